This design comes from an exercise in tuning for small area on the open sky130 flow, not from production work. Only simulation tests tie the RTL to the original design; equivalence was not proved. Order is by start time. A run may have started before the one above it ended, and the first run may already hold edits. Some runs may be left out. An edit can pass the tests and still lose a function that they never use. No activity file was given, so power comes from the tool's default toggle rates.

<file path="design/flow/config.mk">
export PLATFORM = sky130hd
export DESIGN_NAME = packet_filter_fifo
export DESIGN_NICKNAME = packet_filter_fifo
export VERILOG_FILES = /design/flow/design.v
export SDC_FILE = /design/flow/constraint.sdc
export NUM_CORES = 4
export LEC_CHECK = 0
export CAP_MARGIN = 20
export CORE_MARGIN = 2
export CORE_UTILIZATION = 45
export SLEW_MARGIN = 20
</file>
<file path="design/flow/constraint.sdc">
create_clock -name core_clock -period 6.0 [get_ports {clk_host}]
set_input_delay 1.2000 -clock core_clock [delete_from_list [all_inputs] [get_ports {clk_host}]]
set_output_delay 1.2000 -clock core_clock [all_outputs]
set_load 0.01 [all_outputs]
</file>
<file path="design/flow/design.v">
module packet_filter_fifo #(
  parameter int WIDTH_DATA_BYTES  = 8,
  parameter int WIDTH_HDR_A_BYTES = 6,
  parameter int WIDTH_HDR_B_BYTES = 4,
  parameter int FIFO_DEPTH        = 16,
  parameter int MAX_PKT_BEATS     = 8
) (
  input  logic                               clk_host,
  input  logic                               rst_n,
  input  logic                               in_valid,
  input  logic                               in_sop,
  input  logic                               in_eop,
  input  logic [WIDTH_DATA_BYTES-1:0]        in_byteen,
  input  logic [WIDTH_DATA_BYTES*8-1:0]      in_data,
  input  logic [WIDTH_HDR_A_BYTES*8-1:0]     in_headerA,
  input  logic [WIDTH_HDR_B_BYTES*8-1:0]     in_headerB,
  output logic                               out_valid,
  input  logic                               out_ready,
  output logic                               out_sop,
  output logic                               out_eop,
  output logic [WIDTH_DATA_BYTES-1:0]        out_byteen,
  output logic [WIDTH_DATA_BYTES*8-1:0]      out_data,
  output logic [WIDTH_HDR_B_BYTES*8-1:0]     out_headerB,
  input  logic                               cfg_match_en,
  input  logic [WIDTH_HDR_A_BYTES*8-1:0]     cfg_match_addr,
  output logic [$clog2(FIFO_DEPTH):0]        fifo_level,
  output logic [15:0]                        cnt_accepted,
  output logic [15:0]                        cnt_drop_filter,
  output logic [15:0]                        cnt_drop_full,
  output logic [15:0]                        cnt_truncated
);
  localparam int AW = $clog2(FIFO_DEPTH);
  localparam int LW = AW + 1;
  localparam int BW = $clog2(MAX_PKT_BEATS + 1);
  localparam int EW = 2 + WIDTH_DATA_BYTES * 9 + WIDTH_HDR_B_BYTES * 8;   
  typedef enum logic [1:0] {S_IDLE, S_ACCEPT, S_DISCARD} state_t;
  typedef struct packed {
    logic                           sop;
    logic                           eop;
    logic [WIDTH_DATA_BYTES-1:0]    be;
    logic [WIDTH_DATA_BYTES*8-1:0]  data;
    logic [WIDTH_HDR_B_BYTES*8-1:0] hdrb;
  } entry_t;
  state_t          state, state_nxt;
  logic [BW-1:0]   beat_cnt;
  entry_t          stg;
  logic            stg_vld;
  logic [EW-1:0]   mem [0:FIFO_DEPTH-1];
  entry_t          head, wr_entry;
  logic [AW-1:0]   wr_ptr, rd_ptr;
  logic [LW-1:0]   fifo_cnt;
  logic sop_in, filt_rej, space_rej, admit;
  logic take, take_eop, trunc_max, flush_early, fifo_wr, pop;
  assign fifo_level = fifo_cnt + {{AW{1'b0}}, stg_vld};
  always_comb begin
    sop_in    = in_valid && in_sop;
    filt_rej  = cfg_match_en && (in_headerA != cfg_match_addr) && (in_headerA != '1);
    space_rej = (LW'(FIFO_DEPTH) - fifo_level) < LW'(MAX_PKT_BEATS);
    admit     = sop_in && !filt_rej && !space_rej;
  end
  always_ff @(posedge clk_host or negedge rst_n) begin
    if (!rst_n) state <= S_IDLE;
    else        state <= state_nxt;
  end
  always_comb begin
    state_nxt = state;
    if (sop_in) begin
      if (!admit)          state_nxt = S_DISCARD;
      else if (in_eop) state_nxt = S_IDLE;
      else                 state_nxt = S_ACCEPT;
    end else if (in_valid) begin
      case (state)
        S_ACCEPT: begin
          if (in_eop)     state_nxt = S_IDLE;
          else if (trunc_max) state_nxt = S_DISCARD;
        end
        S_DISCARD: if (in_eop) state_nxt = S_IDLE;
        default: ;
      endcase
    end
  end
  always_comb begin
    trunc_max   = (state == S_ACCEPT) && in_valid && !in_sop && !in_eop &&
                  (beat_cnt == BW'(MAX_PKT_BEATS - 1));
    take        = admit || ((state == S_ACCEPT) && in_valid && !in_sop);
    take_eop    = in_eop || trunc_max;
    flush_early = stg_vld && !stg.eop && sop_in;
    fifo_wr     = stg_vld && (stg.eop || sop_in || take);
    wr_entry     = stg;
    wr_entry.eop = stg.eop || flush_early;
  end
  assign pop = out_valid && out_ready;
  function automatic logic [15:0] sat_inc(input logic [15:0] v, input logic en);
    sat_inc = (en && v != 16'hFFFF) ? v + 16'd1 : v;
  endfunction
  always_ff @(posedge clk_host or negedge rst_n) begin
    if (!rst_n) begin
      stg             <= '0;
      stg_vld         <= 1'b0;
      beat_cnt        <= '0;
      wr_ptr          <= '0;
      rd_ptr          <= '0;
      fifo_cnt        <= '0;
      cnt_accepted    <= '0;
      cnt_drop_filter <= '0;
      cnt_drop_full   <= '0;
      cnt_truncated   <= '0;
    end else begin
      if (take) begin
        stg_vld  <= 1'b1;
        stg.sop  <= in_sop;
        stg.eop  <= take_eop;
        stg.be   <= in_byteen;
        stg.data <= in_data;
        stg.hdrb <= in_headerB;
      end else if (fifo_wr) begin
        stg_vld  <= 1'b0;
      end
      if (admit)     beat_cnt <= BW'(1);
      else if (take) beat_cnt <= beat_cnt + 1'b1;
      if (fifo_wr) wr_ptr <= wr_ptr + 1'b1;
      if (pop)     rd_ptr <= rd_ptr + 1'b1;
      case ({fifo_wr, pop})
        2'b10:   fifo_cnt <= fifo_cnt + 1'b1;
        2'b01:   fifo_cnt <= fifo_cnt - 1'b1;
        default: ;
      endcase
      cnt_accepted    <= sat_inc(cnt_accepted, admit);
      cnt_drop_filter <= sat_inc(cnt_drop_filter, sop_in && filt_rej);
      cnt_drop_full   <= sat_inc(cnt_drop_full, sop_in && !filt_rej && space_rej);
      cnt_truncated   <= sat_inc(cnt_truncated, trunc_max || flush_early);
    end
  end
  always_ff @(posedge clk_host) begin
    if (fifo_wr) mem[wr_ptr] <= wr_entry;
  end
  assign head            = mem[rd_ptr];
  assign out_valid   = (fifo_cnt != '0);
  assign out_sop     = out_valid && head.sop;
  assign out_eop     = out_valid && head.eop;
  assign out_byteen  = out_valid ? head.be   : '0;
  assign out_data    = out_valid ? head.data : '0;
  assign out_headerB = out_valid ? head.hdrb : '0;
endmodule
</file>
<file path="design/flow/run.sh">
#!/bin/bash
# synth_recipe.tcl (not shown) runs the flow's synth.tcl, then flattens the netlist and writes it again
# the make line also repeats each setting of config.mk as NAME=value (left out here)
make -C /OpenROAD-flow-scripts/flow DESIGN_CONFIG=/design/flow/config.mk WORK_HOME=/design/flow/orfs CLKGATE_MAP_FILE= SYNTH_SCRIPT=/design/flow/synth_recipe.tcl finish
</file>
==> results of run 1 <==
path summary, 6_finish.rpt:
| kind | endpoint | start | cells past startpoint |
|---|---|---|---|
| setup reg to reg | stg[58]$_DFFE_PN0P_ | stg_vld$_DFFE_PN0P_ | 9 |
| setup / recovery | out_headerB[19] | rd_ptr[0]$_DFFE_PN0P_ | 6 |
| hold / removal | stg[18]$_DFFE_PN0P_ | rst_n | 1 |
| hold reg to reg | cnt_truncated[7]$_DFFE_PN0P_ | cnt_truncated[7]$_DFFE_PN0P_ | 1 |
| min in group core_clock | cnt_truncated[7]$_DFFE_PN0P_ | cnt_truncated[7]$_DFFE_PN0P_ | 1 |
| max in group asynchronous | stg[80]$_DFFE_PN0P_ | rst_n | 2 |
Yosys cell counts, drive strengths merged:
cell type	count
a41oi	1
nand3	30
mux2i	3
o221ai	1
mux2	113
and4	6
clkbuf	106
mux4	530
nor4	5
edfxtp	1696
and2	119
o21ai	8
nand4	50
or2	1
ha	15
nor2	38
nand2b	3
nand4b	1
dfrtp	190
and3	9
nor3	18
o31ai	2
a222oi	2
nand2	38
o31a	1
nor4bb	1
or4	5
a21oi	3
xor2	27
a31oi	2
inv	13
or3	6
a311o	1
xnor2	96
buf	50
per-stage QoR:
| stage | instances | worst slack [ns] | power [uW] | instance area [um2] | TNS [ns] |
|---|---|---|---|---|---|
| 2_1_floorplan | 3190 | -1.27 | 25700 | 72900 | -1930.74 |
| 3_3_place_gp | 5665 | 1.25 | 30700 | 80300 | 0 |
| 3_5_place_dp | 5666 | 1.34 | 30800 | 80300 | 0 |
| 4_1_cts | 6030 | 0.651 | 43200 | 86900 | 0 |
| 5_1_grt | 6032 | 0.595 | 44400 | 86900 | 0 |
| 6_report | 6033 | 0.805 | 42600 | 86900 | 0 |
registers in the layout (all words and copies together) (netlist names):
name / flops
mem: 1696
stg: 106
cnt_accepted: 16
cnt_drop_filter: 16
cnt_drop_full: 16
cnt_truncated: 16
fifo_cnt: 5
beat_cnt: 4
rd_ptr: 4
wr_ptr: 4
state: 2
stg_vld: 1
metal layers:
layer  vias up  wire length (um)  GRT usage
met5         -                49          0
met4         8              2680     0.0474
met3       202             10200     0.0409
met2       995             86100      0.349
met1     18440             72400      0.291
li1      14383                 -          -
critical path: cells and delay by family, from the launching register on:
family / cells / cell delay, ns
flops: 1 / 0.68
mux: 2 / 1.09
buf+inv: 3 / 1.16
simple gates: 1 / 0.21
cell usage in the layout (no fill, tap or decap), types with 8 or more instances in the layout:
cell	instances
clkbuf_16	196
nand3_1	30
clkdlybuf4s50_1	381
and2_1	119
buf_4	36
clkbuf_8	21
edfxtp_1	1696
buf_12	53
inv_1	13
nand2_1	37
bufinv_16	25
nand4_1	50
dfrtp_1	186
nor2_4	12
mux2_2	109
o21ai_0	8
clkinv_1	21
nor3_1	14
and3_1	9
mux4_2	530
clkinv_2	30
nor2_1	25
xnor2_1	95
clkbuf_1	53
ha_1	15
xor2_1	27
cell type report:
cell class	instances	area share
inverters	13	0.000562
repair buffers	472	0.0596
clock inverters	94	0.0137
well taps	2160	0.0311
clock buffers	270	0.0621
multi-input cells	1135	0.192
diodes	3	0.0000864
flip-flops and latches	1886	0.641
cells by family after synthesis:
| kind of cell | share of synthesized area |
|---|---|
| flip-flops | 0.764 |
| multiplexers | 0.182 |
| AND/OR/NAND/NOR | 0.0253 |
| buffers and inverters | 0.00973 |
| XOR/XNOR | 0.0149 |
| AO/OA/AOI/OAI | 0.00206 |
| adder cells (fa/ha/maj) | 0.00257 |
report_power, final:
| part | switching, uW | internal (uW) | leakage [uW] |
|---|---|---|---|
| combinational | 4940 | 6270 | 0.00713 |
| sequential | 2090 | 17000 | 0.0176 |
| clock | 4980 | 7360 | 0.00321 |
| total | 12000 | 30600 | 0.0280 |
==> results.sh, run 1 <==
export IMPL_p_leak_uw=0.0280
export IMPL_critPathCaptureType="output pin"
export IMPL_finalClockSkew_ns=0.0300
export IMPL_grt_use_total=0.210
export IMPL_path_cells="buf_4 -> buf_12 -> mux4_2 -> mux4_2 -> and2_1 -> clkdlybuf4s50_1"
export IMPL_postRouteWirelength_mm=171
export IMPL_die_area_mm2=0.165
export IMPL_drive_gt1_frac=0.270
export IMPL_grt_overflow=0
export IMPL_final_util=0.540
export IMPL_syn_area_per_cell_um2=22.9
export IMPL_synth_area_top_cells="edfxtp_1, mux4_2, dfrtp_1"
export IMPL_insertion_delay_ns=0.82
export IMPL_pin_count=383
export IMPL_synth_nets=3412
export IMPL_crit_arrival_ns=3.99
export IMPL_cts_path_max_buffers=3
export IMPL_ys_types=43
export IMPL_cts_root_buf="clkbuf_16"
export IMPL_setup_viol_count_final=0
export IMPL_start_util=0.454
export IMPL_crit_required_ns=4.80
export IMPL_cts_tree="built"
export IMPL_status="finished clean"
export IMPL_rows=147
export IMPL_clk_pin_slew_ns=0.06
export IMPL_whs_ns=0.330
export IMPL_min_path_type="input port to async pin"
export IMPL_clock_sinks=1886
export IMPL_detailed_place_hpwl_mm=88.7
export IMPL_dr_pass1_iters=5
export IMPL_hold_violations=0
export IMPL_yosys_area_top_type_share=0.699
export IMPL_worstSetupStartpointType="flip-flop"
export IMPL_path_common_cell="mux4_2"
export IMPL_critPathSlowestCell="dfrtp_4"
export IMPL_netlist_area_mm2=0.0729
export IMPL_regArea_mm2=0.0557
export IMPL_critPathKind="flip-flop to output pin"
export IMPL_area_growth_pct=19.2
export IMPL_max_slew_margin_rel=0.366
export IMPL_grt_pass1_vias=36032
export IMPL_drv_cap=0
export IMPL_grt_first_pass_wirelength_mm=250
export IMPL_irDropWorstVdd_uv=323
export IMPL_wl_per_cell_um=28.4
export IMPL_hold_buffers=0
export IMPL_ys_ff_latch=1886
export IMPL_synth_area_leader_cell="edfxtp_1"
export IMPL_drc=0
export IMPL_viasPerCell=5.64
export IMPL_crit_fanout=36
export IMPL_port_buffers=382
export IMPL_numCtsBuffers=193
export IMPL_die_w_um=407
export IMPL_critPathMaxStageDelay_ns=0.68
export IMPL_finalCritPeriodShare=0.866
export IMPL_tightest_slew_ns=0.951
export IMPL_drv_slew=0
export IMPL_ant_nets=0
export IMPL_rsz0062_at_grt="false"
export IMPL_ctsResizeCount=0
export IMPL_yosysSeqAreaShare=0.764
export IMPL_drt_iter0_markers=3025
export IMPL_grt_start_max_net_pins=94
export IMPL_fp_dieH_um=407
export IMPL_antenna_found_initial=12
export IMPL_yosys_warnings=1
export IMPL_cts_htree_levels=4
export IMPL_r2r_slack_ns=2.54
export IMPL_postCtsSetupBuffers=0
export IMPL_vias=34028
export IMPL_multi_input_area_mm2=0.0167
export IMPL_powerDensity_mw_per_mm2=490
export IMPL_core_mm2=0.161
export IMPL_layout_nets=3923
export IMPL_fmax_ghz=0.192
export IMPL_period_minus_slack_ns=5.19
export IMPL_gp_congestion=0.853
export IMPL_fillers=12279
export IMPL_synthCells=3190
==> run 2, diff against run 1 <==
==> design/flow/design.v (replaced) <==
module packet_filter_fifo #(
  parameter int WIDTH_DATA_BYTES  = 8,
  parameter int WIDTH_HDR_A_BYTES = 6,
  parameter int WIDTH_HDR_B_BYTES = 4,
  parameter int FIFO_DEPTH        = 16,
  parameter int MAX_PKT_BEATS     = 8
) (
  input  logic                               clk_host,
  input  logic                               rst_n,
  input  logic                               in_valid,
  input  logic                               in_sop,
  input  logic                               in_eop,
  input  logic [WIDTH_DATA_BYTES-1:0]        in_byteen,
  input  logic [WIDTH_DATA_BYTES*8-1:0]      in_data,
  input  logic [WIDTH_HDR_A_BYTES*8-1:0]     in_headerA,
  input  logic [WIDTH_HDR_B_BYTES*8-1:0]     in_headerB,
  output logic                               out_valid,
  input  logic                               out_ready,
  output logic                               out_sop,
  output logic                               out_eop,
  output logic [WIDTH_DATA_BYTES-1:0]        out_byteen,
  output logic [WIDTH_DATA_BYTES*8-1:0]      out_data,
  output logic [WIDTH_HDR_B_BYTES*8-1:0]     out_headerB,
  input  logic                               cfg_match_en,
  input  logic [WIDTH_HDR_A_BYTES*8-1:0]     cfg_match_addr,
  output logic [$clog2(FIFO_DEPTH):0]        fifo_level,
  output logic [15:0]                        cnt_accepted,
  output logic [15:0]                        cnt_drop_filter,
  output logic [15:0]                        cnt_drop_full,
  output logic [15:0]                        cnt_truncated
);
  localparam int AW = $clog2(FIFO_DEPTH);
  localparam int LW = AW + 1;
  localparam int CW = $clog2(MAX_PKT_BEATS);
  localparam int DW = WIDTH_DATA_BYTES * 9 + WIDTH_HDR_B_BYTES * 8;   
  logic            acc, pend, head_sop;
  logic [CW-1:0]   beat_cnt;
  logic [LW-1:0]   level;
  logic [AW-1:0]   rd_ptr, wr_ptr;
  logic [DW-1:0]   mem [0:FIFO_DEPTH-1];
  logic [FIFO_DEPTH-1:0] mem_eop;
  logic [DW-1:0]   head;
  logic sop_in, filt_rej, space_rej, admit, beat_in;
  logic take, take_eop, trunc_max, flush_early, pop;
  assign fifo_level = level;
  assign out_valid  = (level[LW-1:1] != '0) || (level[0] && !(acc || pend));
  assign wr_ptr     = rd_ptr + level[AW-1:0];
  always_comb begin
    sop_in      = in_valid && in_sop;
    beat_in     = acc && in_valid && !in_sop;
    filt_rej    = cfg_match_en && (in_headerA != cfg_match_addr) && (in_headerA != '1);
    space_rej   = level > LW'(FIFO_DEPTH - MAX_PKT_BEATS);
    admit       = sop_in && !filt_rej && !space_rej;
    trunc_max   = beat_in && !in_eop && (beat_cnt == CW'(MAX_PKT_BEATS - 1));
    take        = admit || beat_in;
    take_eop    = in_eop || trunc_max;
    flush_early = acc && sop_in;
    pop         = out_valid && out_ready;
  end
  function automatic logic [15:0] sat_inc(input logic [15:0] v, input logic en);
    sat_inc = (en && v != 16'hFFFF) ? v + 16'd1 : v;
  endfunction
  always_ff @(posedge clk_host or negedge rst_n) begin
    if (!rst_n) begin
      acc             <= 1'b0;
      pend            <= 1'b0;
      head_sop        <= 1'b1;
      beat_cnt        <= '0;
      level           <= '0;
      rd_ptr          <= '0;
      cnt_accepted    <= '0;
      cnt_drop_filter <= '0;
      cnt_drop_full   <= '0;
      cnt_truncated   <= '0;
    end else begin
      if (take) begin
        acc  <= !take_eop;
        pend <= take_eop;
      end else begin
        if (in_valid) acc <= 1'b0;
        pend <= 1'b0;
      end
      if (admit)     beat_cnt <= CW'(1);
      else if (take) beat_cnt <= beat_cnt + 1'b1;
      level <= level + LW'(take) - LW'(pop);
      if (pop) begin
        rd_ptr   <= rd_ptr + 1'b1;
        head_sop <= mem_eop[rd_ptr];
      end
      cnt_accepted    <= sat_inc(cnt_accepted, admit);
      cnt_drop_filter <= sat_inc(cnt_drop_filter, sop_in && filt_rej);
      cnt_drop_full   <= sat_inc(cnt_drop_full, sop_in && !filt_rej && space_rej);
      cnt_truncated   <= sat_inc(cnt_truncated, trunc_max || flush_early);
    end
  end
  always_ff @(posedge clk_host) begin
    for (int i = 0; i < FIFO_DEPTH; i++) begin
      if (take && wr_ptr == AW'(i)) begin
        mem[i]     <= {in_byteen, in_data, in_headerB};
        mem_eop[i] <= take_eop;
      end else if (flush_early && wr_ptr == AW'(i + 1)) begin
        mem_eop[i] <= 1'b1;
      end
    end
  end
  assign head        = mem[rd_ptr];
  assign out_sop     = head_sop;
  assign out_eop     = mem_eop[rd_ptr];
  assign out_byteen  = head[DW-1 -: WIDTH_DATA_BYTES];
  assign out_data    = head[WIDTH_HDR_B_BYTES*8 +: WIDTH_DATA_BYTES*8];
  assign out_headerB = head[WIDTH_HDR_B_BYTES*8-1:0];
endmodule
==> run 2 against run 1 <==
  * Still clean
  * Register-to-register slack got worse by 0.74 ns
  * Final area decreased by 10%
  * Hold slack improved by 0.11 ns
  * Synthesized cell count increased by 12%
  * Flip-flop and latch count decreased by 127
  * Die area decreased by 11%
  * Cell count increased by 1.9%
  * Worst setup slack got worse by 0.72 ns
  * Non-clock buffer count increased by 68
  * First-iteration DRC count increased by 42%
  * Maximum frequency decreased by 12%
  * Via count increased by 11%
  * Critical path type unchanged
==> results.sh, run 2 <==
export IMPL_setup_viol_count_final=0
export IMPL_hold_buffers=0
export IMPL_synth_area_leader_cell="edfxtp_1"
export IMPL_cts_tree="built"
export IMPL_rsz0062_at_grt="false"
export IMPL_regMostFlops="mem"
export IMPL_min_path_type="input port to async pin"
export IMPL_port_buffers=382
export IMPL_ctsResizeCount=0
export IMPL_core_mm2=0.143
export IMPL_ys_ff_latch=1759
export IMPL_synthCells=3586
export IMPL_drv_slew=0
export IMPL_insertion_delay_ns=0.81
export IMPL_hold_violations=0
export IMPL_irDropWorstVdd_uv=356
export IMPL_fillers=11271
export IMPL_wl_per_cell_um=30.9
export IMPL_postCtsSetupBuffers=0
export IMPL_die_area_mm2=0.147
export IMPL_p_leak_uw=0.0246
export IMPL_drc=0
export IMPL_synth_area_top_cells="edfxtp_1, a22oi_1, dfrtp_1"
export IMPL_yosys_area_top_type_share=0.777
export IMPL_mostFrequentLayoutCell="edfxtp_1"
export IMPL_ys_types=54
export IMPL_whs_ns=0.445
export IMPL_clock_sinks=1759
export IMPL_fp_dieH_um=384
export IMPL_grt_first_pass_wirelength_mm=269
export IMPL_critPathKind="flip-flop to output pin"
export IMPL_grt_use_total=0.253
export IMPL_pin_count=383
export IMPL_tightest_slew_ns=0.999
export IMPL_status="finished clean"
export IMPL_grt_overflow=0
export IMPL_cts_root_buf="clkbuf_16"
export IMPL_drive_gt1_frac=0.110
export IMPL_crit_arrival_ns=4.71
export IMPL_syn_area_per_cell_um2=18.1
export IMPL_worstSetupStartpointType="flip-flop"
export IMPL_dr_pass1_iters=10
export IMPL_cts_path_max_buffers=3
export IMPL_yosys_warnings=2
export IMPL_synth_enable_flop_cells=1680
export IMPL_detailed_place_hpwl_mm=104
export IMPL_ant_nets=0
export IMPL_final_util=0.542
export IMPL_final_cell_mix="edfxtp_1, clkdlybuf4s50_1, a22oi_1, clkbuf_16, nor2_1"
export IMPL_crit_required_ns=4.80
export IMPL_start_util=0.453
export IMPL_antenna_found_initial=19
export IMPL_cts_htree_levels=4
export IMPL_max_slew_margin_rel=0.334
export IMPL_largest_reg_flops=1664
export IMPL_area_growth_pct=19.8
export IMPL_period_minus_slack_ns=5.91
export IMPL_fmax_ghz=0.169
export IMPL_drt_iter0_markers=4300
export IMPL_finalCritPeriodShare=0.986
export IMPL_synth_nets=3816
export IMPL_drv_cap=0
export IMPL_clk_pin_slew_ns=0.06
export IMPL_rr_worst_depth=8
export IMPL_yosysMostFrequentCell="edfxtp_1"
export IMPL_grt_pass1_vias=37127
export IMPL_finalClockSkew_ns=0.0255
export IMPL_layout_nets=4324
export IMPL_gp_congestion=0.823
export IMPL_powerDensity_mw_per_mm2=455
export IMPL_grt_start_max_net_pins=80
export IMPL_die_w_um=384
export IMPL_critPathCaptureType="output pin"
export IMPL_yosysSeqAreaShare=0.807
export IMPL_rows=139
export IMPL_postRouteWirelength_mm=190
export IMPL_ys_dominant_reg_cell="edfxtp_1"
export IMPL_netlist_area_mm2=0.0649
export IMPL_numCtsBuffers=177
export IMPL_vias=37859
export IMPL_synth_common_cells="edfxtp_1, a22oi_1, nor2_1, a22o_1, clkbuf_1"
export IMPL_crit_fanout=26
export IMPL_viasPerCell=6.16
export IMPL_async_reset_ff_frac=0.0449
==> run 2: changes by cell type in the layout (fill, tap and decap cells not counted), moves of 77 or more <==
cell / delta
dfrtp_1: -109
a22oi_1: +308
buf_4: +80
a222oi_1: +81
a22o_1: +167
mux2_2: -99
nor2_1: +143
a41oi_1: +77
a221oi_1: +156
mux4_2: -525
and2_1: -110
==> run 2: power by group <==
part	total, uW	switching, uW	internal (uW)
clock	10600	4610	5940
combinational	10700	6450	4220
sequential	14100	238	13900
==> run 2: worst paths after layout <==
path                                              from                      endpoint  slack (ns)
max                              rd_ptr[2]$_DFFE_PN0P_                  out_data[15]        0.09
min reg2reg                cnt_accepted[5]$_DFFE_PN0P_   cnt_accepted[5]$_DFFE_PN0P_        0.49
max reg2reg                      rd_ptr[2]$_DFFE_PN0P_          mem[3][64]$_DFFE_PP_        1.80
min in group core_clock    cnt_accepted[5]$_DFFE_PN0P_   cnt_accepted[5]$_DFFE_PN0P_        0.49
max in group asynchronous                        rst_n         rd_ptr[3]$_DFFE_PN0P_        4.99
min                                              rst_n  cnt_drop_full[9]$_DFFE_PN0P_        0.44
==> run 2: metal layers <==
layer	vias up	share of wire	wire, um	GRT usage
met5	-	0.00068	130	0
met4	20	0.022	4190	0.0692
met3	268	0.090	17100	0.0519
met2	1856	0.48	90300	0.404
met1	19722	0.41	78200	0.356
li1	15993	-	-	-
==> run 2: worst max-delay path: stages (launching register included) <==
cell and delay (ns):
dfrtp_1 0.64, nor2_2 0.69, and2_4 0.67, buf_4 0.41, a22o_1 0.20, a221oi_1 0.05
a41oi_1 0.56, clkdlybuf4s50_1 0.66
==> run 2: cell families after synthesis <==
family | count (synthesis) | share of synthesized area
muxes | 34 | 0.00649
and+or+nand+nor | 530 | 0.0404
buffers and inverters | 234 | 0.0141
xor gates and xnor gates | 117 | 0.0158
AOI/OAI and AO/OA | 889 | 0.111
adders and majority gates | 23 | 0.00466
DFF | 1759 | 0.807
==> run 2: layout make-up <==
| cell class | instances | area, um2 | area share |
|---|---|---|---|
| Sequential cell | 1759 | 52400 | 0.674 |
| Multi-Input combinational cell | 1596 | 11800 | 0.152 |
| Inverter | 20 | 75.1 | 0.000965 |
| Timing Repair Buffer | 540 | 5540 | 0.0712 |
| Clock inverter | 105 | 817 | 0.0105 |
| Tap cell | 1903 | 2380 | 0.0306 |
| Clock buffer | 222 | 4700 | 0.0605 |
| Antenna cell | 3 | 7.51 | 0.0000965 |
==> run 2: through the flow <==
step / area, um2 / cells / power (uW) / TNS (ns) / setup WS, ns
final: 77800 / 6148 / 35400 / 0 / 0.0853
after global routing: 77800 / 6147 / 36700 / 0 / 0.0723
after CTS: 77700 / 6142 / 35500 / 0 / 0.0276
after detailed placement: 72200 / 5815 / 25000 / 0 / 0.887
after global placement: 72200 / 5815 / 25000 / 0 / 0.858
after floorplan: 64900 / 3586 / 19200 / -2443.71 / -1.68
==> run 3, diff against run 2 <==
--- a/design/flow/design.v
+++ b/design/flow/design.v
@@ -36,7 +36,7 @@
   logic            acc, pend, head_sop;
   logic [CW-1:0]   beat_cnt;
   logic [LW-1:0]   level;
-  logic [AW-1:0]   rd_ptr, wr_ptr;
+  logic [AW-1:0]   rd_idx;
   logic [DW-1:0]   mem [0:FIFO_DEPTH-1];
   logic [FIFO_DEPTH-1:0] mem_eop;
   logic [DW-1:0]   head;
@@ -44,7 +44,7 @@
   logic take, take_eop, trunc_max, flush_early, pop;
   assign fifo_level = level;
   assign out_valid  = (level[LW-1:1] != '0) || (level[0] && !(acc || pend));
-  assign wr_ptr     = rd_ptr + level[AW-1:0];
+  assign rd_idx     = level[AW-1:0] - 1'b1;
   always_comb begin
     sop_in      = in_valid && in_sop;
     beat_in     = acc && in_valid && !in_sop;
@@ -67,7 +67,6 @@
       head_sop        <= 1'b1;
       beat_cnt        <= '0;
       level           <= '0;
-      rd_ptr          <= '0;
       cnt_accepted    <= '0;
       cnt_drop_filter <= '0;
       cnt_drop_full   <= '0;
@@ -83,10 +82,7 @@
       if (admit)     beat_cnt <= CW'(1);
       else if (take) beat_cnt <= beat_cnt + 1'b1;
       level <= level + LW'(take) - LW'(pop);
-      if (pop) begin
-        rd_ptr   <= rd_ptr + 1'b1;
-        head_sop <= mem_eop[rd_ptr];
-      end
+      if (pop) head_sop <= out_eop;
       cnt_accepted    <= sat_inc(cnt_accepted, admit);
       cnt_drop_filter <= sat_inc(cnt_drop_filter, sop_in && filt_rej);
       cnt_drop_full   <= sat_inc(cnt_drop_full, sop_in && !filt_rej && space_rej);
@@ -94,18 +90,17 @@
     end
   end
   always_ff @(posedge clk_host) begin
-    for (int i = 0; i < FIFO_DEPTH; i++) begin
-      if (take && wr_ptr == AW'(i)) begin
-        mem[i]     <= {in_byteen, in_data, in_headerB};
-        mem_eop[i] <= take_eop;
-      end else if (flush_early && wr_ptr == AW'(i + 1)) begin
-        mem_eop[i] <= 1'b1;
-      end
+    if (take) begin
+      mem[0]     <= {in_byteen, in_data, in_headerB};
+      mem_eop    <= {mem_eop[FIFO_DEPTH-2:1], mem_eop[0] || flush_early, take_eop};
+      for (int i = 1; i < FIFO_DEPTH; i++) mem[i] <= mem[i-1];
+    end else if (flush_early) begin
+      mem_eop[0] <= 1'b1;
     end
   end
-  assign head        = mem[rd_ptr];
+  assign head        = mem[rd_idx];
   assign out_sop     = head_sop;
-  assign out_eop     = mem_eop[rd_ptr];
+  assign out_eop     = mem_eop[rd_idx];
   assign out_byteen  = head[DW-1 -: WIDTH_DATA_BYTES];
   assign out_data    = head[WIDTH_HDR_B_BYTES*8 +: WIDTH_DATA_BYTES*8];
   assign out_headerB = head[WIDTH_HDR_B_BYTES*8-1:0];
==> run 3 against run 2 <==
  * Total power up 13%
  * Sequential power increased by 8%
  * Register-to-register slack improved by 0.39 ns
  * Core utilization is 0.24 points higher
  * Via count is 2.1% lower
  * Sequential share of layout area is 0.43 points lower
  * Flip-flop and latch count down 4
  * Die area about the same
  * Critical path type unchanged
  * Largest power group unchanged
==> results.sh, run 3 <==
export IMPL_status="finished clean"
export IMPL_mostFrequentLayoutCell="edfxtp_1"
export IMPL_cp_startpoint="level[2]$_DFF_PN0_"
export IMPL_yosys_area_top_type_share=0.777
export IMPL_r2r_slack_ns=2.19
export IMPL_max_slew_margin_rel=0.427
export IMPL_crit_required_ns=4.80
export IMPL_finalCritPeriodShare=0.964
export IMPL_ys_types=57
export IMPL_pin_count=383
export IMPL_min_path_type="input port to async pin"
export IMPL_area_growth_pct=20.3
export IMPL_cts_root_buf="clkbuf_16"
export IMPL_gp_congestion=0.809
export IMPL_grt_use_total=0.224
export IMPL_period_minus_slack_ns=5.78
export IMPL_cts_htree_levels=4
export IMPL_worstSetupStartpointType="flip-flop"
export IMPL_final_cell_mix="edfxtp_1, a22oi_1, clkdlybuf4s50_1, clkbuf_16, buf_4"
export IMPL_setup_viol_count_final=0
export IMPL_final_area_mm2=0.0781
export IMPL_grt_start_max_net_pins=115
export IMPL_wl_per_cell_um=27.2
export IMPL_netlist_area_mm2=0.0649
export IMPL_fillers=11297
export IMPL_n_antenna_cell=0
export IMPL_rsz0062_at_grt="false"
export IMPL_drt_iter0_markers=4565
export IMPL_start_util=0.452
export IMPL_critPathKind="flip-flop to output pin"
export IMPL_ys_dominant_reg_cell="edfxtp_1"
export IMPL_grt_pass1_vias=37427
export IMPL_p_leak_uw=0.0249
export IMPL_power_uw=39900
export IMPL_clk_pin_slew_ns=0.06
export IMPL_clock_sinks=1755
export IMPL_fmax_ghz=0.173
export IMPL_final_util=0.544
export IMPL_antenna_found_initial=1
export IMPL_synth_enable_flop_cells=1680
export IMPL_powerDensity_mw_per_mm2=511
export IMPL_async_reset_ff_frac=0.0427
export IMPL_die_area_mm2=0.147
export IMPL_dr_pass1_iters=8
export IMPL_vias=37050
export IMPL_yosysSeqAreaShare=0.806
export IMPL_drive_gt1_frac=0.116
export IMPL_ys_ff_latch=1755
export IMPL_hold_violations=0
export IMPL_syn_area_per_cell_um2=18.3
export IMPL_r2r_start="level[0]$_DFF_PN0_"
export IMPL_postRouteWirelength_mm=167
export IMPL_irDropWorstVdd_uv=542
export IMPL_critPathSlowestCell="clkdlybuf4s50_1"
export IMPL_core_mm2=0.143
export IMPL_synth_area_leader_cell="edfxtp_1"
export IMPL_numCtsBuffers=181
export IMPL_ant_nets=0
export IMPL_cts_path_max_buffers=3
export IMPL_synth_nets=3774
export IMPL_place_area_mm2=0.0721
export IMPL_largest_reg_flops=1664
export IMPL_drc=0
export IMPL_grt_overflow=0
export IMPL_port_buffers=382
export IMPL_layout_nets=4313
export IMPL_tightest_slew_ns=0.860
export IMPL_synth_area_top_cells="edfxtp_1, a22oi_1, dfrtp_1"
export IMPL_yosysMostFrequentCell="edfxtp_1"
export IMPL_crit_arrival_ns=4.58
export IMPL_synthCells=3547
export IMPL_fp_dieH_um=384
export IMPL_synth_common_cells="edfxtp_1, a22oi_1, and3_1, a221oi_1, a22o_1"
export IMPL_path_cells="inv_1 -> ha_1 -> nand2b_4 -> xnor2_4 -> buf_12 -> nand2_1 -> a2111o_2 -> buf_4 -> a41oi_1 -> clkdlybuf4s50_1"
export IMPL_hold_buffers=0
export IMPL_crit_fanout=42
export IMPL_viasPerCell=6.04
export IMPL_rows=139
export IMPL_finalClockSkew_ns=0.0297
export IMPL_die_w_um=384
export IMPL_critPathMaxStageDelay_ns=0.65
export IMPL_grt_first_pass_wirelength_mm=246
export IMPL_drv_cap=0
export IMPL_yosys_warnings=2
export IMPL_insertion_delay_ns=0.82
export IMPL_drv_slew=0
export IMPL_critPathCaptureType="output pin"
export IMPL_cts_tree="built"
export IMPL_regMostFlops="mem"
export IMPL_detailed_place_hpwl_mm=98.7
## run 3: metal layers
layer,global-route usage,routed length (um),up-vias
met5,0,7,-
met4,0.0727,4790,2
met3,0.0505,14400,280
met2,0.336,76100,1790
met1,0.325,71500,19044
li1,-,-,15934
## run 3: cells by family (layout without fill, tap and decap cells)
family,after synthesis,in the layout,share of synthesized area
AO/OA/AOI/OAI,879,879,0.109
XOR/XNOR,116,117,0.0159
adder cells (fa/ha/maj),20,20,0.00397
buffers and inverters,229,914,0.0168
flip-flops,1755,1755,0.806
multiplexers,10,10,0.00260
AND/OR/NAND/NOR,538,541,0.0458
## run 3: repair_timing
| action | in CTS | in global routing |
|---|---|---|
| hold endpoints to repair | 0 | 0 |
| setup buffers | 19 | 7 |
| gates resized for setup | 4 | 2 |
| gates cloned | 3 | 1 |
| endpoints found under the setup margin | 64 | 25 |
| pin swaps | 4 | 3 |
## run 3: area by class of cell
cell class	count	area, um2	share of cell area
multi-input cells	1567	11700	0.150
repair buffers	570	6000	0.0768
inverters	11	41.3	0.000529
well taps	1903	2380	0.0305
clock buffers	240	4860	0.0622
clock inverters	93	778	0.00996
flip-flops and latches	1755	52300	0.670
## run 3: per-stage QoR
step	cells	setup WS [ns]	hold WS, ns	setup TNS [ns]
floorplan	3547	-3.52	0.417	-5904.90
global placement	5776	0.742	0.419	0
detailed placement	5776	0.691	0.422	0
CTS	6131	0.00281	0.431	0
global route	6139	0.0274	0.429	0
finish	6139	0.215	0.410	0
## run 3: worst max-delay path, delay by kind of cell, from the launching register on
kind	cells	cell delay, ns
AO/OA/AOI/OAI	2	1.17
XOR/XNOR	1	0.15
flip-flops	1	0.59
buffers and inverters	4	1.30
AND/OR/NAND/NOR	2	0.27
adder cells (fa/ha/maj)	1	0.26
## run 3: worst paths after layout
path | to | depth (start not counted)
max | out_headerB[26] | 10
min | cnt_truncated[1]$_DFFE_PN0P_ | 1
max reg2reg | level[4]$_DFF_PN0_ | 16
min reg2reg | mem[14][68]$_DFFE_PP_ | 0
max in group asynchronous | cnt_drop_full[7]$_DFFE_PN0P_ | 1
min in group core_clock | mem[14][68]$_DFFE_PP_ | 0
## run 3: power breakdown
part | internal, uW | total [uW] | switching (uW)
registers | 14600 | 15200 | 557
clock network | 6130 | 10800 | 4670
logic | 5950 | 14000 | 8040
total | 26700 | 39900 | 13300
==> run 4, diff against run 3 <==
--- a/design/flow/config.mk
+++ b/design/flow/config.mk
@@ -7,5 +7,8 @@
 export LEC_CHECK = 0
 export CAP_MARGIN = 20
 export CORE_MARGIN = 2
-export CORE_UTILIZATION = 45
+export CORE_UTILIZATION = 50
+export CTS_BUF_LIST = sky130_fd_sc_hd__clkbuf_8
+export CTS_CLUSTER_DIAMETER = 50
+export CTS_CLUSTER_SIZE = 20
 export SLEW_MARGIN = 20
==> run 4 against run 3 <==
  * Clock skew rose by 0.018 ns
  * Critical endpoint is now out_headerB[13]
  * Clock power is about 30% lower
  * Cell count shrank 3.3%
  * Sequential power barely moved
  * Die area is 9.9% lower
  * Via count shrank 0.12%
  * Register-to-register slack better by 0.13 ns
  * Sequential share of layout area up 1.9 points
  * Total power is 8.0% lower
  * Hold slack worse by 0.22 ns
  * Still clean on timing, DRC and antenna
  * Flip-flop and latch count stayed put
  * Worst setup slack gained 0.058 ns
  * Critical path type unchanged
==> results.sh, run 4 <==
export IMPL_status="finished clean"
export IMPL_dr_pass1_iters=6
export IMPL_start_util=0.503
export IMPL_synth_enable_flop_cells=1680
export IMPL_critPathCaptureType="output pin"
export IMPL_regMostFlops="mem"
export IMPL_async_reset_ff_frac=0.0427
export IMPL_period_minus_slack_ns=5.73
export IMPL_clock_sinks=1755
export IMPL_p_leak_uw=0.0240
export IMPL_detailed_place_hpwl_mm=96.5
export IMPL_numCtsBuffers=149
export IMPL_ys_ff_latch=1755
export IMPL_tightest_slew_ns=0.918
export IMPL_yosys_warnings=2
export IMPL_critPathMaxStageDelay_ns=0.61
export IMPL_place_area_mm2=0.0720
export IMPL_synth_common_cells="edfxtp_1, a22oi_1, and3_1, a221oi_1, a22o_1"
export IMPL_syn_area_per_cell_um2=18.3
export IMPL_fillers=9789
export IMPL_final_util=0.588
export IMPL_fp_dieH_um=364
export IMPL_synth_area_leader_cell="edfxtp_1"
export IMPL_rows=132
export IMPL_tns_ns=0
export IMPL_core_mm2=0.129
export IMPL_cp_num_buf_inv=4
export IMPL_grt_first_pass_wirelength_mm=242
export IMPL_layout_nets=4291
export IMPL_synthCells=3547
export IMPL_critPathSlowestCell="clkdlybuf4s50_1"
export IMPL_hold_violations=0
export IMPL_min_path_type="input port to async pin"
export IMPL_max_slew_margin_rel=0.385
export IMPL_drv_slew=0
export IMPL_postRouteWirelength_mm=165
export IMPL_cts_path_max_buffers=3
export IMPL_viasPerCell=6.23
export IMPL_crit_family="buffers and inverters"
export IMPL_critPathKind="flip-flop to output pin"
export IMPL_mostFrequentLayoutCell="edfxtp_1"
export IMPL_netlist_area_mm2=0.0649
export IMPL_final_cell_mix="edfxtp_1, a22oi_1, clkdlybuf4s50_1, clkbuf_8, buf_4"
export IMPL_gp_congestion=0.841
export IMPL_insertion_delay_ns=0.91
export IMPL_die_area_mm2=0.133
export IMPL_path_cells="inv_1 -> ha_2 -> xnor2_2 -> buf_4 -> and3_4 -> buf_12 -> a22oi_1 -> and4_1 -> a31oi_1 -> clkdlybuf4s50_1"
export IMPL_synth_nets=3774
export IMPL_yosys_area_top_type_share=0.777
export IMPL_yosysMostFrequentCell="edfxtp_1"
export IMPL_irDropWorstVdd_uv=444
export IMPL_r2r_start="level[1]$_DFF_PN0_"
export IMPL_worstSetupStartpointType="flip-flop"
export IMPL_setup_viol_count_final=0
export IMPL_whs_ns=0.186
export IMPL_port_buffers=382
export IMPL_rsz0062_at_grt="false"
export IMPL_grt_pass1_vias=36814
export IMPL_ys_types=57
export IMPL_finalCritPeriodShare=0.954
export IMPL_largest_reg_flops=1664
export IMPL_cts_root_buf="clkbuf_8"
export IMPL_cts_tree="built"
export IMPL_drc=0
export IMPL_vias=37006
export IMPL_ant_nets=0
export IMPL_crit_arrival_ns=4.53
export IMPL_antenna_found_initial=10
export IMPL_r2r_slack_ns=2.32
export IMPL_synth_area_top_cells="edfxtp_1, a22oi_1, dfrtp_1"
export IMPL_crit_fanout=32
export IMPL_final_area_mm2=0.0760
export IMPL_fmax_ghz=0.175
export IMPL_grt_use_total=0.246
export IMPL_cts_htree_levels=4
export IMPL_grt_overflow=0
export IMPL_finalClockSkew_ns=0.0482
export IMPL_drive_gt1_frac=0.128
export IMPL_die_w_um=364
export IMPL_powerDensity_mw_per_mm2=484
export IMPL_drv_cap=0
export IMPL_crit_required_ns=4.80
export IMPL_r2r_end="level[4]$_DFF_PN0_"
export IMPL_rr_worst_depth=15
export IMPL_area_growth_pct=17.0
export IMPL_pin_count=383
export IMPL_wl_per_cell_um=27.8
export IMPL_power_uw=36700
export IMPL_yosysSeqAreaShare=0.806
export IMPL_grt_start_max_net_pins=114
export IMPL_drt_iter0_markers=4358
export IMPL_clk_pin_slew_ns=0.10
export IMPL_cp_depth=10
export IMPL_ys_dominant_reg_cell="edfxtp_1"
run 4: cell counts after synthesis:
Identical to the previous run, type by type.
run 4: kinds of logic after synthesis:
family | Yosys count | share of synthesized area
XOR/XNOR | 116 | 0.0159
flip-flops | 1755 | 0.806
AND/OR/NAND/NOR | 538 | 0.0458
AO/OA/AOI/OAI | 879 | 0.109
multiplexers | 10 | 0.00260
buffers and inverters | 229 | 0.0168
adder cells (fa/ha/maj) | 20 | 0.00397
run 4: layout make-up:
class                      instances  area (um2)  share of cell area
inverter                          11        41.3            0.000543
timing repair buffer             578        6210              0.0818
sequential                      1755       52300               0.689
clock inverter                   125        1320              0.0173
antenna                            3        7.51           0.0000988
clock buffer                     154        2120              0.0279
tap                             1742        2180              0.0287
multi-input combinational       1569       11800               0.155
run 4: power breakdown:
group          switching (uW)  internal (uW)
Sequential                547          14600
Clock                    4510           3080
Combinational            8000           6040
run 4: routing by layer:
metal | track usage | share of wire | up-vias
met5 | 0 | 0.00030 | -
met4 | 0.0734 | 0.025 | 8
met3 | 0.0520 | 0.089 | 252
met2 | 0.374 | 0.46 | 1822
met1 | 0.360 | 0.43 | 19052
li1 | - | - | 15872
run 4: worst max path at each step:
stage	end	slack, ns	start
after floorplan	mem[0][0]$_DFFE_PP_	-3.52	in_headerA[22]
after global routing	out_headerB[13]	0.009	level[0]$_DFF_PN0_
after global placement	out_data[52]	0.73	level[0]$_DFF_PN0_
after detailed placement	out_data[52]	0.68	level[0]$_DFF_PN0_
after CTS	out_data[25]	0.001	level[1]$_DFF_PN0_
final	out_headerB[13]	0.27	level[1]$_DFF_PN0_
run 4: metrics by stage:
stage / cells / setup slack, ns
2_1_floorplan: 3547 / -3.52
3_3_place_gp: 5615 / 0.730
3_5_place_dp: 5615 / 0.681
4_1_cts: 5923 / 0.00103
5_1_grt: 5937 / 0.00919
6_report: 5937 / 0.274
run 4: timing repair:
action	CTS	global route
resized for setup	7	4
pin swaps	10	4
hold buffers	0	0
gates cloned	6	0
setup endpoints to repair	94	22
setup buffers	23	10
==> run 5, diff against run 4 <==
==> design/flow/flow/run.sh (new file) <==
#!/bin/bash
set -euo pipefail
bash standard.sh \
  BUFFER_PORTS_ARGS="-buffer_cell sky130_fd_sc_hd__buf_1" \
  CTS_ARGS="-sink_clustering_enable -repair_clock_nets -dont_use_dummy_load -buf_list sky130_fd_sc_hd__clkbuf_8 -sink_clustering_size 20 -sink_clustering_max_diameter 50" \
  finish > make_finish.log 2>&1
==> design/flow/standard.sh (new file) <==
#!/bin/bash
# synth_recipe.tcl (not shown) runs the flow's synth.tcl, then flattens the netlist and writes it again
# the make line also repeats each setting of config.mk as NAME=value (left out here)
make -C /OpenROAD-flow-scripts/flow DESIGN_CONFIG=/design/flow/config.mk WORK_HOME=/design/flow/orfs CLKGATE_MAP_FILE= SYNTH_SCRIPT=/design/flow/synth_recipe.tcl "${@:-finish}"
==> design/flow/config.mk (replaced) <==
export PLATFORM = sky130hd
export DESIGN_NAME = packet_filter_fifo
export DESIGN_NICKNAME = packet_filter_fifo
export VERILOG_FILES = /design/flow/design.v
export SDC_FILE = /design/flow/constraint.sdc
export NUM_CORES = 4
export LEC_CHECK = 0
export CAP_MARGIN = 10
export CORE_MARGIN = 2
export CORE_UTILIZATION = 55
export SLEW_MARGIN = 10
removed: design/flow/run.sh
==> run 5 against run 4 <==
  * Final area decreased by 6.5%
  * Routed wire length decreased by 1.1%
  * Global-route usage is 1.9 points higher
  * Sequential share of layout area up 4.8 points
  * Clock skew rose by 0.039 ns
  * Core utilization up 1.6 points
  * Register-to-register slack got worse by 0.53 ns
  * Sequential power hardly changed
  * Cell count decreased by 6.8%
  * Flip-flop and latch count stayed put
  * Critical path depth unchanged
  * Largest cell class unchanged
  * Highest routed layer unchanged
==> results.sh, run 5 <==
export IMPL_yosysSeqAreaShare=0.806
export IMPL_critPathKind="flip-flop to output pin"
export IMPL_cts_path_max_buffers=3
export IMPL_period_minus_slack_ns=5.80
export IMPL_rows=126
export IMPL_worstSetupStartpointType="flip-flop"
export IMPL_clk_pin_slew_ns=0.10
export IMPL_crit_required_ns=4.80
export IMPL_m1WireLength_mm=67.6
export IMPL_pin_count=383
export IMPL_tns_ns=0
export IMPL_wl_met2_mm=77.7
export IMPL_cts_tree="built"
export IMPL_synthCells=3547
export IMPL_rsz0062_at_grt="false"
export IMPL_gp_congestion=0.897
export IMPL_irDropWorstVdd_uv=471
export IMPL_grt_use_total=0.265
export IMPL_synth_enable_flop_cells=1680
export IMPL_setup_viol_count_final=0
export IMPL_drv_cap=0
export IMPL_port_buffers=382
export IMPL_drc=0
export IMPL_ant_nets=0
export IMPL_ys_dominant_reg_cell="edfxtp_1"
export IMPL_yosys_area_top_type_share=0.777
export IMPL_drive_gt1_frac=0.0839
export IMPL_tightest_slew_ns=1.06
export IMPL_postRouteWirelength_mm=163
export IMPL_mostFrequentLayoutCell="edfxtp_1"
export IMPL_start_util=0.552
export IMPL_synth_nets=3774
export IMPL_synth_area_leader_cell="edfxtp_1"
export IMPL_final_util=0.604
export IMPL_die_area_mm2=0.121
export IMPL_synth_area_top_cells="edfxtp_1, a22oi_1, dfrtp_1"
export IMPL_netlist_area_mm2=0.0649
export IMPL_drv_slew=0
export IMPL_antenna_found_initial=9
export IMPL_hold_buffers=0
export IMPL_grt_start_max_net_pins=132
export IMPL_vias=36846
export IMPL_final_area_mm2=0.0710
export IMPL_cts_htree_levels=4
export IMPL_fmax_ghz=0.172
export IMPL_layout_nets=4220
export IMPL_regMostFlops="mem"
export IMPL_synth_common_cells="edfxtp_1, a22oi_1, and3_1, a221oi_1, a22o_1"
export IMPL_detailed_place_hpwl_mm=95.6
export IMPL_area_growth_pct=9.44
export IMPL_ys_types=57
export IMPL_fp_dieH_um=348
export IMPL_whs_ns=0.402
export IMPL_place_area_mm2=0.0690
export IMPL_drt_iter0_markers=4623
export IMPL_cts_root_buf="clkbuf_8"
export IMPL_grt_overflow=0
export IMPL_wl_per_cell_um=29.5
export IMPL_syn_area_per_cell_um2=18.3
export IMPL_crit_fanout=97
export IMPL_ys_ff_latch=1755
export IMPL_largest_reg_flops=1664
export IMPL_clock_sinks=1755
export IMPL_wl_met3_mm=13.0
export IMPL_finalNonFillerCells=5533
export IMPL_min_path_type="flip-flop to flip-flop"
export IMPL_hold_violations=0
export IMPL_status="finished clean"
export IMPL_viasPerCell=6.66
export IMPL_grt_first_pass_wirelength_mm=240
export IMPL_finalCritPeriodShare=0.967
export IMPL_finalClockSkew_ns=0.0877
export IMPL_max_slew_margin_rel=0.290
export IMPL_dp_cells=5380
export IMPL_p_leak_uw=0.0218
export IMPL_insertion_delay_ns=0.88
export IMPL_numCtsBuffers=147
export IMPL_yosys_warnings=2
export IMPL_critPathCaptureType="output pin"
export IMPL_yosysMostFrequentCell="edfxtp_1"
export IMPL_crit_arrival_ns=4.60
export IMPL_top_layer_used="met5"
export IMPL_final_cell_mix="edfxtp_1, a22oi_1, buf_1, clkbuf_8, and3_1"
export IMPL_die_w_um=348
export IMPL_core_mm2=0.118
export IMPL_async_reset_ff_frac=0.0427
export IMPL_dr_pass1_iters=6
export IMPL_grt_pass1_vias=36984
export IMPL_powerDensity_mw_per_mm2=459
-- run 5: cell counts after synthesis --
No cell type changed its count.
-- run 5: final timing paths --
path	start	endpoint	slack (ns)	cells after the start
worst min register to register	mem[2][61]$_DFFE_PP_	mem[3][61]$_DFFE_PP_	0.40	0
worst min-delay path	mem[2][61]$_DFFE_PP_	mem[3][61]$_DFFE_PP_	0.40	0
worst max register to register	level[0]$_DFF_PN0_	level[4]$_DFF_PN0_	1.79	15
worst max-delay path	level[2]$_DFF_PN0_	out_data[28]	0.20	10
min in group asynchronous	rst_n	cnt_drop_full[12]$_DFFE_PN0P_	0.55	1
max in group asynchronous	rst_n	level[0]$_DFF_PN0_	4.69	1
-- run 5: logic make-up (layout without fill, tap and decap cells) --
group,Yosys count,in the layout,share of synthesized area
AO/OA/AOI/OAI,879,879,0.109
XOR/XNOR,116,116,0.0159
adder cells (fa/ha/maj),20,20,0.00397
buffers and inverters,229,673,0.0168
flip-flops,1755,1755,0.806
multiplexers,10,10,0.00260
other,0,6,0
AND/OR/NAND/NOR,538,538,0.0458
-- run 5: repair_timing --
action / 4_1_cts / 5_1_grt
setup endpoints to repair: 0 / 11
hold endpoints to repair: 0 / 0
setup buffers: 0 / 0
gates resized for setup: 0 / 1
-- run 5: where the power goes --
| part | switching, uW | total, uW | internal [uW] |
|---|---|---|---|
| logic | 7730 | 11700 | 3920 |
| clock network | 3650 | 5840 | 2190 |
| registers | 551 | 15100 | 14600 |
-- run 5: metal layers --
metal  GRT usage  vias to the layer above
met3      0.0420                      282
met2       0.419                     1942
met4      0.0859                        2
met1       0.383                    19067
li1            -                    15553
met5           0                        -
-- run 5: stage by stage --
step / total power [uW] / setup slack [ns]
floorplan: 22100 / -3.52
global placement: 26900 / 1.09
detailed placement: 27000 / 0.914
CTS: 32800 / 0.0111
global route: 34000 / 0.00177
finish: 32600 / 0.197
-- run 5: critical path, cell delays in order (launching register included) --
cell and delay (ns):
dfrtp_1 0.62, inv_1 0.15, ha_1 0.26, nand2b_4 0.12
xnor2_2 0.11, buf_4 0.41, nand2_1 0.17, a2111o_2 0.75
buf_12 0.35, a41oi_1 0.50, buf_1 0.21
-- run 5: final cells by class --
type                    instances  area (um2)
flip-flops and latches       1755       52300
diodes                          6        15.0
well taps                    1536        1920
clock buffers                 147        2020
repair buffers                515        3070
multi-input cells            1563       11600
fillers                      8720       46600
inverters                      11        41.3
==> run 6, diff against run 5 <==
--- a/design/flow/design.v
+++ b/design/flow/design.v
@@ -36,7 +36,6 @@
   logic            acc, pend, head_sop;
   logic [CW-1:0]   beat_cnt;
   logic [LW-1:0]   level;
-  logic [AW-1:0]   rd_idx;
   logic [DW-1:0]   mem [0:FIFO_DEPTH-1];
   logic [FIFO_DEPTH-1:0] mem_eop;
   logic [DW-1:0]   head;
@@ -44,7 +43,6 @@
   logic take, take_eop, trunc_max, flush_early, pop;
   assign fifo_level = level;
   assign out_valid  = (level[LW-1:1] != '0) || (level[0] && !(acc || pend));
-  assign rd_idx     = level[AW-1:0] - 1'b1;
   always_comb begin
     sop_in      = in_valid && in_sop;
     beat_in     = acc && in_valid && !in_sop;
@@ -98,9 +96,16 @@
       mem_eop[0] <= 1'b1;
     end
   end
-  assign head        = mem[rd_idx];
+  always_comb begin
+    head    = '0;
+    out_eop = 1'b0;
+    for (int i = 0; i < FIFO_DEPTH; i++)
+      if (level == LW'(i + 1)) begin
+        head    = head | mem[i];
+        out_eop = out_eop | mem_eop[i];
+      end
+  end
   assign out_sop     = head_sop;
-  assign out_eop     = mem_eop[rd_idx];
   assign out_byteen  = head[DW-1 -: WIDTH_DATA_BYTES];
   assign out_data    = head[WIDTH_HDR_B_BYTES*8 +: WIDTH_DATA_BYTES*8];
   assign out_headerB = head[WIDTH_HDR_B_BYTES*8-1:0];
==> run 6 against run 5 <==
  * Still clean
  * Critical path depth decreased by 3
  * Final area decreased by 2.4%
  * Synthesized area decreased by 1.9%
  * Global-route usage decreased by 0.21 points
  * Critical endpoint is now out_data[40]
  * Highest routed layer unchanged
==> results.sh, run 6 <==
export IMPL_cp_startpoint="level[1]$_DFF_PN0_"
export IMPL_drv_slew=0
export IMPL_syn_area_per_cell_um2=19.4
export IMPL_core_mm2=0.115
export IMPL_postCtsSetupBuffers=0
export IMPL_clock_sinks=1755
export IMPL_finalCritPeriodShare=0.852
export IMPL_irDropWorstVdd_uv=256
export IMPL_numCtsBuffers=144
export IMPL_drt_iter0_markers=4077
export IMPL_synth_common_cells="edfxtp_1, a22o_1, a221oi_1, clkbuf_1, nand4_1"
export IMPL_cts_root_buf="clkbuf_8"
export IMPL_grt_use_total=0.263
export IMPL_tns_ns=0
export IMPL_insertion_delay_ns=0.84
export IMPL_worstSetupStartpointType="flip-flop"
export IMPL_layout_nets=3915
export IMPL_critPathMaxStageDelay_ns=0.83
export IMPL_rr_worst_depth=9
export IMPL_finalNonFillerCells=5205
export IMPL_grt_first_pass_wirelength_mm=230
export IMPL_ant_nets=0
export IMPL_drc=0
export IMPL_whs_path_depth=0
export IMPL_dr_pass1_iters=5
export IMPL_synth_nets=3509
export IMPL_area_growth_pct=8.91
export IMPL_cp_num_buf_inv=2
export IMPL_min_to="mem[13][5]$_DFFE_PP_"
export IMPL_ys_ff_latch=1755
export IMPL_cts_htree_levels=4
export IMPL_synth_area_leader_cell="edfxtp_1"
export IMPL_p_leak_uw=0.0215
export IMPL_rsz0062_at_grt="false"
export IMPL_fmax_ghz=0.196
export IMPL_path_cells="nand2_1 -> nor2_4 -> buf_4 -> a22o_1 -> a221oi_1 -> nand4_1 -> buf_1"
export IMPL_critPathCaptureType="output pin"
export IMPL_r2r_slack_ns=1.81
export IMPL_power_uw=26500
export IMPL_crit_family="simple AND/OR/NAND/NOR gates"
export IMPL_r2r_end="mem[12][67]$_DFFE_PP_"
export IMPL_die_area_mm2=0.119
export IMPL_postRouteWirelength_mm=158
export IMPL_synth_enable_flop_cells=1680
export IMPL_critPathSlowestCell="nor2_4"
export IMPL_start_util=0.556
export IMPL_fillers=8360
export IMPL_synth_area_top_cells="edfxtp_1, a22o_1, a221oi_1"
export IMPL_crit_arrival_ns=3.91
export IMPL_port_buffers=382
export IMPL_die_w_um=344
export IMPL_ys_types=47
export IMPL_viasPerCell=6.77
export IMPL_hold_buffers=0
export IMPL_powerDensity_mw_per_mm2=382
export IMPL_max_slew_margin_rel=0.144
export IMPL_setup_viol_count_final=0
export IMPL_hold_violations=0
export IMPL_cts_tree="built"
export IMPL_finalClockSkew_ns=0.0669
export IMPL_yosysMostFrequentCell="edfxtp_1"
export IMPL_grt_start_max_net_pins=210
export IMPL_antenna_found_initial=9
export IMPL_synthCells=3285
export IMPL_regArea_mm2=0.0523
export IMPL_yosys_area_top_type_share=0.792
export IMPL_clk_pin_slew_ns=0.11
export IMPL_yosysSeqAreaShare=0.821
export IMPL_rows=124
export IMPL_async_reset_ff_frac=0.0427
export IMPL_final_util=0.605
export IMPL_worstHoldStart="mem[12][5]$_DFFE_PP_"
export IMPL_largest_reg_flops=1664
export IMPL_gp_congestion=0.883
export IMPL_final_area_mm2=0.0694
export IMPL_vias=35245
export IMPL_mostFrequentLayoutCell="edfxtp_1"
export IMPL_tightest_slew_ns=1.28
export IMPL_netlist_area_mm2=0.0637
export IMPL_detailed_place_hpwl_mm=85.1
export IMPL_period_minus_slack_ns=5.11
export IMPL_drive_gt1_frac=0.0672
export IMPL_pin_count=383
export IMPL_ctsResizeCount=0
export IMPL_yosys_warnings=2
export IMPL_ys_dominant_reg_cell="edfxtp_1"
export IMPL_r2r_start="level[2]$_DFF_PN0_"
export IMPL_status="finished clean"
export IMPL_min_path_type="flip-flop to flip-flop"
export IMPL_crit_required_ns=4.80
export IMPL_grt_pass1_vias=35808
export IMPL_dp_cells=5057
export IMPL_fp_dieH_um=344
export IMPL_crit_fanout=23
export IMPL_final_cell_mix="edfxtp_1, a22o_1, a221oi_1, buf_1, clkbuf_8"
export IMPL_cts_path_max_buffers=3
export IMPL_grt_overflow=0
export IMPL_drv_cap=0
export IMPL_critPathKind="flip-flop to output pin"
export IMPL_wl_per_cell_um=30.4
export IMPL_place_area_mm2=0.0674
export IMPL_multi_input_area_mm2=0.0107
export IMPL_regMostFlops="mem"
[run 6: cell types whose count changed after synthesis, moves of 69 or more]
cell / delta
a221oi_1: +301
a222oi_1: -78
a22o_1: +302
a22oi_1: -387
and3_1: -123
buf_2: -84
nand2_1: -69
nand4_1: +90
nor2_1: -69
[run 6: area by class of cell]
class,count,share of cell area
Sequential cell,1755,0.754
Multi-Input combinational cell,1323,0.155
Clock buffer,144,0.0286
Timing Repair Buffer,453,0.0344
Antenna cell,4,0.000144
Tap cell,1512,0.0273
Inverter,14,0.000757
[run 6: cells by family (layout without fill, tap and decap cells)]
group,Yosys count,after routing,share of synthesized area
adders and majority gates,17,17,0.00346
muxes,6,6,0.00106
xor gates and xnor gates,108,108,0.0148
other,0,4,0
buffers and inverters,207,611,0.0123
and+or+nand+nor,333,333,0.0293
AOI/OAI and AO/OA,859,859,0.118
DFF,1755,1755,0.821
[run 6: through the flow]
step	setup slack (ns)	hold WS (ns)
after floorplan	-25.02	0.426
after global placement	1.30	0.428
after detailed placement	1.25	0.433
after CTS	0.812	0.387
after global routing	0.703	0.380
final	0.891	0.385
[run 6: worst max-delay path by stage]
stage,endpoint,slack [ns],depth (start not counted)
after floorplan,level[4]$_DFF_PN0_,-25.02,17
after global placement,level[4]$_DFF_PN0_,1.30,17
after detailed placement,mem[7][57]$_DFFE_PP_,1.25,8
after CTS,out_data[40],0.81,7
after global routing,out_data[40],0.70,7
final,out_data[40],0.89,7
[run 6: where the power goes]
| part | switching (uW) | internal [uW] | leakage [uW] |
|---|---|---|---|
| Sequential | 569 | 14700 | 0.0162 |
| Clock | 3600 | 2150 | 0.00104 |
| Combinational | 3810 | 1700 | 0.00427 |
[run 6: per-layer routing]
metal	vias up	part of all wire	GRT usage
li1	14776	-	-
met1	18338	0.40	0.370
met2	1805	0.48	0.415
met3	316	0.088	0.0581
met4	10	0.031	0.0836
met5	-	0.00044	0
==> run 7, diff against run 6 <==
==> design/flow/flow/run.sh (replaced) <==
#!/bin/bash
set -euo pipefail
bash standard.sh \
  BUFFER_PORTS_ARGS="-buffer_cell sky130_fd_sc_hd__buf_1" \
  CTS_ARGS="-sink_clustering_enable -repair_clock_nets -dont_use_dummy_load -buf_list sky130_fd_sc_hd__clkbuf_8 -sink_clustering_size 24 -sink_clustering_max_diameter 40" \
  finish > make_finish.log 2>&1
--- a/design/flow/config.mk
+++ b/design/flow/config.mk
@@ -5,7 +5,7 @@
 export SDC_FILE = /design/flow/constraint.sdc
 export NUM_CORES = 4
 export LEC_CHECK = 0
-export CAP_MARGIN = 10
+export CAP_MARGIN = 5
 export CORE_MARGIN = 2
 export CORE_UTILIZATION = 55
-export SLEW_MARGIN = 10
+export SLEW_MARGIN = 5
==> run 7 against run 6 <==
  * Still clean
  * Final area increased by 0.83%
  * Synthesized cell count unchanged
  * Worst setup slack got worse by 0.0029 ns
  * Core utilization increased by 0.50 points
  * Sequential share of layout area decreased by 0.62 points
  * Sequential power about the same
  * Routed wire length increased by 0.58%
  * Die area unchanged
  * Flip-flop and latch count unchanged
  * Via count increased by 0.93%
  * Largest cell class unchanged
  * Largest power group unchanged
==> results.sh, run 7 <==
export IMPL_synthCells=3285
export IMPL_synth_enable_flop_cells=1680
export IMPL_synthAdderAreaFrac=0.00346
export IMPL_area_growth_pct=9.81
export IMPL_cts_tree="built"
export IMPL_synth_area_top_cells="edfxtp_1, a22o_1, a221oi_1"
export IMPL_start_util=0.556
export IMPL_tightest_slew_ns=1.27
export IMPL_antenna_found_initial=3
export IMPL_yosys_area_share_simple=0.0293
export IMPL_synth_common_cells="edfxtp_1, a22o_1, a221oi_1, clkbuf_1, nand4_1"
export IMPL_synth_nets=3509
export IMPL_ys_dominant_reg_cell="edfxtp_1"
export IMPL_regMostFlops="mem"
export IMPL_die_w_um=344
export IMPL_cts_path_max_buffers=3
export IMPL_synth_xor_area_frac=0.0148
export IMPL_irDropWorstVdd_uv=256
export IMPL_postCtsSetupBuffers=0
export IMPL_yosys_warnings=2
export IMPL_status="finished clean"
export IMPL_detailed_place_hpwl_mm=85.1
export IMPL_clk_pin_slew_ns=0.10
export IMPL_finalClockSkew_ns=0.0717
export IMPL_drt_iter0_markers=4264
export IMPL_critPathMaxStageDelay_ns=0.82
export IMPL_min_path_type="flip-flop to flip-flop"
export IMPL_grt_first_pass_wirelength_mm=233
export IMPL_numCtsBuffers=186
export IMPL_synth_comb_area_leader="compound AO/OA/AOI/OAI gates"
export IMPL_grt_overflow=0
export IMPL_yosysSeqAreaShare=0.821
export IMPL_gp_congestion=0.883
export IMPL_grt_start_max_net_pins=210
export IMPL_grt_pass1_vias=36261
export IMPL_hold_violations=0
export IMPL_critPathSlowestCell="nor2_4"
export IMPL_tns_ns=0
export IMPL_core_mm2=0.115
export IMPL_drc=0
export IMPL_p_leak_uw=0.0218
export IMPL_period_minus_slack_ns=5.11
export IMPL_clock_sinks=1755
export IMPL_mostFrequentLayoutCell="edfxtp_1"
export IMPL_die_area_mm2=0.119
export IMPL_critPathKind="flip-flop to output pin"
export IMPL_async_reset_ff_frac=0.0427
export IMPL_syn_area_per_cell_um2=19.4
export IMPL_synth_area_leader_cell="edfxtp_1"
export IMPL_grt_use_total=0.265
export IMPL_fmax_ghz=0.196
export IMPL_yosysMostFrequentCell="edfxtp_1"
export IMPL_ys_types=47
export IMPL_largest_reg_flops=1664
export IMPL_max_slew_margin_rel=0.155
export IMPL_dp_cells=5057
export IMPL_ctsResizeCount=0
export IMPL_rsz0062_at_grt="false"
export IMPL_postRouteWirelength_mm=159
export IMPL_viasPerCell=6.78
export IMPL_path_cells="nand2_1 -> nor2_4 -> buf_4 -> a22o_1 -> a221oi_1 -> nand4_1 -> buf_1"
export IMPL_drive_gt1_frac=0.0777
export IMPL_synth_compound_area_share=0.118
export IMPL_synthMuxAreaShare=0.00106
export IMPL_crit_required_ns=4.80
export IMPL_drv_slew=0
export IMPL_worstHoldStart="mem[11][10]$_DFFE_PP_"
export IMPL_crit_fanout=23
export IMPL_cts_root_buf="clkbuf_8"
export IMPL_drv_cap=0
export IMPL_dr_pass1_iters=6
export IMPL_crit_arrival_ns=3.91
export IMPL_rows=124
export IMPL_final_cell_mix="edfxtp_1, a22o_1, a221oi_1, buf_1, clkbuf_8"
export IMPL_insertion_delay_ns=0.88
export IMPL_cts_htree_levels=4
export IMPL_port_buffers=382
export IMPL_yosys_area_top_type_share=0.792
export IMPL_layout_nets=3957
export IMPL_ant_nets=0
export IMPL_pin_count=383
export IMPL_wl_per_cell_um=30.3
export IMPL_finalNonFillerCells=5245
export IMPL_setup_viol_count_final=0
export IMPL_fp_dieH_um=344
export IMPL_netlist_area_mm2=0.0637
export IMPL_finalCritPeriodShare=0.852
export IMPL_ys_ff_latch=1755
export IMPL_critPathCaptureType="output pin"
export IMPL_hold_buffers=0
export IMPL_powerDensity_mw_per_mm2=390
export IMPL_r2r_start="level[2]$_DFF_PN0_"
export IMPL_cp_startpoint="level[1]$_DFF_PN0_"
export IMPL_worstSetupStartpointType="flip-flop"
export IMPL_vias=35574
==> run 7: cell counts after synthesis <==
Identical to the previous run, type by type.
==> run 7: stage by stage <==
stage	power, uW	setup slack [ns]	hold WS [ns]	util	instance area (um2)
3_3_place_gp	20900	1.30	0.428	0.588	67400
2_1_floorplan	19600	-25.02	0.426	-	63700
5_1_grt	28400	0.712	0.397	0.610	69900
6_report	27300	0.888	0.393	0.610	70000
3_5_place_dp	21100	1.25	0.433	0.588	67400
4_1_cts	27500	0.807	0.399	0.610	69900
==> run 7: area by class of cell <==
class                   count  area (um2)
multi-input cells        1323       10700
flip-flops and latches   1755       52300
fillers                  8306       44700
inverters                  14        52.6
well taps                1512        1890
clock buffers             186        2560
repair buffers            453        2380
diodes                      2        5.00
==> run 7: cells by family after synthesis <==
| kind of cell | Yosys count |
|---|---|
| flops | 1755 |
| compound gates | 859 |
| simple gates | 333 |
| buf+inv | 207 |
| xor+xnor | 108 |
| fa+ha+maj | 17 |
| mux | 6 |
==> run 7: final timing paths <==
kind	to	slack (ns)	cells past startpoint
max	out_data[40]	0.89	7
min	mem[12][10]$_DFFE_PP_	0.39	0
max reg2reg	mem[3][67]$_DFFE_PP_	1.79	9
min reg2reg	mem[12][10]$_DFFE_PP_	0.39	0
max in group asynchronous	cnt_accepted[9]$_DFFE_PN0P_	4.75	1
min in group asynchronous	cnt_accepted[1]$_DFFE_PN0P_	0.57	1
==> run 7: power breakdown <==
group,switching [uW],internal (uW),leakage (uW)
registers,569,14700,0.0162
clock network,3760,2740,0.00134
logic,3790,1700,0.00427
==> run 7: worst max-delay path, delay by kind of cell (launching register included) <==
kind	cells	cell delay (ns)
AO/OA/AOI/OAI	2	0.28
buffers and inverters	2	0.71
AND/OR/NAND/NOR	3	1.39
flip-flops	1	0.67
==> run 7: per-layer routing <==
| layer | GRT usage | part of all wire |
|---|---|---|
| met3 | 0.0524 | 0.083 |
| met5 | 0 | 0.000082 |
| met4 | 0.0803 | 0.026 |
| met1 | 0.375 | 0.41 |
| met2 | 0.420 | 0.48 |
==> run 8, diff against run 7 <==
==> design/flow/flow/run.sh (replaced) <==
#!/bin/bash
set -euo pipefail
bash standard.sh \
  BUFFER_PORTS_ARGS="-buffer_cell sky130_fd_sc_hd__buf_1" \
  CTS_ARGS="-sink_clustering_enable -repair_clock_nets -dont_use_dummy_load -buf_list sky130_fd_sc_hd__clkbuf_8 -sink_clustering_size 20 -sink_clustering_max_diameter 50" \
  finish > make_finish.log 2>&1
==> design/flow/config.mk (replaced) <==
export PLATFORM = sky130hd
export DESIGN_NAME = packet_filter_fifo
export DESIGN_NICKNAME = packet_filter_fifo
export VERILOG_FILES = /design/flow/design.v
export SDC_FILE = /design/flow/constraint.sdc
export NUM_CORES = 4
export LEC_CHECK = 0
export CAP_MARGIN = 10
export CORE_MARGIN = 2
export CORE_UTILIZATION = 65
export SLEW_MARGIN = 10
==> run 8 against run 7 <==
  * Hold slack improved by 0.010 ns
  * Synthesized cell count is the same
  * Total power fell by 3.2%
  * First-iteration DRC count rose by 12%
  * Largest cell class unchanged
  * Largest power group unchanged
  * Combinational power decreased by 1%
==> results.sh, run 8 <==
export IMPL_critPathKind="flip-flop to output pin"
export IMPL_final_area_mm2=0.0690
export IMPL_largest_reg_flops=1664
export IMPL_synth_area_top_cells="edfxtp_1, a22o_1, a221oi_1"
export IMPL_die_w_um=317
export IMPL_drv_slew=0
export IMPL_status="finished clean"
export IMPL_synthAdderAreaFrac=0.00346
export IMPL_synth_area_leader_cell="edfxtp_1"
export IMPL_max_slew_margin_rel=0.173
export IMPL_multi_input_area_mm2=0.0107
export IMPL_rows=114
export IMPL_wl_per_cell_um=30.5
export IMPL_grt_use_total=0.299
export IMPL_grt_first_pass_wirelength_mm=222
export IMPL_synth_enable_flop_cells=1680
export IMPL_postCtsSetupBuffers=0
export IMPL_min_path_type="flip-flop to flip-flop"
export IMPL_cts_tree="built"
export IMPL_fillers=5965
export IMPL_finalCritPeriodShare=0.863
export IMPL_crit_fanout=23
export IMPL_ys_types=47
export IMPL_hold_buffers=0
export IMPL_setup_viol_count_final=0
export IMPL_clk_pin_slew_ns=0.09
export IMPL_ys_ff_latch=1755
export IMPL_syn_area_per_cell_um2=19.4
export IMPL_cts_path_max_buffers=3
export IMPL_worstSetupStartpointType="flip-flop"
export IMPL_fmax_ghz=0.193
export IMPL_netlist_area_mm2=0.0637
export IMPL_fp_dieH_um=317
export IMPL_ys_dominant_reg_cell="edfxtp_1"
export IMPL_port_buffers=382
export IMPL_final_cell_mix="edfxtp_1, a22o_1, a221oi_1, buf_1, clkbuf_8"
export IMPL_drc=0
export IMPL_cts_htree_levels=4
export IMPL_irDropWorstVdd_uv=260
export IMPL_period_minus_slack_ns=5.18
export IMPL_p_leak_uw=0.0215
export IMPL_grt_overflow=0
export IMPL_dr_pass1_iters=6
export IMPL_grt_start_max_net_pins=215
export IMPL_synth_compound_area_share=0.118
export IMPL_dp_cells=4811
export IMPL_rr_worst_depth=11
export IMPL_layout_nets=3904
export IMPL_synth_nets=3509
export IMPL_finalClockSkew_ns=0.0651
export IMPL_rsz0062_at_grt="false"
export IMPL_whs_ns=0.403
export IMPL_ctsResizeCount=0
export IMPL_viasPerCell=7.13
export IMPL_hold_violations=0
export IMPL_cts_root_buf="clkbuf_8"
export IMPL_yosysSeqAreaShare=0.821
export IMPL_die_area_mm2=0.101
export IMPL_regArea_mm2=0.0523
export IMPL_clock_sinks=1755
export IMPL_synth_xor_area_frac=0.0148
export IMPL_yosys_area_share_simple=0.0293
export IMPL_regMostFlops="mem"
export IMPL_drt_iter0_markers=4756
export IMPL_powerDensity_mw_per_mm2=382
export IMPL_critPathCaptureType="output pin"
export IMPL_antenna_found_initial=5
export IMPL_tightest_slew_ns=1.24
export IMPL_synthMuxAreaShare=0.00106
export IMPL_finalNonFillerCells=4961
export IMPL_place_area_mm2=0.0670
export IMPL_yosys_area_top_type_share=0.792
export IMPL_grt_pass1_vias=35255
export IMPL_vias=35366
export IMPL_synthCells=3285
export IMPL_yosys_warnings=2
export IMPL_ant_nets=0
export IMPL_mostFrequentLayoutCell="edfxtp_1"
export IMPL_synth_common_cells="edfxtp_1, a22o_1, a221oi_1, clkbuf_1, nand4_1"
export IMPL_numCtsBuffers=143
export IMPL_pin_count=383
export IMPL_start_util=0.658
export IMPL_tns_ns=0
export IMPL_drive_gt1_frac=0.0642
export IMPL_yosysMostFrequentCell="edfxtp_1"
export IMPL_area_growth_pct=8.34
export IMPL_drv_cap=0
export IMPL_gp_congestion=0.878
export IMPL_postRouteWirelength_mm=152
export IMPL_crit_arrival_ns=3.98
export IMPL_whs_path_depth=0
export IMPL_crit_required_ns=4.80
export IMPL_async_reset_ff_frac=0.0427
export IMPL_detailed_place_hpwl_mm=82.5
export IMPL_synth_comb_area_leader="compound AO/OA/AOI/OAI gates"
export IMPL_core_mm2=0.0969
export IMPL_insertion_delay_ns=0.83
[run 8: critical path, stage by stage, from the launching register on]
cell and delay (ns):
dfrtp_1 0.65, nand2b_1 0.35, nor2_4 0.81, buf_4 0.55, a22o_1 0.22, a221oi_1 0.06, nand4_1 0.13, buf_1 0.36
[run 8: power by group]
part / switching (uW) / internal [uW] / total [uW]
sequential: 569 / 14700 / 15300
combinational: 3740 / 1690 / 5430
clock: 3550 / 2140 / 5690
[run 8: final cells by class]
class                      instances  share of cell area
multi-input combinational       1323               0.155
inverter                          14            0.000761
clock buffer                     143              0.0285
tap                             1276              0.0231
sequential                      1755               0.758
timing repair buffer             443              0.0336
antenna                            7            0.000254
[run 8: worst paths after layout]
check	start	endpoint	slack [ns]
setup / recovery	level[1]$_DFF_PN0_	out_data[4]	0.82
hold / removal	mem[4][63]$_DFFE_PP_	mem[5][63]$_DFFE_PP_	0.40
setup reg to reg	level[2]$_DFF_PN0_	mem[9][41]$_DFFE_PP_	1.93
hold reg to reg	mem[4][63]$_DFFE_PP_	mem[5][63]$_DFFE_PP_	0.40
max in group asynchronous	rst_n	cnt_drop_filter[9]$_DFFE_PN0P_	4.77
min in group asynchronous	rst_n	cnt_drop_filter[6]$_DFFE_PN0P_	0.57
[run 8: cell families (layout without fill, tap and decap cells)]
family	after synthesis	in the layout
flops	1755	1755
compound gates	859	859
simple gates	333	333
buf+inv	207	600
xor+xnor	108	108
fa+ha+maj	17	17
mux	6	6
other cells	0	7
[run 8: layer usage]
layer | part of all wire | wire length, um | vias to the layer above | track usage
li1 | - | - | 14746 | -
met1 | 0.40 | 60600 | 18241 | 0.441
met2 | 0.47 | 71700 | 2078 | 0.458
met3 | 0.10 | 15400 | 295 | 0.0646
met4 | 0.025 | 3800 | 6 | 0.0863
met5 | 0.00053 | 81 | - | 0.00426
[run 8: stage by stage]
step / worst slack, ns / utilization / total power [uW]
2_1_floorplan: -25.02 / - / 19600
3_3_place_gp: 1.26 / 0.692 / 20800
3_5_place_dp: 1.15 / 0.692 / 20900
4_1_cts: 0.790 / 0.712 / 26500
5_1_grt: 0.650 / 0.712 / 27400
6_report: 0.823 / 0.713 / 26400
==> run 9, diff against run 8 <==
==> design/flow/flow/run.sh (replaced) <==
#!/bin/bash
set -euo pipefail
bash standard.sh \
  BUFFER_PORTS_ARGS="-buffer_cell sky130_fd_sc_hd__buf_1" \
  CTS_ARGS="-sink_clustering_enable -repair_clock_nets -dont_use_dummy_load -buf_list sky130_fd_sc_hd__clkbuf_4 -sink_clustering_size 10 -sink_clustering_max_diameter 40" \
  finish > make_finish.log 2>&1
==> run 9 against run 8 <==
  * Non-clock buffer count is the same
  * Register-to-register slack is essentially flat
  * Routed wire length grew 0.78%
  * Critical path depth is the same
  * Total power shrank 1.8%
  * Cell count grew 1.4%
  * Die area is the same
  * Critical endpoint unchanged
  * Count of clock-buffer cells in the layout grew 66
  * First-iteration DRC count shrank 5.0%
==> results.sh, run 9 <==
export IMPL_synth_enable_flop_cells=1680
export IMPL_die_area_mm2=0.101
export IMPL_antenna_found_initial=6
export IMPL_die_w_um=317
export IMPL_detailed_place_hpwl_mm=82.5
export IMPL_gp_congestion=0.878
export IMPL_status="finished clean"
export IMPL_seqPwrFrac=0.589
export IMPL_r2r_slack_ns=1.94
export IMPL_ys_types=47
export IMPL_critPathCaptureType="output pin"
export IMPL_ys_ff_latch=1755
export IMPL_rsz0062_at_grt="false"
export IMPL_fillers=6063
export IMPL_async_reset_ff_frac=0.0427
export IMPL_drive_gt1_frac=0.0807
export IMPL_grt_first_pass_wirelength_mm=224
export IMPL_p_sw_uw=7930
export IMPL_max_slew_margin_rel=0.212
export IMPL_powerDensity_mw_per_mm2=378
export IMPL_critPathKind="flip-flop to output pin"
export IMPL_ant_nets=0
export IMPL_drc=0
export IMPL_cts_root_buf="clkbuf_4"
export IMPL_ys_dominant_reg_cell="edfxtp_1"
export IMPL_synth_xor_area_frac=0.0148
export IMPL_clk_pin_slew_ns=0.11
export IMPL_yosys_area_top_type_share=0.792
export IMPL_finalCritPeriodShare=0.913
export IMPL_drv_slew=0
export IMPL_combPwrFrac=0.210
export IMPL_hold_buffers=0
export IMPL_critPathMaxStageDelay_ns=0.79
export IMPL_cts_htree_levels=4
export IMPL_port_buffers=382
export IMPL_yosys_warnings=2
export IMPL_hold_violations=0
export IMPL_rr_worst_depth=11
export IMPL_clockPowerShare=0.201
export IMPL_synth_compound_area_share=0.118
export IMPL_cell_internal_pwr_uw=18000
export IMPL_cp_num_buf_inv=2
export IMPL_synthAdderAreaFrac=0.00346
export IMPL_mostFrequentLayoutCell="edfxtp_1"
export IMPL_fp_dieH_um=317
export IMPL_irDropWorstVdd_uv=235
export IMPL_vias=35859
export IMPL_p_leak_uw=0.0214
export IMPL_critPathSlowestCell="nor2_4"
export IMPL_path_cells="nand2b_1 -> nor2_4 -> buf_4 -> a22o_1 -> a221oi_1 -> nand4_1 -> buf_1"
export IMPL_min_to="mem[0][64]$_DFFE_PP_"
export IMPL_grt_overflow=0
export IMPL_numCtsBuffers=209
export IMPL_viasPerCell=7.13
export IMPL_synth_area_leader_cell="edfxtp_1"
export IMPL_p_sw_frac=0.306
export IMPL_whs_path_depth=1
export IMPL_r2r_start="level[2]$_DFF_PN0_"
export IMPL_whs_ns=0.189
export IMPL_synthMuxAreaShare=0.00106
export IMPL_preCtsSetupSlack_ns=1.15
export IMPL_crit_family="simple AND/OR/NAND/NOR gates"
export IMPL_synthCells=3285
export IMPL_clock_sinks=1755
export IMPL_syn_area_per_cell_um2=19.4
export IMPL_drv_cap=0
export IMPL_postRouteWirelength_mm=153
export IMPL_synth_nets=3509
export IMPL_crit_fanout=23
export IMPL_largest_reg_flops=1664
export IMPL_worstSetupStartpointType="flip-flop"
export IMPL_regMostFlops="mem"
export IMPL_start_util=0.658
export IMPL_finalClockSkew_ns=0.0877
export IMPL_synth_area_top_cells="edfxtp_1, a22o_1, a221oi_1"
export IMPL_grt_pass1_vias=35829
export IMPL_yosysMostFrequentCell="edfxtp_1"
export IMPL_final_cell_mix="edfxtp_1, a22o_1, a221oi_1, buf_1, clkbuf_4"
export IMPL_insertion_delay_ns=1.17
export IMPL_pin_count=383
export IMPL_r2r_end="mem[1][39]$_DFFE_PP_"
export IMPL_postCtsSetupBuffers=0
export IMPL_cts_tree="built"
export IMPL_crit_required_ns=4.80
export IMPL_crit_arrival_ns=4.28
export IMPL_worstHoldStart="in_data[32]"
export IMPL_fin_ws_ns=0.520
export IMPL_core_mm2=0.0969
export IMPL_cts_path_max_buffers=3
export IMPL_layout_nets=3970
export IMPL_min_path_type="input port to flip-flop"
export IMPL_synth_comb_area_leader="compound AO/OA/AOI/OAI gates"
export IMPL_grt_use_total=0.302
export IMPL_synth_common_cells="edfxtp_1, a22o_1, a221oi_1, clkbuf_1, nand4_1"
export IMPL_fmax_ghz=0.182
export IMPL_period_minus_slack_ns=5.48
export IMPL_yosysSeqAreaShare=0.821
export IMPL_regArea_mm2=0.0523
export IMPL_tightest_slew_ns=1.18
export IMPL_yosys_area_share_simple=0.0293
export IMPL_area_growth_pct=7.72
export IMPL_setup_viol_count_final=0
export IMPL_drt_iter0_markers=4519
export IMPL_wl_per_cell_um=30.4
export IMPL_tns_ns=0
export IMPL_grt_start_max_net_pins=215
export IMPL_dr_pass1_iters=6
export IMPL_netlist_area_mm2=0.0637
export IMPL_multi_input_area_mm2=0.0107
export IMPL_ctsResizeCount=0
export IMPL_rows=114
-- run 9: cell counts after synthesis --
Identical to the previous run, type by type.
-- run 9: cell type report --
cell class                      instances  area share
Tap cell                             1276      0.0233
Clock buffer                          209      0.0229
Antenna cell                            8    0.000292
Multi-Input combinational cell       1323       0.156
Inverter                               14    0.000766
Timing Repair Buffer                  443      0.0338
Sequential cell                      1755       0.763
-- run 9: routing by layer --
metal	wire length, um	vias up	global-route usage
li1	-	14981	-
met1	60300	18363	0.443
met2	71900	2207	0.459
met3	16600	302	0.0721
met4	3890	6	0.0912
met5	80	-	0.00426
-- run 9: power groups by stage --
| stage | combinational, uW | clock (uW) | sequential, uW |
|---|---|---|---|
| after floorplan | 2980 | 0 | 16600 |
| after global placement | 5330 | 0 | 15500 |
| after detailed placement | 5420 | 0 | 15500 |
| after CTS | 5440 | 5360 | 15300 |
| after global routing | 5770 | 5820 | 15400 |
| final | 5440 | 5210 | 15300 |
-- run 9: how the worst max path moves through the flow --
| stage | start | endpoint | slack, ns | cells past startpoint |
|---|---|---|---|---|
| 2_1_floorplan | cfg_match_addr[35] | level[4]$_DFF_PN0_ | -25.02 | 17 |
| 4_1_cts | level[1]$_DFF_PN0_ | out_data[4] | 0.48 | 7 |
| 3_5_place_dp | in_headerA[18] | mem[3][27]$_DFFE_PP_ | 1.15 | 9 |
| 5_1_grt | level[1]$_DFF_PN0_ | out_data[4] | 0.29 | 7 |
| 3_3_place_gp | in_headerA[18] | mem[0][21]$_DFFE_PP_ | 1.26 | 9 |
| 6_report | level[1]$_DFF_PN0_ | out_data[4] | 0.52 | 7 |
-- run 9: through the flow --
| stage | std cells | total power [uW] | cell area (um2) | util |
|---|---|---|---|---|
| 6_report | 5028 | 25900 | 68600 | 0.708 |
| 5_1_grt | 5028 | 27000 | 68600 | 0.708 |
| 4_1_cts | 5020 | 26100 | 68600 | 0.708 |
| 3_5_place_dp | 4811 | 20900 | 67000 | 0.692 |
| 3_3_place_gp | 4811 | 20800 | 67000 | 0.692 |
| 2_1_floorplan | 3285 | 19600 | 63700 | - |
-- run 9: logic make-up after synthesis --
group	after synthesis
muxes	6
DFF	1755
adders and majority gates	17
xor gates and xnor gates	108
AOI/OAI and AO/OA	859
buffers and inverters	207
and+or+nand+nor	333
==> run 10, diff against run 9 <==
--- a/design/flow/design.v
+++ b/design/flow/design.v
@@ -96,14 +96,21 @@
       mem_eop[0] <= 1'b1;
     end
   end
+  logic [FIFO_DEPTH-1:0] rsel;
+  logic [DW:0]           grp_n [0:(FIFO_DEPTH+2)/3-1];
   always_comb begin
-    head    = '0;
-    out_eop = 1'b0;
-    for (int i = 0; i < FIFO_DEPTH; i++)
-      if (level == LW'(i + 1)) begin
-        head    = head | mem[i];
-        out_eop = out_eop | mem_eop[i];
-      end
+    for (int i = 0; i < FIFO_DEPTH; i++) rsel[i] = (level == LW'(i + 1));
+    for (int g = 0; g < (FIFO_DEPTH + 2) / 3; g++) begin
+      grp_n[g] = '1;
+      for (int k = 3 * g; k < 3 * g + 3 && k < FIFO_DEPTH; k++)
+        grp_n[g] = grp_n[g] & ~({mem_eop[k], mem[k]} & {(DW+1){rsel[k]}});
+    end
+  end
+  always_comb begin
+    logic [DW:0] all_n;
+    all_n = '1;
+    for (int g = 0; g < (FIFO_DEPTH + 2) / 3; g++) all_n = all_n & grp_n[g];
+    {out_eop, head} = ~all_n;
   end
   assign out_sop     = head_sop;
   assign out_byteen  = head[DW-1 -: WIDTH_DATA_BYTES];
==> run 10 against run 9 <==
  * Worst setup slack gained 0.17 ns
  * Clock power hardly changed
  * Combinational power rose by 3%
  * Routed wire length up 0.10%
  * Cell count decreased by 0.64%
  * Sequential power up 4%
  * Global-route usage is 0.19 points higher
  * First-iteration DRC count fell by 1.4%
  * Hold slack better by 0.0031 ns
  * Register-to-register slack improved by 0.15 ns
  * Critical path type unchanged
  * Largest power group unchanged
==> results.sh, run 10 <==
export IMPL_status="finished clean"
export IMPL_netlist_area_mm2=0.0635
export IMPL_grt_pass1_vias=35519
export IMPL_fp_dieH_um=317
export IMPL_cts_root_buf="clkbuf_4"
export IMPL_critPathMaxStageDelay_ns=0.80
export IMPL_grt_overflow=0
export IMPL_drv_cap=0
export IMPL_ys_types=40
export IMPL_setup_viol_count_final=0
export IMPL_synth_enable_flop_cells=1680
export IMPL_antenna_found_initial=6
export IMPL_ctsResizeCount=0
export IMPL_yosys_warnings=3
export IMPL_path_cells="nand2b_1 -> nor2_4 -> buf_4 -> a22o_1 -> a221oi_1 -> nand4_1 -> buf_1"
export IMPL_die_area_mm2=0.100
export IMPL_powerDensity_mw_per_mm2=390
export IMPL_cp_num_buf_inv=2
export IMPL_fmax_ghz=0.188
export IMPL_start_util=0.657
export IMPL_critPathSlowestCell="nor2_4"
export IMPL_numCtsBuffers=207
export IMPL_critPathKind="flip-flop to output pin"
export IMPL_mostFrequentLayoutCell="edfxtp_1"
export IMPL_synth_common_cells="edfxtp_1, a221oi_1, a22o_1, clkbuf_1, nand4_1"
export IMPL_syn_area_per_cell_um2=19.6
export IMPL_synth_area_top_cells="edfxtp_1, a221oi_1, a22o_1"
export IMPL_synth_xor_area_frac=0.0153
export IMPL_ys_ff_latch=1755
export IMPL_yosysMostFrequentCell="edfxtp_1"
export IMPL_rsz0062_at_grt="false"
export IMPL_largest_reg_flops=1664
export IMPL_min_path_type="input port to flip-flop"
export IMPL_worstSetupStartpointType="flip-flop"
export IMPL_postCtsSetupBuffers=0
export IMPL_async_reset_ff_frac=0.0427
export IMPL_rows=114
export IMPL_dr_pass1_iters=8
export IMPL_grt_start_max_net_pins=214
export IMPL_tightest_slew_ns=1.25
export IMPL_wl_per_cell_um=30.6
export IMPL_finalCritPeriodShare=0.885
export IMPL_p_leak_uw=0.0212
export IMPL_drv_slew=0
export IMPL_tns_ns=0
export IMPL_die_w_um=317
export IMPL_max_slew_margin_rel=0.168
export IMPL_clock_sinks=1755
export IMPL_regMostFlops="mem"
export IMPL_postRouteWirelength_mm=153
export IMPL_critPathCaptureType="output pin"
export IMPL_final_cell_mix="edfxtp_1, a221oi_1, a22o_1, buf_1, clkbuf_4"
export IMPL_fillers=6110
export IMPL_synth_area_leader_cell="edfxtp_1"
export IMPL_ant_nets=0
export IMPL_vias=35379
export IMPL_cts_path_max_buffers=3
export IMPL_drt_iter0_markers=4455
export IMPL_yosys_area_share_simple=0.0262
export IMPL_period_minus_slack_ns=5.31
export IMPL_whs_ns=0.192
export IMPL_cts_htree_levels=4
export IMPL_hold_buffers=0
export IMPL_pin_count=383
export IMPL_synth_nets=3470
export IMPL_synth_comb_area_leader="compound AO/OA/AOI/OAI gates"
export IMPL_r2r_slack_ns=2.09
export IMPL_grt_first_pass_wirelength_mm=224
export IMPL_clk_pin_slew_ns=0.10
export IMPL_drc=0
export IMPL_crit_required_ns=4.80
export IMPL_layout_nets=3936
export IMPL_synth_compound_area_share=0.118
export IMPL_yosysSeqAreaShare=0.824
export IMPL_synthAdderAreaFrac=0.00366
export IMPL_crit_family="simple AND/OR/NAND/NOR gates"
export IMPL_drive_gt1_frac=0.0806
export IMPL_hold_violations=0
export IMPL_crit_fanout=23
export IMPL_viasPerCell=7.08
export IMPL_yosys_area_top_type_share=0.794
export IMPL_synthCells=3245
export IMPL_insertion_delay_ns=1.18
export IMPL_area_growth_pct=7.62
export IMPL_cts_tree="built"
export IMPL_irDropWorstVdd_uv=258
export IMPL_finalClockSkew_ns=0.0687
export IMPL_gp_congestion=0.890
export IMPL_ys_dominant_reg_cell="edfxtp_1"
export IMPL_synthMuxAreaShare=0.000887
export IMPL_core_mm2=0.0967
export IMPL_crit_arrival_ns=4.11
export IMPL_grt_use_total=0.304
export IMPL_detailed_place_hpwl_mm=82.6
export IMPL_port_buffers=382
run 10: report_power, final:
part / total (uW) / internal [uW] / leakage (uW) / switching, uW
Combinational: 5610 / 1700 / 0.00400 / 3910
Sequential: 15900 / 15100 / 0.0162 / 720
Clock: 5190 / 1580 / 0.000952 / 3620
Total: 26700 / 18400 / 0.0212 / 8250
run 10: kinds of logic (layout without fill, tap and decap cells):
| logic type | count (synthesis) | count (layout) |
|---|---|---|
| and+or+nand+nor | 296 | 296 |
| buffers and inverters | 199 | 663 |
| AOI/OAI and AO/OA | 862 | 862 |
| other | 0 | 11 |
| DFF | 1755 | 1755 |
| muxes | 5 | 5 |
| adders and majority gates | 18 | 18 |
| xor gates and xnor gates | 110 | 110 |
run 10: cell type report:
type                            count  area [um2]  area share
Antenna cell                       11        27.5    0.000403
Inverter                           15        56.3    0.000824
Multi-Input combinational cell   1291       10600       0.155
Clock buffer                      207        1550      0.0227
Sequential cell                  1755       52300       0.766
Tap cell                         1276        1600      0.0234
Timing Repair Buffer              441        2190      0.0321
run 10: stage by stage:
stage               power (uW)  setup slack [ns]   util  std cells  instance area, um2
floorplan                20600            -24.78      -       3245               63500
global placement         21500              1.10  0.690       4778               66800
detailed placement       21700              1.10  0.690       4778               66800
CTS                      26800             0.568  0.706       4985               68300
global route             27700             0.480  0.707       4994               68300
finish                   26700             0.690  0.707       4996               68300
run 10: final timing paths:
kind                                            from                      endpoint  depth (start not counted)
worst max-delay path              level[0]$_DFF_PN0_                 out_byteen[6]                          7
worst min-delay path                      in_data[5]          mem[0][37]$_DFFE_PP_                          1
worst max register to register    level[2]$_DFF_PN0_         mem[12][71]$_DFFE_PP_                          9
worst min register to register  mem[6][74]$_DFFE_PP_          mem[7][74]$_DFFE_PP_                          0
max in group asynchronous                      rst_n   cnt_accepted[1]$_DFFE_PN0P_                          1
min in group asynchronous                      rst_n  cnt_truncated[4]$_DFFE_PN0P_                          1
run 10: routing by layer:
layer	vias up	wire length [um]	share of wire	global-route usage
li1	14817	-	-	-
met1	18142	59400	0.39	0.434
met2	2077	72400	0.47	0.465
met3	339	16300	0.11	0.0774
met4	4	4750	0.031	0.106
met5	-	26	0.00017	0

separate check: timing with driven ports:
The flow's constraints put no driver on any port. The routed layouts listed below were extracted and timed again, unchanged, in two steps. Step 1: set_driving_cell puts a clkbuf_16 on clk_host and a buf_2 on each other input, an assumption about the parent block. Step 2 adds t to the input delays and takes it off the output delays; t is the mean of the earliest and latest rising clock arrival at the registers after step 1. Input paths then give back, and output paths get back, about the clock's delay inside the block. Three values: no drivers, after step 1, after step 2; two values: the first two.
run | t, ns | slack for setup (ns) | slew at the worst register clock pin (ns) | worst data-port slew with drivers (ns) | cell pins on the clock port's net
run 1 | 0.885 | 0.805 / 0.721 / 1.402 | 0.06 / 0.06 | 0.13 | 1
run 2 | 0.868 | 0.085 / 0.011 / 0.789 | 0.07 / 0.07 | 0.19 | 1
run 3 | 0.879 | 0.215 / 0.139 / 1.018 | 0.07 / 0.07 | 0.15 | 1
run 4 | 0.954 | 0.274 / 0.201 / 1.009 | 0.12 / 0.12 | 0.13 | 1
run 5 | 0.906 | 0.197 / 0.125 / 1.031 | 0.12 / 0.12 | 0.12 | 1
run 6 | 0.896 | 0.891 / 0.820 / 1.215 | 0.12 / 0.12 | 0.15 | 1
run 7 | 0.913 | 0.888 / 0.817 / 1.192 | 0.10 / 0.10 | 0.14 | 1
run 8 | 0.881 | 0.823 / 0.754 / 1.102 | 0.12 / 0.12 | 0.14 | 1
run 9 | 1.194 | 0.520 / 0.455 / 1.097 | 0.11 / 0.11 | 0.14 | 1
run 10 | 1.212 | 0.690 / 0.625 / 0.953 | 0.11 / 0.11 | 0.12 | 1
After both steps setup and hold are still met in every run listed.
